Context: an optimization exercise on an open-source flow, tuned for small area. The choices shown serve that exercise and are no tape-out recipe. In this exercise RTL edits were held to simulation tests only and were not proved equivalent to the original. Order is by start time. A run may have started before the one above it ended, and the first run may already hold edits. Not every run is shown, and edits may drop behaviour that the tests do not exercise. Power figures rest on the tool's default switching activity, not on a simulated workload.

`flow/constraint.sdc`:
```
create_clock -name core_clock -period 5.5 [get_ports {clk}]
set_input_delay 1.1000 -clock core_clock [delete_from_list [all_inputs] [get_ports {clk}]]
set_output_delay 1.1000 -clock core_clock [all_outputs]
set_load 0.01 [all_outputs]
```
`flow/config.mk`:
```
export PLATFORM = sky130hd
export DESIGN_NAME = regfile_sb
export DESIGN_NICKNAME = regfile_sb
export VERILOG_FILES = /design/flow/design.v
export SDC_FILE = /design/flow/constraint.sdc
export NUM_CORES = 4
export LEC_CHECK = 0
export CAP_MARGIN = 20
export CORE_MARGIN = 2
export CORE_UTILIZATION = 40
export SLEW_MARGIN = 20
```
`flow/design.v`:
```
module regfile_sb #(
    parameter int DATA_W = 32,
    parameter int ADDR_W = 5,
    parameter int BYPASS = 1,
    parameter int V0_IDX = 2,
    parameter int A0_IDX = 4
) (
    input  logic              clk,
    input  logic              rst,
    input  logic [ADDR_W-1:0] rd_addr_a,
    output logic [DATA_W-1:0] rd_data_a,
    input  logic [ADDR_W-1:0] rd_addr_b,
    output logic [DATA_W-1:0] rd_data_b,
    input  logic              wr_en,
    input  logic [ADDR_W-1:0] wr_addr,
    input  logic [DATA_W-1:0] wr_data,
    input  logic              iss_en,
    input  logic [ADDR_W-1:0] iss_addr,
    output logic              busy_a,
    output logic              busy_b,
    output logic [DATA_W-1:0] sys_v0,
    input  logic              print_req,
    output logic [DATA_W-1:0] sys_a0,
    output logic              sys_a0_vld
);
    localparam int              DEPTH  = 1 << ADDR_W;
    localparam bit              LP_BYP = (BYPASS != 0);
    localparam logic [ADDR_W-1:0] LP_V0 = V0_IDX[ADDR_W-1:0];
    localparam logic [ADDR_W-1:0] LP_A0 = A0_IDX[ADDR_W-1:0];
    logic [DATA_W-1:0] r_regs [DEPTH];
    logic [DEPTH-1:0]  r_pend;
    logic [DATA_W-1:0] r_sys_a0;
    logic              r_sys_a0_vld;
    logic              w_wr_ok;
    logic              w_hit_a;
    logic              w_hit_b;
    logic              w_hit_a0;
    logic [DATA_W-1:0] w_a0_val;
    logic [DEPTH-1:0]  w_pend_nxt;
    assign w_wr_ok  = wr_en && (wr_addr != '0);
    assign w_hit_a  = LP_BYP && w_wr_ok && (wr_addr == rd_addr_a);
    assign w_hit_b  = LP_BYP && w_wr_ok && (wr_addr == rd_addr_b);
    assign w_hit_a0 = LP_BYP && w_wr_ok && (wr_addr == LP_A0);
    always_comb begin
        rd_data_a = '0;
        rd_data_b = '0;
        busy_a    = 1'b0;
        busy_b    = 1'b0;
        sys_v0    = '0;
        w_a0_val  = '0;
        if (rd_addr_a != '0) begin
            rd_data_a = w_hit_a ? wr_data : r_regs[rd_addr_a];
            busy_a    = w_hit_a ? 1'b0 : r_pend[rd_addr_a];
        end
        if (rd_addr_b != '0) begin
            rd_data_b = w_hit_b ? wr_data : r_regs[rd_addr_b];
            busy_b    = w_hit_b ? 1'b0 : r_pend[rd_addr_b];
        end
        if (LP_V0 != '0) begin
            sys_v0 = r_regs[LP_V0];
        end
        if (LP_A0 != '0) begin
            w_a0_val = w_hit_a0 ? wr_data : r_regs[LP_A0];
        end
    end
    always_comb begin
        w_pend_nxt = r_pend;
        if (w_wr_ok) begin
            w_pend_nxt[wr_addr] = 1'b0;
        end
        if (iss_en && (iss_addr != '0)) begin
            w_pend_nxt[iss_addr] = 1'b1;
        end
        w_pend_nxt[0] = 1'b0;
    end
    always_ff @(posedge clk) begin
        if (rst) begin
            for (int i = 0; i < DEPTH; i++) begin
                r_regs[i] <= '0;
            end
            r_pend       <= '0;
            r_sys_a0     <= '0;
            r_sys_a0_vld <= 1'b0;
        end else begin
            if (w_wr_ok) begin
                r_regs[wr_addr] <= wr_data;
            end
            r_pend       <= w_pend_nxt;
            r_sys_a0_vld <= print_req;
            if (print_req) begin
                r_sys_a0 <= w_a0_val;
            end
        end
    end
    assign sys_a0     = r_sys_a0;
    assign sys_a0_vld = r_sys_a0_vld;
endmodule
```
`flow/run.sh`:
```
#!/bin/bash
# synth_recipe.tcl (not shown) runs the flow's synth.tcl, then flattens the netlist and writes it again
# the make line also repeats each setting of config.mk as NAME=value (left out here)
make -C /OpenROAD-flow-scripts/flow DESIGN_CONFIG=/design/flow/config.mk WORK_HOME=/design/flow/orfs CLKGATE_MAP_FILE= SYNTH_SCRIPT=/design/flow/synth_recipe.tcl finish
```
==> flow_summary.json, run 1 <==
{
  "place_congestion": 0.979,
  "arrival_ns": 4.36,
  "holdPathEnd": "r_sys_a0[13]$_SDFFE_PP0P_",
  "r2r_start": "r_regs[4][30]$_SDFFCE_PN0P_",
  "p_seq_frac": 0.480,
  "reg2reg_slack_ns": 4.54,
  "dieHeight_um": 386,
  "grt_usage": 0.294,
  "p_int_mw": 15.0,
  "async_flop_share": 0,
  "grt_overflow_total": 0,
  "syn_to_final_growth_pct": 15.8,
  "nNetsFinal": 4366,
  "finalHoldViolCount": 0,
  "final_cell_area_sq_um": 67600,
  "cts_max_level": 3,
  "yosysSeqAreaShare": 0.549,
  "cp.required_ns": 4.40,
  "wirelength_mm": 220,
  "via_per_inst": 6.35,
  "dr.pass1.iters": 7,
  "hold_class": "register to register",
  "power_density_nw_per_um2": 300,
  "syn_area_sq_um": 58400,
  "min_from": "r_sys_a0[13]$_SDFFE_PP0P_",
  "synth_top_area_cell": "edfxtp_1",
  "start_kind": "input port",
  "cp-end-kind": "primary output",
  "place_area_sq_um": 64000,
  "finalSetupTns_ns": 0,
  "grt_start_max_net_pins": 66,
  "max_clock_freq_ghz": 0.183,
  "drt_iter0_markers": 5609,
  "p_sw_mw": 5.31,
  "setup_violations": 0,
  "clk_latency_ns": 0.75,
  "routedWlPerCell_um": 34.7,
  "synth-seq-cells": 1088,
  "remaining_drc_errors": 0,
  "fp.dieW_um": 386,
  "synth_top_area_share": 0.527,
  "finalClockSkew_ns": 0.00592,
  "reg2regPathDepth": 2,
  "antenna_found_initial": 22,
  "synthFlopType": "edfxtp_1",
  "rr_endpoint": "r_sys_a0[30]$_SDFFE_PP0P_",
  "initial_core_util": 0.402,
  "grt_pass1_wl_mm": 306,
  "place_hpwl_mm": 145,
  "cts.sinks": 1088,
  "yosys_warnings": 1,
  "slew_viol_final": 0,
  "clockPowerShare": 0.374,
  "cts_buffers": 114,
  "drive_above_1_share": 0.245,
  "ctsRootBufferMaster": "clkbuf_16",
  "grt_setup_unrepaired": "no",
  "synth_area_per_cell_sq_um": 14.2,
  "ioPinCount": 188,
  "io_buffers": 187,
  "maxSlewHeadroom": 0.226,
  "clk_path_buf_depth": 3,
  "netSwitchingFraction": 0.261,
  "period_share": 0.993,
  "synth-edff-count": 1024,
  "dr_total_vias": 40100,
  "ir_drop_v": 0.000249,
  "worst_slew_pin_slew_ns": 1.15,
  "fin_crit_ns": 5.46,
  "ys_top_cells_by_area": "edfxtp_1 (53%), mux4_2 (19%), and2_1 (11%), mux2i_1 (2.5%), dfxtp_1 (2.2%)",
  "clkSlewWorstSetupHoldPaths_ns": 0.06,
  "p_comb_frac": 0.146,
  "dieArea_sq_um": 149000,
  "whs_path_depth": 2,
  "drtAntennaViolNets": 0,
  "fillers": 12600,
  "post_cts_buffers": 0,
  "outcome": "finished clean",
  "power.leakage_nw": 23.6,
  "holdWs_ns": 0.483,
  "maxCapViolations": 0,
  "core_area_sq_um": 145000,
  "crit_fanout": 11,
  "synth_cell_type_count": 61,
  "first_global_vias": 39400,
  "cts_tree": "built",
  "rows": 140,
  "synthCells": 4116,
  "path_class": "input port to primary output"
}
==> cell type report <==
class	count	area, sq um	share of cell area
Antenna cell	11	27.5	0.000407
Clock buffer	154	3140	0.0464
Clock inverter	57	432	0.00639
Inverter	45	169	0.00250
Multi-Input combinational cell	2559	24500	0.362
Sequential cell	1088	32000	0.474
Tap cell	1917	2400	0.0355
Timing Repair Buffer	492	4920	0.0729
==> metrics by stage <==
| stage | worst slack, ns | power, mW | util | cells |
|---|---|---|---|---|
| 2_1_floorplan | 1.12 | 11.4 | - | 4116 |
| 3_3_place_gp | 0.157 | 12.8 | 0.441 | 6101 |
| 3_5_place_dp | 0.168 | 12.8 | 0.441 | 6101 |
| 4_1_cts | 0.157 | 20.3 | 0.465 | 6312 |
| 5_1_grt | 0.00231 | 20.8 | 0.465 | 6316 |
| 6_report | 0.0398 | 20.3 | 0.466 | 6323 |
==> registers in the layout (all words and copies together), names as in the netlist <==
signal and cells:
r_pend 31, r_regs 1024, r_sys_a0 32, r_sys_a0_vld 1
==> worst max-delay path by stage <==
stage / startpoint / end / slack, ns / cells past startpoint
after CTS: wr_addr[0] / rd_data_a[14] / 0.16 / 11
after global routing: wr_addr[2] / rd_data_a[14] / 0.002 / 10
after floorplan: wr_addr[1] / rd_data_b[18] / 1.12 / 12
after detailed placement: wr_addr[2] / rd_data_a[14] / 0.17 / 10
after global placement: wr_addr[0] / rd_data_a[14] / 0.16 / 11
final: wr_addr[2] / rd_data_b[22] / 0.04 / 11
==> power by group through the flow <==
stage	logic, mW	clock network, mW	registers [mW]
after floorplan	1.55	0	9.81
after global placement	2.90	0	9.87
after detailed placement	2.90	0	9.90
after CTS	2.91	7.67	9.73
after global routing	3.04	7.97	9.78
final	2.96	7.60	9.74
==> cell families after synthesis <==
logic type	share of synthesized area
buffers and inverters	0.0354
and+or+nand+nor	0.145
xor gates and xnor gates	0.00255
muxes	0.219
DFF	0.549
adders and majority gates	0.00193
AOI/OAI and AO/OA	0.0477
==> repair_timing <==
| item | in CTS | in global routing |
|---|---|---|
| resized for setup | 0 | 1 |
| hold endpoints to repair | 0 | 0 |
| hold buffers | 0 | 0 |
| setup endpoints to repair | 0 | 1 |
==> per-layer routing <==
metal / GRT usage / vias up / share of wire
met1: 0.387 / 20900 / 0.38
met3: 0.0805 / 491 / 0.11
met2: 0.454 / 2667 / 0.46
met5: 0 / - / 0.00025
met4: 0.135 / 10 / 0.051
li1: - / 16100 / -
==> cells in the mapped netlist (8+ instances only) <==
cell and n:
buf_4 22, a21oi_1 63, dfxtp_1 64, xor2_1 8
and2_1 994, nand2_1 155, mux2_2 30, a221o_1 22
xnor2_1 9, ha_1 9, a221oi_1 11, mux2i_1 145
nand3_1 36, nor3_1 43, clkbuf_1 291, o21ai_0 40
a32o_1 30, buf_6 13, or2_2 35, mux4_2 487
nor2b_1 26, o22ai_1 98, buf_2 75, o221ai_1 21
edfxtp_1 1024, inv_1 44, nor4_1 11, nor2_1 139
nand2b_1 11, buf_1 20, a311oi_1 35, a22oi_1 51
==> critical path: stages <==
cell,delay (ns)
clkdlybuf4s50_1,0.72
nor2_1,0.15
and2_1,0.18
ha_1,0.21
nor2b_1,0.16
nand2_1,0.14
nor2_4,0.40
buf_4,0.27
nor3_1,0.09
nor3_1,0.32
clkdlybuf4s50_1,0.61
==> layout by cell type (no fill, tap or decap), types with 5 or more instances in the layout <==
| cell type | count |
|---|---|
| ha_1 | 9 |
| nand3_1 | 36 |
| mux4_2 | 487 |
| nor2_1 | 106 |
| clkinv_2 | 23 |
| o22ai_1 | 98 |
| a311oi_1 | 35 |
| nand4_1 | 6 |
| inv_1 | 44 |
| or3_1 | 5 |
| a21oi_1 | 62 |
| clkbuf_1 | 29 |
| mux2_2 | 30 |
| nor4_1 | 10 |
| clkdlybuf4s50_1 | 177 |
| nor2_4 | 22 |
| nor3_1 | 43 |
| buf_4 | 248 |
| dfxtp_1 | 64 |
| clkinv_1 | 21 |
| buf_12 | 61 |
| and2_1 | 994 |
| nand2b_1 | 10 |
| edfxtp_1 | 1024 |
| xnor2_1 | 9 |
| xor2_1 | 8 |
| diode_2 | 11 |
| a221o_1 | 22 |
| nor2b_1 | 25 |
| a32o_1 | 29 |
| o21ai_0 | 40 |
| o221ai_1 | 21 |
| a22oi_1 | 51 |
| nand2_1 | 155 |
| or2_2 | 35 |
| bufinv_16 | 5 |
| mux2i_1 | 145 |
| clkbuf_16 | 118 |
| nor2_2 | 12 |
| a221oi_1 | 11 |
==> run 2: changes to the inputs <==
==> flow/design.v (replaced) <==
module regfile_sb #(
    parameter int DATA_W = 32,
    parameter int ADDR_W = 5,
    parameter int BYPASS = 1,
    parameter int V0_IDX = 2,
    parameter int A0_IDX = 4
) (
    input  logic              clk,
    input  logic              rst,
    input  logic [ADDR_W-1:0] rd_addr_a,
    output logic [DATA_W-1:0] rd_data_a,
    input  logic [ADDR_W-1:0] rd_addr_b,
    output logic [DATA_W-1:0] rd_data_b,
    input  logic              wr_en,
    input  logic [ADDR_W-1:0] wr_addr,
    input  logic [DATA_W-1:0] wr_data,
    input  logic              iss_en,
    input  logic [ADDR_W-1:0] iss_addr,
    output logic              busy_a,
    output logic              busy_b,
    output logic [DATA_W-1:0] sys_v0,
    input  logic              print_req,
    output logic [DATA_W-1:0] sys_a0,
    output logic              sys_a0_vld
);
    localparam int DEPTH = 1 << ADDR_W;
    logic [DATA_W-1:0] r_regs [1:DEPTH-1];
    logic [DEPTH-1:1]  r_pend;
    logic [DATA_W-1:0] r_sys_a0;
    logic              r_sys_a0_vld;
    logic [DEPTH-1:1]  w_we;       
    logic [DEPTH-1:1]  w_iss;      
    logic [DEPTH-1:1]  w_sel_a;    
    logic [DEPTH-1:1]  w_sel_b;
    logic              w_hit_a;
    logic              w_hit_b;
    logic [DATA_W-1:0] w_wdata;    
    always_comb begin
        for (int i = 1; i < DEPTH; i++) begin
            w_we[i]    = wr_en && (wr_addr == i[ADDR_W-1:0]);
            w_iss[i]   = iss_en && (iss_addr == i[ADDR_W-1:0]);
            w_sel_a[i] = (rd_addr_a == i[ADDR_W-1:0]) && !w_we[i];
            w_sel_b[i] = (rd_addr_b == i[ADDR_W-1:0]) && !w_we[i];
        end
    end
    assign w_hit_a = wr_en && (wr_addr == rd_addr_a) && (rd_addr_a != '0);
    assign w_hit_b = wr_en && (wr_addr == rd_addr_b) && (rd_addr_b != '0);
    assign w_wdata = rst ? '0 : wr_data;
    logic [DATA_W-1:0] w_col_a [DEPTH];    
    always_comb begin
        w_col_a[0] = wr_data;
        for (int i = 1; i < DEPTH; i++) w_col_a[i] = r_regs[i];
    end
    genvar gk;
    generate
        for (gk = 0; gk < DATA_W; gk++) begin : g_col
            logic [DEPTH-1:0] d;
            for (genvar gi = 0; gi < DEPTH; gi++) begin : g_d
                assign d[gi] = w_col_a[gi][gk];
            end
            rf_col32 u_a (.s({w_sel_a, w_hit_a}), .d(d), .y(rd_data_a[gk]));
            rf_col32 u_b (.s({w_sel_b, w_hit_b}), .d(d), .y(rd_data_b[gk]));
        end
    endgenerate
    rf_col32 u_busy_a (.s({w_sel_a, w_hit_a}), .d({r_pend, 1'b0}), .y(busy_a));
    rf_col32 u_busy_b (.s({w_sel_b, w_hit_b}), .d({r_pend, 1'b0}), .y(busy_b));
    assign sys_v0 = r_regs[V0_IDX];
    always_ff @(posedge clk) begin
        for (int i = 1; i < DEPTH; i++) begin
            if (w_we[i] || rst) begin
                r_regs[i] <= w_wdata;
            end
        end
    end
    always_ff @(posedge clk) begin
        for (int i = 1; i < DEPTH; i++) begin
            if (rst) begin
                r_pend[i] <= 1'b0;
            end else if (w_iss[i]) begin
                r_pend[i] <= 1'b1;
            end else if (w_we[i]) begin
                r_pend[i] <= 1'b0;
            end
        end
    end
    always_ff @(posedge clk) begin
        r_sys_a0_vld <= print_req && !rst;
        if (print_req || rst) begin
            r_sys_a0 <= (w_we[A0_IDX] || rst) ? w_wdata : r_regs[A0_IDX];
        end
    end
    assign sys_a0     = r_sys_a0;
    assign sys_a0_vld = r_sys_a0_vld;
endmodule
module rf_col32 (
    input  logic [31:0] s,
    input  logic [31:0] d,
    output logic        y
);
    logic [10:0] n;
    for (genvar g = 0; g < 10; g++) begin : g_aoi
        rf_aoi3 u (.s(s[3*g+2:3*g]), .d(d[3*g+2:3*g]), .y(n[g]));
    end
    rf_aoi2 u_last (.s(s[31:30]), .d(d[31:30]), .y(n[10]));
    rf_or11n u_or (.n(n), .y(y));
endmodule
module rf_aoi3 (
    input  logic [2:0] s,
    input  logic [2:0] d,
    output logic       y
);
    assign y = ~|(s & d);
endmodule
module rf_aoi2 (
    input  logic [1:0] s,
    input  logic [1:0] d,
    output logic       y
);
    assign y = ~|(s & d);
endmodule
module rf_or11n (
    input  logic [10:0] n,
    output logic        y
);
    assign y = ~&n;
endmodule
--- a/flow/config.mk
+++ b/flow/config.mk
@@ -9,3 +9,4 @@
 export CORE_MARGIN = 2
 export CORE_UTILIZATION = 40
 export SLEW_MARGIN = 20
+export SYNTH_HIERARCHICAL = 1
==> run 2 against run 1 <==
Against the previous run:
- now fails the layout checks on negative setup slack
- sequential power increased by 1%
- combinational power decreased by 39%
- cell count decreased by 27%
- total power decreased by 6.4%
- clock power decreased by 3.6%
- global-route usage increased by 1.4 points
- count of clock-buffer cells in the layout decreased by 10
- worst setup slack got worse by 0.062 ns
- die area decreased by 26%
- clock skew increased by 0.011 ns
- cell area decreased by 19%
- first-iteration DRC count increased by 42%
- largest power group unchanged
- highest routed layer unchanged
==> flow_summary.json, run 2 <==
{
  "outcome": "failed layout checks",
  "so_faults": "negative setup slack",
  "pre_cts_slack_ns": -0.571,
  "p_int_mw": 14.4,
  "finalHoldViolCount": 0,
  "worst_slew_pin_slew_ns": 1.18,
  "grt_usage": 0.307,
  "synth_area_per_cell_sq_um": 16.9,
  "first_global_vias": 33200,
  "synth-seq-cells": 1056,
  "synth_top_area_share": 0.695,
  "holdWs_ns": 0.494,
  "final_common_cell": "edfxtp_1",
  "arrival_ns": 4.42,
  "io_buffers": 187,
  "cts_max_level": 3,
  "synth-edff-count": 992,
  "ctsHoldBuffers": 0,
  "setup_violations": 2,
  "dr.pass1.iters": 13,
  "setup_slack_ns": -0.0224,
  "final_cell_count_no_fill": 4625,
  "routedWlPerCell_um": 37.8,
  "dieHeight_um": 331,
  "grt_overflow_total": 0,
  "power_density_nw_per_um2": 347,
  "syn_area_sq_um": 42900,
  "largest_register": "r_regs",
  "finalClockSkew_ns": 0.0168,
  "synthCells": 2537,
  "p_comb_frac": 0.095,
  "drt-met1-wl_mm": 62.3,
  "reg2regPathDepth": 2,
  "place_congestion": 0.989,
  "wl_met3_mm": 25.7,
  "reg.largest.list": "r_regs x992, r_sys_a0 x32, r_pend x31",
  "largest_reg_flops": 992,
  "cp-end-kind": "primary output",
  "nNetsFinal": 3190,
  "fp.dieW_um": 331,
  "top_layer": "met5",
  "via_per_inst": 7.37,
  "core_area_sq_um": 107000,
  "netSwitchingFraction": 0.243,
  "clk_path_buf_depth": 3,
  "yosysMostFrequentCell": "edfxtp_1",
  "slew_viol_final": 0,
  "place_area_sq_um": 50600,
  "ctsRootBufferMaster": "clkbuf_16",
  "most-common-layout-cells": "edfxtp_1 (992), a222oi_1 (660), buf_4 (266)",
  "period_share": 1.00,
  "final_cell_area_sq_um": 54700,
  "path_class": "input port to primary output",
  "hold_class": "register to register",
  "clockPowerShare": 0.386,
  "met2_wirelength_mm": 75.9,
  "synth_cell_type_count": 41,
  "fin_crit_ns": 5.52,
  "yosys_warnings": 9,
  "dp.cells": 4405,
  "syn_to_final_growth_pct": 27.6,
  "power.leakage_nw": 18.0,
  "drive_above_1_share": 0.242,
  "drt_iter0_markers": 7984,
  "p_sw_mw": 4.62,
  "dieArea_sq_um": 110000,
  "grt_pass1_wl_mm": 244,
  "cp.required_ns": 4.40,
  "ys_top_cells_by_area": "edfxtp_1 (70%), a222oi_1 (15%), dfxtp_1 (3.0%), nand4_1 (1.9%), a22oi_2 (1.9%)",
  "async_flop_share": 0,
  "crit_fanout": 10,
  "synth_common_cells": "edfxtp_1 (992), a222oi_1 (660), nand4_1 (133)",
  "ir_drop_v": 0.000282,
  "whs_path_depth": 2,
  "maxSlewHeadroom": 0.213,
  "start_kind": "input port",
  "remaining_drc_errors": 0,
  "max_clock_freq_ghz": 0.181,
  "cts_tree": "built",
  "min_from": "r_pend[6]$_SDFFE_PP0P_",
  "clk_latency_ns": 0.70,
  "place_hpwl_mm": 113,
  "drtAntennaViolNets": 0,
  "yosysSeqAreaShare": 0.725,
  "dr_total_vias": 34100,
  "rows": 120,
  "ioPinCount": 188,
  "crit_start": "rd_addr_a[3]",
  "synth_top_area_cell": "edfxtp_1",
  "r2r_start": "r_regs[4][16]$_DFF_P_",
  "cts_buffers": 108,
  "maxCapViolations": 0,
  "initial_core_util": 0.402,
  "antenna_found_initial": 5,
  "synthFlopType": "edfxtp_1",
  "p_seq_frac": 0.520,
  "cts.sinks": 1056,
  "grt_start_max_net_pins": 89,
  "clkSlewWorstSetupHoldPaths_ns": 0.06,
  "wirelength_mm": 175
}
==> run 2: worst max-delay path, stage by stage <==
cell and delay [ns]:
clkdlybuf4s50_1 0.54, buf_4 0.25, nand2b_2 0.28, buf_4 0.17, nor3_2 0.08, buf_4 0.21
a222oi_1 0.40, nand4_1 0.38, or3_4 0.50, clkdlybuf4s50_1 0.50
==> run 2: path summary, 6_finish.rpt <==
check                                              end  slack, ns
worst max-delay path                     rd_data_a[29]      -0.02
worst min-delay path            r_pend[6]$_SDFFE_PP0P_       0.49
worst max register to register  r_sys_a0[16]$_DFFE_PP_       4.43
worst min register to register  r_pend[6]$_SDFFE_PP0P_       0.49
==> run 2: repair_timing <==
item                       CTS  global route
pin swaps                   66            40
setup buffers               16             5
setup endpoints to repair   66            53
gates cloned                 0             0
resized for setup           69            36
==> run 2: logic make-up (layout without fill, tap and decap cells) <==
logic type | count (synthesis) | in the layout | synth area share
buffers and inverters | 112 | 795 | 0.0138
AO/OA/AOI/OAI | 833 | 833 | 0.189
AND/OR/NAND/NOR | 527 | 527 | 0.0706
XOR/XNOR | 8 | 8 | 0.00163
flip-flops | 1056 | 1056 | 0.725
other | 1 | 3 | 0.0000875
==> run 2: power groups by stage <==
stage	combinational [mW]	sequential [mW]	clock [mW]
CTS	1.75	9.86	7.37
finish	1.80	9.87	7.33
global route	1.84	9.93	7.69
floorplan	0.684	9.91	0
global placement	1.70	9.96	0
detailed placement	1.72	10.0	0
==> run 2: cell type report <==
type | instances | area, sq um
Timing Repair Buffer | 566 | 6060
Tap cell | 1403 | 1760
Multi-Input combinational cell | 1370 | 12200
Clock inverter | 54 | 589
Fill cell | 8694 | 51900
Clock buffer | 144 | 2920
Antenna cell | 1 | 2.50
Sequential cell | 1056 | 31100
Inverter | 31 | 116
==> run 2: layer usage <==
layer  GRT usage  up-vias
met1       0.412    17000
met2       0.457     3231
met4       0.173        6
li1            -    13300
met3      0.0792      525
met5           0        -
==> run 2: through the flow <==
stage,power [mW],util,setup TNS [ns]
floorplan,10.6,-,-10.23
global placement,11.7,0.474,-17.85
detailed placement,11.7,0.474,-18.36
CTS,19.0,0.511,0
global route,19.5,0.513,-0.00747
finish,19.0,0.513,-0.0319
==> run 2: Yosys stat by module, one instance, submodules excluded, excerpt <==
module	cells	cell area, sq um	times used
rf_or11n	4	23.8	66
regfile_sb	1547	33900	1
rf_aoi3	1	10.0	660
rf_aoi2	1	12.5	66
==> run 3: changes to the inputs <==
==> flow/flow/run.sh (new file) <==
#!/bin/bash
# Standard synthesis, then the standard ORFS layout with a few extra knobs:
# plain buffers on the ports, free resizing, no CTS dummy loads, power
# (and so area) recovery after global routing.
set -euo pipefail
bash standard.sh synth > synth.log 2>&1
bash standard.sh finish \
  "BUFFER_PORTS_ARGS=-buffer_cell sky130_fd_sc_hd__buf_2" \
  "MATCH_CELL_FOOTPRINT=0" \
  "RECOVER_POWER=100" \
  "CTS_ARGS=-sink_clustering_enable -repair_clock_nets -dont_use_dummy_load -sink_clustering_size 20 -buf_list {sky130_fd_sc_hd__clkbuf_4 sky130_fd_sc_hd__clkbuf_8}" \
  > layout.log 2>&1
==> flow/standard.sh (new file) <==
#!/bin/bash
# synth_recipe.tcl (not shown) runs the flow's synth.tcl, then flattens the netlist and writes it again
# the make line also repeats each setting of config.mk as NAME=value (left out here)
make -C /OpenROAD-flow-scripts/flow DESIGN_CONFIG=/design/flow/config.mk WORK_HOME=/design/flow/orfs CLKGATE_MAP_FILE= SYNTH_SCRIPT=/design/flow/synth_recipe.tcl "${@:-finish}"
==> flow/config.mk (replaced) <==
export PLATFORM = sky130hd
export DESIGN_NAME = regfile_sb
export DESIGN_NICKNAME = regfile_sb
export VERILOG_FILES = /design/flow/design.v
export SDC_FILE = /design/flow/constraint.sdc
export NUM_CORES = 4
export LEC_CHECK = 0
export CAP_MARGIN = 0
export CORE_MARGIN = 2
export CORE_UTILIZATION = 55
export CTS_BUF_LIST = sky130_fd_sc_hd__clkbuf_4 sky130_fd_sc_hd__clkbuf_8
export CTS_CLUSTER_SIZE = 20
export SLEW_MARGIN = 0
export SYNTH_HIERARCHICAL = 1
removed: flow/run.sh
==> run 3 against run 2 <==
Against the previous run:
- sequential cell count unchanged
- hold slack better by 0.011 ns
- fails the layout checks on max-capacitance violations, max-slew violations, negative setup slack
- clock power down 26%
- worst setup slack worse by 0.0062 ns
- cell area down 11%
- area after synthesis unchanged
- critical path depth unchanged
==> flow_summary.json, run 3 <==
{
  "io_buffers": 187,
  "largest_register": "r_regs",
  "reg2regPathDepth": 2,
  "power_density_nw_per_um2": 345,
  "synth-edff-count": 992,
  "final_common_cell": "edfxtp_1",
  "start_kind": "input port",
  "crit_fanout": 33,
  "cts_buffers": 170,
  "clkSlewWorstSetupHoldPaths_ns": 0.06,
  "wirelength_mm": 173,
  "yosysSeqAreaShare": 0.725,
  "cts_resized": 0,
  "rr_endpoint": "r_sys_a0[26]$_DFFE_PP_",
  "slew_viol_final": 1718,
  "crit_start": "wr_addr[4]",
  "fillers": 5836,
  "drtAntennaViolNets": 0,
  "ioPinCount": 188,
  "dr.pass1.iters": 13,
  "synth_common_cells": "edfxtp_1 (992), a222oi_1 (660), nand4_1 (133)",
  "grt_overflow_total": 0,
  "clk_path_buf_depth": 3,
  "dieArea_sq_um": 80200,
  "rows": 102,
  "yosys_warnings": 9,
  "synth_top_area_cell": "edfxtp_1",
  "synthCells": 2537,
  "fin_crit_ns": 5.53,
  "first_global_vias": 32700,
  "via_per_inst": 8.33,
  "holdPathEnd": "r_pend[5]$_SDFFE_PP0P_",
  "setup_slack_ns": -0.0286,
  "maxSlewHeadroom": -1.54,
  "largest_reg_flops": 992,
  "ys_top_cells_by_area": "edfxtp_1 (70%), a222oi_1 (15%), dfxtp_1 (3.0%), nand4_1 (1.9%), a22oi_2 (1.9%)",
  "clk_latency_ns": 0.81,
  "power.leakage_nw": 15.6,
  "place_hpwl_mm": 110,
  "antenna_found_initial": 11,
  "so_faults": "max-capacitance violations, max-slew violations, negative setup slack",
  "ir_drop_v": 0.000282,
  "worst_slew_pin_slew_ns": 3.81,
  "async_flop_share": 0,
  "cp-end-kind": "primary output",
  "syn_to_final_growth_pct": 14.2,
  "most-common-layout-cells": "edfxtp_1 (992), a222oi_1 (660), clkbuf_8 (170)",
  "synth-seq-cells": 1056,
  "remaining_drc_errors": 0,
  "min_from": "r_pend[5]$_SDFFE_PP0P_",
  "grt_usage": 0.420,
  "max_clock_freq_ghz": 0.181,
  "core_area_sq_um": 77300,
  "yosysMostFrequentCell": "edfxtp_1",
  "arrival_ns": 4.43,
  "syn_area_sq_um": 42900,
  "whs_path_depth": 2,
  "finalHoldViolCount": 0,
  "synthFlopType": "edfxtp_1",
  "initial_core_util": 0.554,
  "maxCapViolations": 62,
  "synth_cell_type_count": 41,
  "nNetsFinal": 3063,
  "holdWs_ns": 0.505,
  "dieHeight_um": 283,
  "cts.sinks": 1056,
  "routedWlPerCell_um": 42.7,
  "ctsRootBufferMaster": "clkbuf_8",
  "cts_max_level": 4,
  "place_congestion": 0.985,
  "outcome": "failed layout checks",
  "period_share": 1.01,
  "hold_class": "register to register",
  "setup_violations": 1,
  "final_util": 0.633,
  "dr_total_vias": 33700,
  "cts_tree": "built",
  "drt_iter0_markers": 8651,
  "finalClockSkew_ns": 0.0420,
  "fp.dieW_um": 283,
  "grt_start_max_net_pins": 87,
  "drive_above_1_share": 0.181,
  "grt_pass1_wl_mm": 239,
  "post_cts_buffers": 0,
  "reg2reg_slack_ns": 4.25,
  "ctsHoldBuffers": 0,
  "path_class": "input port to primary output",
  "synth_area_per_cell_sq_um": 16.9,
  "grt_setup_unrepaired": "no",
  "reg.largest.list": "r_regs x992, r_sys_a0 x32, r_pend x31",
  "r2r_start": "r_regs[4][26]$_DFF_P_",
  "synth_top_area_share": 0.695,
  "cp.required_ns": 4.40
}
==> run 3: changes by cell type in the layout (fill, tap and decap cells not counted), sizes merged, moves of 4 or more <==
| cell | delta |
|---|---|
| bufinv | -10 |
| dlygate4sd2 | -20 |
| clkbuf | +180 |
| diode | +4 |
| dlymetal6s2s | -10 |
| buf | -159 |
| clkinv | -42 |
| clkdlybuf4s50 | -153 |
==> run 3: worst max-delay path by stage <==
stage | end | slack (ns) | depth (start not counted)
after floorplan | busy_a | -0.15 | 8
after global placement | rd_data_b[13] | 0.20 | 10
after detailed placement | rd_data_b[24] | 0.23 | 10
after CTS | rd_data_b[24] | 0.22 | 10
after global routing | rd_data_b[28] | 0.04 | 9
final | rd_data_a[31] | -0.03 | 10
==> run 3: Yosys stat by module (local to each module, per instance), a selection <==
module / flip-flops and latches / copies in the design / cell area, sq um / cells
rf_aoi2: 0 / 66 / 12.5 / 1
regfile_sb: 1056 / 1 / 33900 / 1547
rf_aoi3: 0 / 660 / 10.0 / 1
rf_or11n: 0 / 66 / 23.8 / 4
==> run 3: cells by family after synthesis <==
family,count (synthesis),share of synthesized area
other,1,0.0000875
and+or+nand+nor,527,0.0706
DFF,1056,0.725
buffers and inverters,112,0.0138
AOI/OAI and AO/OA,833,0.189
xor gates and xnor gates,8,0.00163
==> run 3: stage by stage <==
step           std cells  TNS [ns]  power [mW]  cell area (sq um)  setup WS, ns
5_1_grt             4049         0        17.3              48900        0.0357
6_report            4049   -0.0286        16.9              48900       -0.0286
3_5_place_dp        3872         0        11.5              47000         0.234
4_1_cts             4042         0        16.8              49300         0.217
2_1_floorplan       2538    -10.23        10.6              43000        -0.155
3_3_place_gp        3871         0        11.4              47000         0.203
==> run 3: layout make-up <==
class,instances,area [sq um],area share
clock buffers,170,2340,0.0478
well taps,1040,1300,0.0266
inverters,31,116,0.00238
flip-flops and latches,1056,31100,0.635
repair buffers,377,2410,0.0493
diodes,5,12.5,0.000256
multi-input cells,1370,11700,0.239
==> run 3: critical path, stage by stage <==
cell and delay [ns]:
buf_2 0.18, nand4bb_2 0.44, clkbuf_4 0.36, nor2_1 0.29, nor3_1 0.13, buf_4 0.34
a222oi_1 0.44, nand4_1 0.38, or3_1 0.55, buf_2 0.18
==> run 3: layer usage <==
metal / vias up / global-route usage / part of all wire
li1: 13000 / - / -
met1: 16600 / 0.542 / 0.33
met2: 3521 / 0.606 / 0.42
met3: 670 / 0.131 / 0.16
met4: 4 / 0.297 / 0.085
met5: - / 0 / 0.00016
==> run 3: power breakdown <==
| part | leakage [nW] | total, mW | internal (mW) | switching [mW] |
|---|---|---|---|---|
| clock | 1.22 | 5.46 | 2.71 | 2.75 |
| combinational | 4.24 | 1.49 | 0.392 | 1.10 |
| sequential | 10.2 | 9.91 | 9.55 | 0.358 |
==> run 4: changes to the inputs <==
==> flow/flow/run.sh (replaced) <==
#!/bin/bash
# Standard synthesis, then the standard ORFS layout with a few extra knobs:
# plain buffers on the ports, free resizing, smaller clock buffers and no
# CTS dummy loads.
set -euo pipefail
bash standard.sh synth > synth.log 2>&1
bash standard.sh finish \
  "BUFFER_PORTS_ARGS=-buffer_cell sky130_fd_sc_hd__buf_1" \
  "MATCH_CELL_FOOTPRINT=0" \
  "CTS_ARGS=-sink_clustering_enable -repair_clock_nets -dont_use_dummy_load -sink_clustering_size 20 -buf_list {sky130_fd_sc_hd__clkbuf_4 sky130_fd_sc_hd__clkbuf_8}" \
  > layout.log 2>&1
--- a/flow/config.mk
+++ b/flow/config.mk
@@ -7,8 +7,6 @@
 export LEC_CHECK = 0
 export CAP_MARGIN = 0
 export CORE_MARGIN = 2
-export CORE_UTILIZATION = 55
-export CTS_BUF_LIST = sky130_fd_sc_hd__clkbuf_4 sky130_fd_sc_hd__clkbuf_8
-export CTS_CLUSTER_SIZE = 20
+export CORE_UTILIZATION = 45
 export SLEW_MARGIN = 0
 export SYNTH_HIERARCHICAL = 1
==> run 4 against run 3 <==
Against the previous run:
- still fails the layout checks on max-capacitance violations, max-slew violations, negative setup slack
- cell area rose by 1.4%
- clock power rose by 1%
- die area rose by 22%
- sequential share of layout area fell by 0.85 points
- via count rose by 2.9%
- area after synthesis did not move
- clock skew rose by 0.0090 ns
- critical path type unchanged
- critical endpoint is now rd_data_a[28]
- largest cell class unchanged
==> flow_summary.json, run 4 <==
{
  "dieArea_sq_um": 97700,
  "reg.largest.list": "r_regs x992, r_sys_a0 x32, r_pend x31",
  "yosysMostFrequentCell": "edfxtp_1",
  "cts_tree": "built",
  "synthCells": 2537,
  "ir_drop_v": 0.000234,
  "wirelength_mm": 188,
  "most-common-layout-cells": "edfxtp_1 (992), a222oi_1 (660), buf_1 (186)",
  "slew_viol_final": 11,
  "clockPowerShare": 0.326,
  "r2r_start": "r_regs[4][14]$_DFF_P_",
  "routedWlPerCell_um": 43.8,
  "yosysSeqAreaShare": 0.725,
  "final_common_cell": "edfxtp_1",
  "core_area_sq_um": 94700,
  "netSwitchingFraction": 0.257,
  "hold_class": "register to register",
  "crit_start": "rd_addr_a[3]",
  "io_buffers": 187,
  "finalHoldViolCount": 0,
  "async_flop_share": 0,
  "finalClockSkew_ns": 0.0510,
  "synth_top_area_cell": "edfxtp_1",
  "dr_total_vias": 34700,
  "drt_iter0_markers": 10900,
  "synth_cell_type_count": 41,
  "final_util": 0.524,
  "largest_reg_flops": 992,
  "ctsHoldBuffers": 0,
  "worst_slew_pin_slew_ns": 1.57,
  "grt_setup_unrepaired": "no",
  "largest_register": "r_regs",
  "grt_start_max_net_pins": 63,
  "cp.required_ns": 4.40,
  "arrival_ns": 4.47,
  "period_share": 1.01,
  "setup_slack_ns": -0.0652,
  "critical_path.max_stage_delay_ns": 1.11,
  "dp.cells": 4104,
  "clk_path_buf_depth": 3,
  "ys_top_cells_by_area": "edfxtp_1 (70%), a222oi_1 (15%), dfxtp_1 (3.0%), nand4_1 (1.9%), a22oi_2 (1.9%)",
  "crit_family": "simple AND/OR/NAND/NOR gates",
  "rows": 113,
  "path_buf_inv": 4,
  "synth_top_area_share": 0.695,
  "place_congestion": 1.01,
  "min_from": "r_pend[10]$_SDFFE_PP0P_",
  "crit_fanout": 24,
  "grt_pass1_wl_mm": 255,
  "fp.dieW_um": 313,
  "drive_above_1_share": 0.186,
  "cts_max_level": 4,
  "ctsRootBufferMaster": "clkbuf_8",
  "first_global_vias": 33600,
  "path_class": "input port to primary output",
  "ioPinCount": 188,
  "holdWs_ns": 0.498,
  "grt_overflow_total": 0,
  "start_kind": "input port",
  "outcome": "failed layout checks",
  "power_density_nw_per_um2": 342,
  "grt_usage": 0.373,
  "cpMaxStageDelayCell": "nor3_2",
  "initial_core_util": 0.452,
  "cts_resized": 0,
  "via_per_inst": 8.12,
  "crit_chain": "buf_1 > buf_4 > nand3b_1 > nor3_2 > buf_4 > a222oi_1 > nand4_1 > or3_1 > buf_1",
  "place_hpwl_mm": 112,
  "nNetsFinal": 3065,
  "cts_buffers": 167,
  "final_cell_count_no_fill": 4280,
  "cts.sinks": 1056,
  "antenna_found_initial": 12,
  "p_int_mw": 12.6,
  "synthFlopType": "edfxtp_1",
  "p_comb_frac": 0.091,
  "dieHeight_um": 313,
  "dr.pass1.iters": 14,
  "clkSlewWorstSetupHoldPaths_ns": 0.05,
  "synth_area_per_cell_sq_um": 16.9,
  "setup_violations": 1,
  "synth-edff-count": 992,
  "post_cts_buffers": 0,
  "synth-seq-cells": 1056,
  "syn_to_final_growth_pct": 15.7,
  "cp-end-kind": "primary output",
  "p_sw_mw": 4.35,
  "fin_total_pwr_mw": 16.9,
  "p_seq_frac": 0.584,
  "maxSlewHeadroom": -0.0510,
  "maxCapViolations": 1,
  "drtAntennaViolNets": 0,
  "fin_crit_ns": 5.57,
  "clk_latency_ns": 0.85,
  "max_clock_freq_ghz": 0.180,
  "syn_area_sq_um": 42900,
  "power.leakage_nw": 15.6,
  "yosys_warnings": 9,
  "so_faults": "max-capacitance violations, max-slew violations, negative setup slack",
  "remaining_drc_errors": 0,
  "synth_common_cells": "edfxtp_1 (992), a222oi_1 (660), nand4_1 (133)"
}
[run 4: cell counts after synthesis]
Identical to the previous run, type by type.
[run 4: Yosys stat by module (local to each module, per instance), excerpt]
module / cells / times used
rf_or11n: 4 / 66
rf_aoi2: 1 / 66
regfile_sb: 1547 / 1
rf_aoi3: 1 / 660
[run 4: power groups by stage]
stage / clock [mW] / sequential (mW) / combinational (mW)
final: 5.52 / 9.89 / 1.53
after global routing: 5.84 / 9.94 / 1.54
after CTS: 5.52 / 9.87 / 1.47
after detailed placement: 0 / 10.0 / 1.46
after global placement: 0 / 9.97 / 1.45
after floorplan: 0 / 9.91 / 0.684
[run 4: layout make-up]
cell class,instances,area [sq um]
fillers,7830,45100
flip-flops and latches,1056,31100
multi-input cells,1370,11800
repair buffers,382,2720
clock buffers,167,2300
well taps,1265,1580
inverters,31,116
diodes,9,22.5
[run 4: worst paths after layout]
check / endpoint / slack, ns / depth (start not counted)
max reg2reg: r_sys_a0[14]$_DFFE_PP_ / 3.88 / 2
min: r_pend[10]$_SDFFE_PP0P_ / 0.50 / 2
min reg2reg: r_pend[10]$_SDFFE_PP0P_ / 0.50 / 2
max: rd_data_a[28] / -0.07 / 9
[run 4: kinds of logic after synthesis]
family,count (synthesis),synth area share
other cells,1,0.0000875
simple gates,527,0.0706
xor+xnor,8,0.00163
buf+inv,112,0.0138
flops,1056,0.725
compound gates,833,0.189
[run 4: per-stage QoR]
stage | instance area, sq um | setup WS (ns) | TNS [ns]
finish | 49600 | -0.0652 | -0.0652
global route | 49600 | 0.00911 | 0
CTS | 49600 | 0.233 | 0
detailed placement | 47300 | 0.242 | 0
global placement | 47300 | 0.239 | 0
floorplan | 43000 | -0.155 | -10.23
[run 4: worst register-to-register path, stage by stage, from the launching register on]
cell and delay, ns:
dfxtp_1 0.39, o21ai_0 0.11, a21oi_1 0.77
[run 4: per-layer routing]
| layer | routed length (um) | track usage | part of all wire |
|---|---|---|---|
| met5 | 10 | 0.00435 | 0.000053 |
| met4 | 12400 | 0.218 | 0.066 |
| met3 | 32100 | 0.135 | 0.17 |
| met2 | 78400 | 0.532 | 0.42 |
| met1 | 64700 | 0.493 | 0.34 |
==> run 5: changes to the inputs <==
--- a/flow/flow/run.sh
+++ b/flow/flow/run.sh
@@ -7,5 +7,5 @@
 bash standard.sh finish \
   "BUFFER_PORTS_ARGS=-buffer_cell sky130_fd_sc_hd__buf_1" \
   "MATCH_CELL_FOOTPRINT=0" \
-  "CTS_ARGS=-sink_clustering_enable -repair_clock_nets -dont_use_dummy_load -sink_clustering_size 20 -buf_list {sky130_fd_sc_hd__clkbuf_4 sky130_fd_sc_hd__clkbuf_8}" \
+  "CTS_ARGS=-sink_clustering_enable -repair_clock_nets -dont_use_dummy_load -sink_clustering_size 30 -sink_buffer_max_cap_derate 1.0 -buf_list {sky130_fd_sc_hd__clkbuf_8}" \
   > layout.log 2>&1
==> run 5 against run 4 <==
Against the previous run:
- the layout still fails its checks (max-capacitance violations, max-slew violations, negative setup slack)
- combinational power about the same
- via count decreased by 0.39%
- area after synthesis unchanged
- critical path type unchanged
- largest power group unchanged
- highest routed layer unchanged
==> flow_summary.json, run 5 <==
{
  "routedWlPerCell_um": 44.0,
  "drt_iter0_markers": 10400,
  "cts_tree": "built",
  "place_congestion": 1.01,
  "cp-end-kind": "primary output",
  "synth-edff-count": 992,
  "cts.sinks": 1056,
  "nNetsFinal": 3064,
  "synth_top_area_cell": "edfxtp_1",
  "async_flop_share": 0,
  "yosysSeqAreaShare": 0.725,
  "place_hpwl_mm": 112,
  "slew_viol_final": 21,
  "drtAntennaViolNets": 0,
  "final_cell_area_sq_um": 49600,
  "crit_chain": "buf_1 > buf_4 > nand3b_1 > nor3_2 > buf_4 > a222oi_1 > nand4_1 > or3_1 > buf_1",
  "wirelength_mm": 188,
  "clk_latency_ns": 0.87,
  "synth_top_area_share": 0.695,
  "rows": 113,
  "largest_register": "r_regs",
  "post_cts_buffers": 0,
  "clkSlewWorstSetupHoldPaths_ns": 0.05,
  "power_density_nw_per_um2": 341,
  "initial_core_util": 0.452,
  "synthFlopType": "edfxtp_1",
  "ctsRootBufferMaster": "clkbuf_8",
  "finalHoldViolCount": 0,
  "ctsHoldBuffers": 0,
  "crit_fanout": 24,
  "final_common_cell": "edfxtp_1",
  "cts_resized": 0,
  "so_faults": "max-capacitance violations, max-slew violations, negative setup slack",
  "setup_violations": 1,
  "synth_area_per_cell_sq_um": 16.9,
  "dr.pass1.iters": 14,
  "yosys_warnings": 9,
  "period_share": 1.01,
  "maxSlewHeadroom": -0.0503,
  "ioPinCount": 188,
  "start_kind": "input port",
  "synth_cell_type_count": 41,
  "fin_total_pwr_mw": 16.9,
  "dieHeight_um": 313,
  "grt_usage": 0.374,
  "via_per_inst": 8.09,
  "synthCells": 2537,
  "cts_buffers": 166,
  "core_area_sq_um": 94700,
  "max_clock_freq_ghz": 0.180,
  "antenna_found_initial": 13,
  "fp.dieW_um": 313,
  "grt_setup_unrepaired": "no",
  "hold_class": "register to register",
  "dr_total_vias": 34600,
  "path_class": "input port to primary output",
  "syn_to_final_growth_pct": 15.7,
  "synth_common_cells": "edfxtp_1 (992), a222oi_1 (660), nand4_1 (133)",
  "syn_area_sq_um": 42900,
  "cpMaxStageDelayCell": "nor3_2",
  "most-common-layout-cells": "edfxtp_1 (992), a222oi_1 (660), buf_1 (186)",
  "finalClockSkew_ns": 0.0431,
  "cts_max_level": 4,
  "largest_reg_flops": 992,
  "grt_pass1_wl_mm": 255,
  "remaining_drc_errors": 0,
  "cp.required_ns": 4.40,
  "grt_start_max_net_pins": 63,
  "dieArea_sq_um": 97700,
  "drive_above_1_share": 0.186,
  "reg.largest.list": "r_regs x992, r_sys_a0 x32, r_pend x31",
  "maxCapViolations": 2,
  "synth-seq-cells": 1056,
  "ys_top_cells_by_area": "edfxtp_1 (70%), a222oi_1 (15%), dfxtp_1 (3.0%), nand4_1 (1.9%), a22oi_2 (1.9%)",
  "fin_crit_ns": 5.55,
  "ir_drop_v": 0.000232,
  "setup_slack_ns": -0.0517,
  "critical_path.max_stage_delay_ns": 1.10,
  "arrival_ns": 4.45,
  "place_area_sq_um": 47300,
  "worst_slew_pin_slew_ns": 1.57,
  "io_buffers": 187,
  "power.leakage_nw": 15.6,
  "clk_path_buf_depth": 3,
  "yosysMostFrequentCell": "edfxtp_1",
  "grt_overflow_total": 0,
  "outcome": "failed layout checks",
  "first_global_vias": 33700
}
==> run 5: path summary, 6_finish.rpt <==
kind	startpoint	end	slack, ns	cells past startpoint
setup / recovery	rd_addr_a[3]	rd_data_a[28]	-0.05	9
hold / removal	r_pend[2]$_SDFFE_PP0P_	r_pend[2]$_SDFFE_PP0P_	0.50	2
setup reg to reg	r_regs[4][14]$_DFF_P_	r_sys_a0[14]$_DFFE_PP_	3.87	2
hold reg to reg	r_pend[2]$_SDFFE_PP0P_	r_pend[2]$_SDFFE_PP0P_	0.50	2
==> run 5: Yosys stat by module (local to each module, per instance), excerpt <==
module,area [sq um],flip-flops and latches
rf_aoi3,10.0,0
regfile_sb,33900,1056
rf_or11n,23.8,0
rf_aoi2,12.5,0
==> run 5: logic make-up after synthesis <==
logic type,share of synthesized area
flops,0.725
compound gates,0.189
simple gates,0.0706
buf+inv,0.0138
xor+xnor,0.00163
other cells,0.0000875
==> run 5: metal layers <==
layer	wire [um]	global-route usage
met1	64700	0.486
met2	78500	0.534
met3	32400	0.149
met4	12300	0.212
met5	40	0
==> run 5: final cells by class <==
cell class                      instances  area, sq um
Antenna cell                            5         12.5
Fill cell                            7838        45200
Tap cell                             1265         1580
Inverter                               31          116
Timing Repair Buffer                  382         2720
Clock buffer                          166         2280
Multi-Input combinational cell       1370        11800
Sequential cell                      1056        31100
==> run 5: where the power goes <==
part | internal (mW) | total [mW] | switching, mW
combinational | 0.399 | 1.54 | 1.14
sequential | 9.53 | 9.89 | 0.362
clock | 2.65 | 5.51 | 2.86
==> run 5: through the flow <==
| step | util | instances | TNS (ns) | setup WS, ns | hold slack [ns] |
|---|---|---|---|---|---|
| 6_report | 0.523 | 4275 | -0.0517 | -0.0517 | 0.500 |
| 5_1_grt | 0.523 | 4272 | 0 | 0.0101 | 0.512 |
| 4_1_cts | 0.523 | 4270 | 0 | 0.233 | 0.496 |
| 3_5_place_dp | 0.499 | 4104 | 0 | 0.242 | 0.488 |
| 3_3_place_gp | 0.499 | 4104 | 0 | 0.239 | 0.484 |
| 2_1_floorplan | - | 2538 | -10.23 | -0.155 | 0.463 |
==> run 5: critical path, delay by kind of cell <==
kind | cells | cell delay [ns]
simple gates | 4 | 1.92
compound gates | 1 | 0.20
buf+inv | 4 | 1.23
==> run 6: changes to the inputs <==
==> flow/flow/run.sh (replaced) <==
#!/bin/bash
# Standard synthesis, then the standard ORFS layout with a few extra knobs:
# plain buffers on the ports, free resizing, and a clock tree of small
# buffers with larger sink clusters and no dummy loads.
set -euo pipefail
bash standard.sh synth > synth.log 2>&1
bash standard.sh finish \
  "BUFFER_PORTS_ARGS=-buffer_cell sky130_fd_sc_hd__buf_1" \
  "MATCH_CELL_FOOTPRINT=0" \
  "CTS_ARGS=-sink_clustering_enable -repair_clock_nets -dont_use_dummy_load -sink_clustering_size 10 -sink_clustering_max_diameter 80 -buf_list {sky130_fd_sc_hd__clkbuf_8}" \
  > layout.log 2>&1
==> flow/config.mk (replaced) <==
export PLATFORM = sky130hd
export DESIGN_NAME = regfile_sb
export DESIGN_NICKNAME = regfile_sb
export VERILOG_FILES = /design/flow/design.v
export SDC_FILE = /design/flow/constraint.sdc
export NUM_CORES = 4
export LEC_CHECK = 0
export CAP_MARGIN = 20
export CORE_MARGIN = 2
export CORE_UTILIZATION = 50
export SLEW_MARGIN = 20
export SYNTH_HIERARCHICAL = 1
==> run 6 against run 5 <==
Against the previous run:
- now clean on timing, DRC and antenna
- sequential share of layout area is 0.99 points higher
- clock skew shrank 0.0096 ns
- global-route usage up 2.6 points
- register-to-register slack improved by 0.05 ns
- hold slack improved by 0.0075 ns
- area after synthesis unchanged
- cell area is 1.6% lower
- sequential cell count unchanged
- worst setup slack improved by 0.11 ns
- synthesized cell count unchanged
- sequential power is essentially flat
- critical endpoint is now rd_data_b[28]
- largest cell class unchanged
- highest routed layer unchanged
==> flow_summary.json, run 6 <==
{
  "io_buffers": 187,
  "clk_latency_ns": 0.77,
  "dr_total_vias": 33800,
  "wirelength_mm": 182,
  "fp.dieW_um": 297,
  "finalSetupTns_ns": 0,
  "synth_common_cells": "edfxtp_1 (992), a222oi_1 (660), nand4_1 (133)",
  "cp.required_ns": 4.40,
  "worst_slew_pin_slew_ns": 1.26,
  "via_per_inst": 8.22,
  "ioPinCount": 188,
  "outcome": "finished clean",
  "fin_crit_ns": 5.44,
  "slew_viol_final": 0,
  "ir_drop_v": 0.000268,
  "rr_endpoint": "r_sys_a0[30]$_DFFE_PP_",
  "nNetsFinal": 3020,
  "async_flop_share": 0,
  "cts_max_level": 3,
  "synth_top_area_cell": "edfxtp_1",
  "crit_fanout": 26,
  "crit_start": "wr_addr[0]",
  "synth-edff-count": 992,
  "r2r_start": "r_regs[4][30]$_DFF_P_",
  "dr.pass1.iters": 13,
  "dieHeight_um": 297,
  "ys_top_cells_by_area": "edfxtp_1 (70%), a222oi_1 (15%), dfxtp_1 (3.0%), nand4_1 (1.9%), a22oi_2 (1.9%)",
  "drtAntennaViolNets": 0,
  "yosysSeqAreaShare": 0.725,
  "grt_setup_unrepaired": "no",
  "dp.cells": 3983,
  "place_hpwl_mm": 110,
  "clkSlewWorstSetupHoldPaths_ns": 0.09,
  "synthFlopType": "edfxtp_1",
  "core_area_sq_um": 85000,
  "start_kind": "input port",
  "maxCapViolations": 0,
  "fillers": 6606,
  "ctsRootBufferMaster": "clkbuf_8",
  "synth-seq-cells": 1056,
  "cts.sinks": 1056,
  "final_cell_count_no_fill": 4112,
  "initial_core_util": 0.504,
  "rows": 107,
  "setup_violations": 0,
  "yosysMostFrequentCell": "edfxtp_1",
  "arrival_ns": 4.34,
  "final_util": 0.574,
  "synth_area_per_cell_sq_um": 16.9,
  "hold_class": "register to register",
  "synth_top_area_share": 0.695,
  "path_class": "input port to primary output",
  "cp-end-kind": "primary output",
  "drt_iter0_markers": 8226,
  "grt_start_max_net_pins": 61,
  "grt_pass1_wl_mm": 248,
  "grt_usage": 0.400,
  "clk_path_buf_depth": 3,
  "synthCells": 2537,
  "setup_slack_ns": 0.0580,
  "antenna_found_initial": 6,
  "remaining_drc_errors": 0,
  "reg2reg_slack_ns": 3.92,
  "cts_tree": "built",
  "reg2regPathDepth": 2,
  "cts_buffers": 116,
  "finalClockSkew_ns": 0.0335,
  "largest_reg_flops": 992,
  "max_clock_freq_ghz": 0.184,
  "power.leakage_nw": 15.3,
  "dieArea_sq_um": 88100,
  "synth_cell_type_count": 41,
  "reg.largest.list": "r_regs x992, r_sys_a0 x32, r_pend x31",
  "finalHoldViolCount": 0,
  "largest_register": "r_regs",
  "syn_area_sq_um": 42900,
  "maxSlewHeadroom": 0.152,
  "syn_to_final_growth_pct": 13.9,
  "first_global_vias": 32900,
  "setup.worst_path.end": "rd_data_b[28]",
  "cts_resized": 0,
  "most-common-layout-cells": "edfxtp_1 (992), a222oi_1 (660), buf_1 (186)",
  "pre_cts_slack_ns": 0.153,
  "place_congestion": 0.959,
  "period_share": 0.989,
  "routedWlPerCell_um": 44.3,
  "grt_overflow_total": 0,
  "power_density_nw_per_um2": 326,
  "yosys_warnings": 9,
  "final_common_cell": "edfxtp_1",
  "drive_above_1_share": 0.173
}
-- run 6: metrics by stage --
step	hold slack, ns	instance area, sq um	power, mW
2_1_floorplan	0.463	43000	10.6
3_3_place_gp	0.477	47000	11.4
3_5_place_dp	0.488	47000	11.5
4_1_cts	0.499	48600	15.8
5_1_grt	0.518	48800	16.2
6_report	0.508	48800	15.9
-- run 6: cell type report --
class / count / area [sq um] / share of cell area
well taps: 1144 / 1430 / 0.0293
multi-input cells: 1370 / 11900 / 0.243
inverters: 31 / 116 / 0.00238
diodes: 7 / 17.5 / 0.000359
flip-flops and latches: 1056 / 31100 / 0.637
repair buffers: 388 / 2690 / 0.0552
clock buffers: 116 / 1600 / 0.0327
-- run 6: worst min path at each step --
stage	startpoint	endpoint	slack, ns	depth (start not counted)
6_report	r_pend[2]$_SDFFE_PP0P_	r_pend[2]$_SDFFE_PP0P_	0.51	2
5_1_grt	r_pend[3]$_SDFFE_PP0P_	r_pend[3]$_SDFFE_PP0P_	0.52	2
4_1_cts	r_pend[5]$_SDFFE_PP0P_	r_pend[5]$_SDFFE_PP0P_	0.50	2
3_5_place_dp	r_pend[5]$_SDFFE_PP0P_	r_pend[5]$_SDFFE_PP0P_	0.49	2
3_3_place_gp	r_pend[14]$_SDFFE_PP0P_	r_pend[14]$_SDFFE_PP0P_	0.48	2
2_1_floorplan	r_pend[23]$_SDFFE_PP0P_	r_pend[23]$_SDFFE_PP0P_	0.46	1
-- run 6: timing repair --
item,4_1_cts,5_1_grt
setup endpoints to repair,0,2
setup buffers,0,3
hold buffers,0,0
hold endpoints to repair,0,0
-- run 6: per-layer routing --
| metal | up-vias | part of all wire | GRT usage | wire, um |
|---|---|---|---|---|
| met1 | 16800 | 0.34 | 0.506 | 61200 |
| met2 | 3422 | 0.43 | 0.585 | 77900 |
| met3 | 712 | 0.16 | 0.144 | 29700 |
| met5 | - | 0.00015 | 0 | 27 |
| li1 | 12900 | - | - | - |
| met4 | 4 | 0.074 | 0.252 | 13500 |
-- run 6: critical path, cell delays in order --
cell	delay (ns)
buf_1	0.44
nand2_1	0.36
nor2_1	0.40
nor3_2	0.23
buf_12	0.24
a222oi_1	0.40
nand4_1	0.38
or3_1	0.58
buf_1	0.18
-- run 6: power breakdown --
| group | leakage [nW] | internal, mW | switching (mW) |
|---|---|---|---|
| Combinational | 4.36 | 0.392 | 1.14 |
| Clock | 0.834 | 1.86 | 2.64 |
| Sequential | 10.2 | 9.51 | 0.351 |
| Total | 15.3 | 11.8 | 4.13 |
-- run 6: cell families (layout without fill, tap and decap cells) --
logic type / after synthesis / in the layout / synth area share
flops: 1056 / 1056 / 0.725
compound gates: 833 / 833 / 0.189
simple gates: 527 / 527 / 0.0706
buf+inv: 112 / 535 / 0.0138
xor+xnor: 8 / 8 / 0.00163
other cells: 1 / 9 / 0.0000875
-- run 6: modules after synthesis (local to each module, per instance), excerpt --
module	copies in the design	flops+latches	cells inside	cell area (sq um)
rf_aoi2	66	0	1	12.5
rf_or11n	66	0	4	23.8
regfile_sb	1	1056	1547	33900
rf_aoi3	660	0	1	10.0
==> run 7: changes to the inputs <==
--- a/flow/flow/run.sh
+++ b/flow/flow/run.sh
@@ -7,5 +7,5 @@
 bash standard.sh finish \
   "BUFFER_PORTS_ARGS=-buffer_cell sky130_fd_sc_hd__buf_1" \
   "MATCH_CELL_FOOTPRINT=0" \
-  "CTS_ARGS=-sink_clustering_enable -repair_clock_nets -dont_use_dummy_load -sink_clustering_size 10 -sink_clustering_max_diameter 80 -buf_list {sky130_fd_sc_hd__clkbuf_8}" \
+  "CTS_ARGS=-sink_clustering_enable -repair_clock_nets -dont_use_dummy_load -buf_list {sky130_fd_sc_hd__clkbuf_8}" \
   > layout.log 2>&1
==> run 7 against run 6 <==
Against the previous run:
- still clean
- cell area rose by 1.5%
- routed wire length rose by 0.28%
- critical path depth rose by 1
- register-to-register slack improved by 0.11 ns
- count of clock-buffer cells in the layout rose by 54
- total power rose by 6.5%
- clock power rose by 23%
- sequential cell count did not move
- area after synthesis did not move
- largest power group unchanged
- highest routed layer unchanged
==> flow_summary.json, run 7 <==
{
  "outcome": "finished clean",
  "cts_buffers": 170,
  "clk_latency_ns": 0.87,
  "cts_max_level": 4,
  "ys_top_cells_by_area": "edfxtp_1 (70%), a222oi_1 (15%), dfxtp_1 (3.0%), nand4_1 (1.9%), a22oi_2 (1.9%)",
  "initial_core_util": 0.504,
  "drt_iter0_markers": 8313,
  "finalHoldViolCount": 0,
  "syn_to_final_growth_pct": 15.6,
  "worst_slew_pin_slew_ns": 1.28,
  "fin_crit_ns": 5.36,
  "rows": 107,
  "fin_total_pwr_mw": 16.9,
  "ctsRootBufferMaster": "clkbuf_8",
  "crit_fanout": 26,
  "start_kind": "input port",
  "place_congestion": 0.959,
  "fp.dieW_um": 297,
  "cts_tree": "built",
  "slew_viol_final": 0,
  "cts.sinks": 1056,
  "finalClockSkew_ns": 0.0417,
  "multi_input_area_sq_um": 11900,
  "synth-seq-cells": 1056,
  "yosys_warnings": 9,
  "synth-edff-count": 992,
  "max_clock_freq_ghz": 0.186,
  "place_hpwl_mm": 110,
  "fillers": 6524,
  "synth_common_cells": "edfxtp_1 (992), a222oi_1 (660), nand4_1 (133)",
  "synth_area_per_cell_sq_um": 16.9,
  "grt_setup_unrepaired": "no",
  "drtAntennaViolNets": 0,
  "synth_top_area_share": 0.695,
  "core_area_sq_um": 85000,
  "maxSlewHeadroom": 0.142,
  "reg.largest.list": "r_regs x992, r_sys_a0 x32, r_pend x31",
  "setup_violations": 0,
  "dieHeight_um": 297,
  "nNetsFinal": 3074,
  "arrival_ns": 4.26,
  "synth_top_area_cell": "edfxtp_1",
  "dr.pass1.iters": 13,
  "synthFlopType": "edfxtp_1",
  "ir_drop_v": 0.000243,
  "period_share": 0.975,
  "cp.required_ns": 4.40,
  "pre_cts_slack_ns": 0.153,
  "routedWlPerCell_um": 43.9,
  "drive_above_1_share": 0.188,
  "finalSetupTns_ns": 0,
  "reg2reg_slack_ns": 4.03,
  "path_class": "input port to primary output",
  "setup_slack_ns": 0.136,
  "maxCapViolations": 0,
  "syn_area_sq_um": 42900,
  "dr_total_vias": 34100,
  "power_density_nw_per_um2": 342,
  "wirelength_mm": 183,
  "async_flop_share": 0,
  "antenna_found_initial": 10,
  "via_per_inst": 8.19,
  "power.leakage_nw": 15.7,
  "first_global_vias": 33300,
  "clk_path_buf_depth": 3,
  "dieArea_sq_um": 88100,
  "most-common-layout-cells": "edfxtp_1 (992), a222oi_1 (660), buf_1 (185)",
  "largest_register": "r_regs",
  "hold_class": "input port to register",
  "final_cell_area_sq_um": 49500,
  "io_buffers": 187,
  "cp-end-kind": "primary output",
  "yosysMostFrequentCell": "edfxtp_1",
  "holdWs_ns": 0.482,
  "final_common_cell": "edfxtp_1",
  "remaining_drc_errors": 0,
  "ioPinCount": 188,
  "clkSlewWorstSetupHoldPaths_ns": 0.06,
  "grt_pass1_wl_mm": 249,
  "final-seq-area_sq_um": 31100,
  "yosysSeqAreaShare": 0.725,
  "largest_reg_flops": 992,
  "grt_overflow_total": 0,
  "synthCells": 2537,
  "place_area_sq_um": 47000,
  "synth_cell_type_count": 41,
  "ctsHoldBuffers": 0,
  "grt_start_max_net_pins": 61,
  "grt_usage": 0.403
}
==> run 7: cell counts after synthesis <==
Identical to the previous run, type by type.
==> run 7: cell type report <==
| type | instances | share of cell area |
|---|---|---|
| diodes | 5 | 0.000253 |
| clock buffers | 170 | 0.0472 |
| inverters | 31 | 0.00235 |
| multi-input cells | 1370 | 0.240 |
| flip-flops and latches | 1056 | 0.627 |
| well taps | 1144 | 0.0289 |
| repair buffers | 388 | 0.0544 |
==> run 7: stage by stage <==
step / std cells / utilization
finish: 4164 / 0.583
global route: 4162 / 0.583
CTS: 4153 / 0.581
detailed placement: 3983 / 0.553
global placement: 3982 / 0.553
floorplan: 2538 / -
==> run 7: per-layer routing <==
layer | vias to the layer above | GRT usage | part of all wire
li1 | 13000 | - | -
met5 | - | 0.00974 | 0.00095
met1 | 16800 | 0.506 | 0.33
met2 | 3593 | 0.589 | 0.43
met4 | 8 | 0.251 | 0.072
met3 | 730 | 0.151 | 0.17
==> run 7: power breakdown <==
| group | total (mW) | internal (mW) | leakage (nW) | switching (mW) |
|---|---|---|---|---|
| combinational | 1.54 | 0.392 | 4.36 | 1.14 |
| clock | 5.51 | 2.71 | 1.22 | 2.80 |
| sequential | 9.88 | 9.52 | 10.2 | 0.351 |
| total | 16.9 | 12.6 | 15.7 | 4.30 |
==> run 7: Yosys stat by module (local to each module, per instance), a selection <==
module | cell area (sq um) | copies in the design | flops+latches | cells
rf_aoi2 | 12.5 | 66 | 0 | 1
regfile_sb | 33900 | 1 | 1056 | 1547
rf_or11n | 23.8 | 66 | 0 | 4
rf_aoi3 | 10.0 | 660 | 0 | 1
==> run 7: logic make-up after synthesis <==
| group | after synthesis | share of synthesized area |
|---|---|---|
| flops | 1056 | 0.725 |
| compound gates | 833 | 0.189 |
| simple gates | 527 | 0.0706 |
| buf+inv | 112 | 0.0138 |
| xor+xnor | 8 | 0.00163 |
| other cells | 1 | 0.0000875 |
==> run 7: final timing paths <==
path | cells past startpoint | start | endpoint
setup reg to reg | 2 | r_regs[4][30]$_DFF_P_ | r_sys_a0[30]$_DFFE_PP_
setup / recovery | 10 | wr_addr[2] | rd_data_b[28]
hold / removal | 2 | print_req | r_sys_a0_vld$_DFF_P_
hold reg to reg | 2 | r_pend[5]$_SDFFE_PP0P_ | r_pend[5]$_SDFFE_PP0P_
==> run 7: worst max-delay path, stage by stage <==
cell and delay [ns]:
buf_1 0.19, buf_4 0.21, nand4b_1 0.27, nor2_1 0.37
nor3_2 0.23, buf_12 0.25, a222oi_1 0.41, nand4_1 0.44
or3_1 0.59, buf_1 0.18
==> run 7: what timing repair did <==
action | in CTS | in global routing
gates resized for setup | 0 | 1
setup buffers | 0 | 3
setup endpoints to repair | 0 | 3
==> run 8: changes to the inputs <==
--- a/flow/flow/run.sh
+++ b/flow/flow/run.sh
@@ -7,5 +7,5 @@
 bash standard.sh finish \
   "BUFFER_PORTS_ARGS=-buffer_cell sky130_fd_sc_hd__buf_1" \
   "MATCH_CELL_FOOTPRINT=0" \
-  "CTS_ARGS=-sink_clustering_enable -repair_clock_nets -dont_use_dummy_load -buf_list {sky130_fd_sc_hd__clkbuf_8}" \
+  "CTS_ARGS=-sink_clustering_enable -repair_clock_nets -dont_use_dummy_load -sink_clustering_size 10 -sink_clustering_max_diameter 80 -buf_list {sky130_fd_sc_hd__clkbuf_8}" \
   > layout.log 2>&1
--- a/flow/config.mk
+++ b/flow/config.mk
@@ -7,6 +7,6 @@
 export LEC_CHECK = 0
 export CAP_MARGIN = 20
 export CORE_MARGIN = 2
-export CORE_UTILIZATION = 50
+export CORE_UTILIZATION = 62
 export SLEW_MARGIN = 20
 export SYNTH_HIERARCHICAL = 1
==> run 8 against run 7 <==
Against the previous run:
- largest cell class unchanged
- highest routed layer unchanged
- cell area fell by 2.0%
- count of clock-buffer cells in the layout fell by 54
- utilization is 13 points higher
- now fails the layout checks on negative setup slack
- sequential cell count unchanged
- sequential power about the same
- synthesized cell count unchanged
- combinational power is essentially flat
- die area fell by 19%
- global-route usage increased by 6.7 points
- register-to-register slack got worse by 0.02 ns
- largest power group unchanged
- first-iteration DRC count rose by 16%
- non-clock buffer count decreased by 2
==> flow_summary.json, run 8 <==
{
  "outcome": "failed layout checks",
  "so_faults": "negative setup slack",
  "arrival_ns": 4.41,
  "drive_above_1_share": 0.173,
  "ctsHoldBuffers": 0,
  "drtAntennaViolNets": 0,
  "dr_total_vias": 34100,
  "ys_top_cells_by_area": "edfxtp_1 (70%), a222oi_1 (15%), dfxtp_1 (3.0%), nand4_1 (1.9%), a22oi_2 (1.9%)",
  "final_cell_area_sq_um": 48500,
  "path_buf_inv": 4,
  "slew_viol_final": 0,
  "grt_overflow_total": 0,
  "fin_crit_ns": 5.51,
  "io_buffers": 187,
  "synth-edff-count": 992,
  "grt_pass1_wl_mm": 234,
  "crit_fanout": 14,
  "power.leakage_nw": 15.4,
  "fp.dieW_um": 267,
  "crit_family": "simple AND/OR/NAND/NOR gates",
  "first_global_vias": 33200,
  "synth_cell_type_count": 41,
  "maxSlewHeadroom": 0.142,
  "hold_class": "register to register",
  "synthCells": 2537,
  "most-common-layout-cells": "edfxtp_1 (992), a222oi_1 (660), buf_1 (185)",
  "cts_resized": 0,
  "ir_drop_v": 0.000251,
  "cp.required_ns": 4.40,
  "synth_top_area_cell": "edfxtp_1",
  "syn_area_sq_um": 42900,
  "routedWlPerCell_um": 44.0,
  "critical_path.max_stage_delay_ns": 1.04,
  "cts.sinks": 1056,
  "remaining_drc_errors": 0,
  "clk_path_buf_depth": 3,
  "async_flop_share": 0,
  "crit_chain": "buf_1 > or2_1 > nor2_1 > nor3_2 > buf_4 > buf_4 > a222oi_1 > nand4_1 > or3_1 > buf_1",
  "grt_start_max_net_pins": 83,
  "maxCapViolations": 0,
  "cts_max_level": 3,
  "synth-seq-cells": 1056,
  "max_clock_freq_ghz": 0.182,
  "finalHoldViolCount": 0,
  "via_per_inst": 8.87,
  "place_congestion": 1.02,
  "clkSlewWorstSetupHoldPaths_ns": 0.07,
  "synth_area_per_cell_sq_um": 16.9,
  "worst_slew_pin_slew_ns": 1.28,
  "place_area_sq_um": 46800,
  "grt_usage": 0.470,
  "final_cell_count_no_fill": 3844,
  "ctsRootBufferMaster": "clkbuf_8",
  "cts_buffers": 116,
  "synth_top_area_share": 0.695,
  "drt_iter0_markers": 9619,
  "cpMaxStageDelayCell": "nor3_2",
  "path_class": "input port to primary output",
  "dr.pass1.iters": 14,
  "antenna_found_initial": 9,
  "setup_violations": 1,
  "core_area_sq_um": 68500,
  "dieArea_sq_um": 71200,
  "yosys_warnings": 9,
  "yosysMostFrequentCell": "edfxtp_1",
  "place_hpwl_mm": 104,
  "cp-end-kind": "primary output",
  "period_share": 1.00,
  "clk_latency_ns": 0.76,
  "yosysSeqAreaShare": 0.725,
  "rows": 96,
  "reg.largest.list": "r_regs x992, r_sys_a0 x32, r_pend x31",
  "dp.cells": 3722,
  "cts_tree": "built",
  "wirelength_mm": 169,
  "synth_common_cells": "edfxtp_1 (992), a222oi_1 (660), nand4_1 (133)",
  "grt_setup_unrepaired": "no",
  "nNetsFinal": 3018,
  "power_density_nw_per_um2": 326,
  "post_cts_buffers": 0,
  "largest_register": "r_regs",
  "final_common_cell": "edfxtp_1",
  "synthFlopType": "edfxtp_1",
  "initial_core_util": 0.626,
  "start_kind": "input port",
  "finalClockSkew_ns": 0.0164,
  "syn_to_final_growth_pct": 13.2,
  "setup_slack_ns": -0.00581,
  "largest_reg_flops": 992,
  "dieHeight_um": 267,
  "ioPinCount": 188
}
==> run 8: cell count changes in the layout (fill, tap and decap cells not counted), moves of 4 or more <==
cell / delta
nor2b_2: -7
buf_4: -4
or2_2: +7
nor2b_4: +8
or2_4: -7
clkbuf_8: -56
==> run 8: tightest hold or removal path: stages (launching register included) <==
cell and delay (ns):
dfxtp_1 0.32, inv_1 0.05, o32ai_1 0.07
==> run 8: cell families (layout without fill, tap and decap cells) <==
group	count (synthesis)	after routing	synth area share
AOI/OAI and AO/OA	833	833	0.189
other	1	5	0.0000875
DFF	1056	1056	0.725
buffers and inverters	112	533	0.0138
xor gates and xnor gates	8	8	0.00163
and+or+nand+nor	527	527	0.0706
==> run 8: final cells by class <==
cell class                 instances  area [sq um]
inverter                          31           116
fill                            4446         19900
antenna                            3          7.51
tap                              882          1100
multi-input combinational       1370         11900
timing repair buffer             386          2720
sequential                      1056         31100
clock buffer                     116          1600
==> run 8: path summary, 6_finish.rpt <==
kind	cells after the start	start	endpoint	slack, ns
max	10	wr_addr[0]	rd_data_b[6]	-0.006
min	2	r_pend[14]$_SDFFE_PP0P_	r_pend[14]$_SDFFE_PP0P_	0.50
min reg2reg	2	r_pend[14]$_SDFFE_PP0P_	r_pend[14]$_SDFFE_PP0P_	0.50
max reg2reg	2	r_regs[4][26]$_DFF_P_	r_sys_a0[26]$_DFFE_PP_	4.01
==> run 8: per-stage QoR <==
| step | total power [mW] | utilization | setup TNS (ns) | setup slack, ns | hold slack [ns] |
|---|---|---|---|---|---|
| after floorplan | 10.6 | - | -10.23 | -0.155 | 0.463 |
| after global placement | 11.4 | 0.682 | 0 | 0.142 | 0.481 |
| final | 15.8 | 0.709 | -0.00581 | -0.00581 | 0.501 |
| after global routing | 16.1 | 0.709 | 0 | 0.0117 | 0.527 |
| after CTS | 15.7 | 0.707 | 0 | 0.0952 | 0.497 |
| after detailed placement | 11.5 | 0.683 | 0 | 0.106 | 0.486 |
==> run 8: Yosys stat by module (local to each module, per instance), a selection <==
module / flops+latches / cells inside
regfile_sb: 1056 / 1547
rf_or11n: 0 / 4
rf_aoi2: 0 / 1
rf_aoi3: 0 / 1
==> run 8: layer usage <==
metal  GRT usage  wire length [um]  up-vias
met4       0.344             15500        6
met3       0.154             30400      860
met2       0.656             69800     3995
li1            -                 -    12900
met1       0.619             53200    16400
met5     0.00693                74        -
==> run 8: power by group <==
part           switching, mW  internal [mW]  leakage [nW]
Combinational           1.11          0.409          4.42
Sequential             0.361           9.51          10.2
Clock                   2.58           1.86         0.834
Total                   4.05           11.8          15.4
==> run 9: changes to the inputs <==
--- a/flow/flow/run.sh
+++ b/flow/flow/run.sh
@@ -7,5 +7,5 @@
 bash standard.sh finish \
   "BUFFER_PORTS_ARGS=-buffer_cell sky130_fd_sc_hd__buf_1" \
   "MATCH_CELL_FOOTPRINT=0" \
-  "CTS_ARGS=-sink_clustering_enable -repair_clock_nets -dont_use_dummy_load -sink_clustering_size 10 -sink_clustering_max_diameter 80 -buf_list {sky130_fd_sc_hd__clkbuf_8}" \
+  "CTS_ARGS=-sink_clustering_enable -repair_clock_nets -dont_use_dummy_load -sink_clustering_size 12 -sink_clustering_max_diameter 80 -buf_list {sky130_fd_sc_hd__clkbuf_8}" \
   > layout.log 2>&1
--- a/flow/config.mk
+++ b/flow/config.mk
@@ -7,6 +7,6 @@
 export LEC_CHECK = 0
 export CAP_MARGIN = 20
 export CORE_MARGIN = 2
-export CORE_UTILIZATION = 62
+export CORE_UTILIZATION = 50
 export SLEW_MARGIN = 20
 export SYNTH_HIERARCHICAL = 1
==> run 9 against run 8 <==
Against the previous run:
- now clean on timing, DRC and antenna
- combinational power barely moved
- routed wire length is 7.5% higher
- area after synthesis unchanged
- die area grew 24%
- first-iteration DRC count decreased by 8.6%
- cell count rose by 6.6%
- sequential cell count unchanged
- register-to-register slack worse by 0.11 ns
- via count fell by 1.4%
- count of clock-buffer cells in the layout shrank 17
==> flow_summary.json, run 9 <==
{
  "synth_top_area_share": 0.695,
  "clkSlewWorstSetupHoldPaths_ns": 0.08,
  "ir_drop_v": 0.000199,
  "drive_above_1_share": 0.169,
  "rr_endpoint": "r_sys_a0[30]$_DFFE_PP_",
  "pre_cts_slack_ns": 0.153,
  "power_density_nw_per_um2": 320,
  "core_area_sq_um": 85000,
  "reg2regPathDepth": 2,
  "reg2reg_slack_ns": 3.90,
  "place_hpwl_mm": 110,
  "dr_total_vias": 33600,
  "drt_iter0_markers": 8793,
  "ys_top_cells_by_area": "edfxtp_1 (70%), a222oi_1 (15%), dfxtp_1 (3.0%), nand4_1 (1.9%), a22oi_2 (1.9%)",
  "r2r_start": "r_regs[4][30]$_DFF_P_",
  "synth_cell_type_count": 41,
  "initial_core_util": 0.504,
  "grt_setup_unrepaired": "no",
  "cts_buffers": 99,
  "crit_start": "wr_en",
  "largest_reg_flops": 992,
  "setup_slack_ns": 0.122,
  "clk_latency_ns": 0.77,
  "routedWlPerCell_um": 44.3,
  "period_share": 0.978,
  "setup_violations": 0,
  "p_comb_frac": 0.099,
  "hold_class": "register to register",
  "crit_family": "simple AND/OR/NAND/NOR gates",
  "grt_usage": 0.399,
  "max_clock_freq_ghz": 0.186,
  "slew_viol_final": 0,
  "yosysMostFrequentCell": "edfxtp_1",
  "power.leakage_nw": 15.2,
  "netSwitchingFraction": 0.261,
  "ctsRootBufferMaster": "clkbuf_8",
  "synthCells": 2537,
  "dr.pass1.iters": 13,
  "finalHoldViolCount": 0,
  "p_int_mw": 11.5,
  "remaining_drc_errors": 0,
  "whs_path_depth": 2,
  "cp-end-kind": "primary output",
  "synthFlopType": "edfxtp_1",
  "fp.dieW_um": 297,
  "fin_total_pwr_mw": 15.6,
  "grt_overflow_total": 0,
  "final_cell_count_no_fill": 4097,
  "start_kind": "input port",
  "dieArea_sq_um": 88100,
  "clockPowerShare": 0.268,
  "p_seq_frac": 0.633,
  "crit_chain": "buf_1 > buf_4 > nand4bb_2 > nor2_1 > nor3_2 > clkbuf_8 > a222oi_1 > nand4_1 > or3_1 > buf_1",
  "ioPinCount": 188,
  "rows": 107,
  "arrival_ns": 4.28,
  "syn_area_sq_um": 42900,
  "maxSlewHeadroom": 0.140,
  "grt_start_max_net_pins": 61,
  "worst_slew_pin_slew_ns": 1.28,
  "finalClockSkew_ns": 0.0242,
  "min_from": "r_pend[2]$_SDFFE_PP0P_",
  "largest_register": "r_regs",
  "yosysSeqAreaShare": 0.725,
  "final_cell_area_sq_um": 48600,
  "via_per_inst": 8.21,
  "final_util": 0.572,
  "cts_max_level": 3,
  "ctsHoldBuffers": 0,
  "path_buf_inv": 4,
  "outcome": "finished clean",
  "yosys_warnings": 9,
  "synth-seq-cells": 1056,
  "nNetsFinal": 3004,
  "cts_tree": "built",
  "final_common_cell": "edfxtp_1",
  "synth_area_per_cell_sq_um": 16.9,
  "reg.largest.list": "r_regs x992, r_sys_a0 x32, r_pend x31",
  "maxCapViolations": 0,
  "crit_fanout": 9,
  "io_buffers": 187,
  "holdPathEnd": "r_pend[2]$_SDFFE_PP0P_",
  "antenna_found_initial": 9,
  "fillers": 6627,
  "cts.sinks": 1056,
  "fin_crit_ns": 5.38,
  "synth_top_area_cell": "edfxtp_1",
  "first_global_vias": 32600,
  "dieHeight_um": 297,
  "critical_path.max_stage_delay_ns": 0.58,
  "syn_to_final_growth_pct": 13.4,
  "cpMaxStageDelayCell": "a222oi_1",
  "p_sw_mw": 4.06,
  "place_congestion": 0.959,
  "cp_common_cell": "buf_1",
  "cp.required_ns": 4.40,
  "clk_path_buf_depth": 3,
  "drtAntennaViolNets": 0,
  "dp.cells": 3983,
  "grt_pass1_wl_mm": 248,
  "synth-edff-count": 992,
  "synth_common_cells": "edfxtp_1 (992), a222oi_1 (660), nand4_1 (133)",
  "most-common-layout-cells": "edfxtp_1 (992), a222oi_1 (660), buf_1 (185)",
  "path_class": "input port to primary output",
  "wirelength_mm": 182,
  "place_area_sq_um": 47000,
  "async_flop_share": 0
}
run 9: cell counts after synthesis:
No cell type changed its count.
run 9: cell families after synthesis:
group	Yosys count	synth area share
flops	1056	0.725
compound gates	833	0.189
simple gates	527	0.0706
buf+inv	112	0.0138
xor+xnor	8	0.00163
other cells	1	0.0000875
run 9: metal layers:
metal | wire, um | GRT usage
met4 | 13600 | 0.244
met3 | 30100 | 0.139
met5 | 98 | 0.00866
met1 | 60100 | 0.510
met2 | 77700 | 0.585
run 9: modules after synthesis, one instance, submodules excluded, a selection:
module      flops+latches  cell area (sq um)  times used
rf_aoi3                 0               10.0         660
regfile_sb           1056              33900           1
rf_aoi2                 0               12.5          66
rf_or11n                0               23.8          66
run 9: worst max path at each step:
stage                     cells past startpoint  slack (ns)             to
after detailed placement                     10        0.15   rd_data_a[3]
after global routing                         10        0.07  rd_data_b[15]
after global placement                       10        0.18   rd_data_a[3]
after CTS                                    10        0.14   rd_data_a[6]
after floorplan                               8       -0.15         busy_a
final                                        10        0.12  rd_data_b[15]
run 9: area by class of cell:
type | count | area, sq um | share of cell area
multi-input cells | 1370 | 11900 | 0.244
flip-flops and latches | 1056 | 31100 | 0.639
clock buffers | 99 | 1360 | 0.0280
well taps | 1144 | 1430 | 0.0295
repair buffers | 389 | 2720 | 0.0559
inverters | 31 | 116 | 0.00239
diodes | 8 | 20.0 | 0.000412
run 9: metrics by stage:
stage	setup TNS, ns	hold WS, ns
after floorplan	-10.23	0.463
after global routing	0	0.518
after CTS	0	0.500
after detailed placement	0	0.488
after global placement	0	0.477
final	0	0.504
run 9: worst reg2reg max path, stage by stage (launching register included):
cell and delay [ns]:
dfxtp_1 0.36, o21ai_1 0.07, a21oi_1 0.84
run 9: timing repair:
action / 4_1_cts / 5_1_grt
setup endpoints to repair: 0 / 3
resized for setup: 0 / 1
setup buffers: 0 / 3
run 9: power by group through the flow:
stage	Clock, mW	Sequential [mW]	Combinational [mW]
2_1_floorplan	0	9.91	0.684
3_3_place_gp	0	9.97	1.45
3_5_place_dp	0	10.0	1.46
4_1_cts	4.17	9.83	1.47
5_1_grt	4.42	9.91	1.54
6_report	4.17	9.85	1.53
==> run 10: changes to the inputs <==
--- a/flow/config.mk
+++ b/flow/config.mk
@@ -8,5 +8,6 @@
 export CAP_MARGIN = 20
 export CORE_MARGIN = 2
 export CORE_UTILIZATION = 50
+export SETUP_SLACK_MARGIN = 0.2
 export SLEW_MARGIN = 20
 export SYNTH_HIERARCHICAL = 1
==> run 10 against run 9 <==
Against the previous run:
- still clean
- clock skew shrank 0.0069 ns
- clock power barely moved
- register-to-register slack improved by 0.05 ns
- total power is essentially flat
==> flow_summary.json, run 10 <==
{
  "crit_fanout": 14,
  "maxCapViolations": 0,
  "fp.dieW_um": 297,
  "ir_drop_v": 0.000201,
  "p_sw_mw": 4.06,
  "path_class": "input port to primary output",
  "holdWs_ns": 0.505,
  "synth_cell_type_count": 41,
  "drt_iter0_markers": 8482,
  "synth_top_area_share": 0.695,
  "crit_family": "simple AND/OR/NAND/NOR gates",
  "cts_max_level": 3,
  "power_density_nw_per_um2": 320,
  "place_congestion": 0.959,
  "p_comb_frac": 0.099,
  "ioPinCount": 188,
  "period_share": 0.973,
  "synth_common_cells": "edfxtp_1 (992), a222oi_1 (660), nand4_1 (133)",
  "synth-edff-count": 992,
  "yosysSeqAreaShare": 0.725,
  "synthCells": 2537,
  "cp-end-kind": "primary output",
  "grt_overflow_total": 0,
  "final_cell_area_sq_um": 48600,
  "core_area_sq_um": 85000,
  "dieHeight_um": 297,
  "maxSlewHeadroom": 0.109,
  "p_seq_frac": 0.634,
  "grt_use_met2": 0.584,
  "netSwitchingFraction": 0.261,
  "setup_violations": 0,
  "hold_class": "register to register",
  "finalClockSkew_ns": 0.0173,
  "clkSlewWorstSetupHoldPaths_ns": 0.09,
  "drive_above_1_share": 0.170,
  "cp.required_ns": 4.40,
  "cpMaxStageDelayCell": "nor4_4",
  "final_util": 0.572,
  "dieArea_sq_um": 88100,
  "ctsRootBufferMaster": "clkbuf_8",
  "largest_register": "r_regs",
  "grt_start_max_net_pins": 61,
  "io_buffers": 187,
  "reg.largest.list": "r_regs x992, r_sys_a0 x32, r_pend x31",
  "initial_core_util": 0.504,
  "cts_buffers": 99,
  "fin_total_pwr_mw": 15.5,
  "syn_to_final_growth_pct": 13.4,
  "via_per_inst": 8.22,
  "start_kind": "input port",
  "grt_pass1_wl_mm": 248,
  "synthFlopType": "edfxtp_1",
  "clk_path_buf_depth": 3,
  "critical_path.max_stage_delay_ns": 1.06,
  "dr_total_vias": 33700,
  "power.leakage_nw": 15.3,
  "wirelength_mm": 182,
  "dr.pass1.iters": 12,
  "outcome": "finished clean",
  "max_clock_freq_ghz": 0.187,
  "yosys_warnings": 9,
  "largest_reg_flops": 992,
  "yosysMostFrequentCell": "edfxtp_1",
  "rows": 107,
  "finalHoldViolCount": 0,
  "first_global_vias": 32600,
  "remaining_drc_errors": 0,
  "synth_area_per_cell_sq_um": 16.9,
  "place_hpwl_mm": 110,
  "routedWlPerCell_um": 44.4,
  "clk_latency_ns": 0.77,
  "grt.met3_usage": 0.139,
  "synth_top_area_cell": "edfxtp_1",
  "grt.busiest_layer": "met2",
  "synth-seq-cells": 1056,
  "syn_area_sq_um": 42900,
  "place_area_sq_um": 47000,
  "clockPowerShare": 0.268,
  "antenna_found_initial": 9,
  "arrival_ns": 4.25,
  "path_buf_inv": 4,
  "grt_use_met1": 0.511,
  "grt_setup_unrepaired": "yes",
  "grt_usage": 0.399,
  "worst_slew_pin_slew_ns": 1.33,
  "drtAntennaViolNets": 0,
  "crit_chain": "buf_1 > or4b_4 > nor2_1 > buf_4 > nor4_4 > buf_4 > a222oi_1 > nand4_1 > or3_1 > buf_1",
  "async_flop_share": 0,
  "ctsHoldBuffers": 0,
  "most-common-layout-cells": "edfxtp_1 (992), a222oi_1 (660), buf_1 (185)",
  "slew_viol_final": 0,
  "ys_top_cells_by_area": "edfxtp_1 (70%), a222oi_1 (15%), dfxtp_1 (3.0%), nand4_1 (1.9%), a22oi_2 (1.9%)",
  "nNetsFinal": 3006,
  "final_common_cell": "edfxtp_1",
  "p_int_mw": 11.5,
  "cts.sinks": 1056,
  "cts_tree": "built",
  "fin_crit_ns": 5.35
}
[run 10: through the flow]
stage | cells | setup WS (ns) | setup TNS (ns)
floorplan | 2538 | -0.155 | -10.23
global placement | 3982 | 0.182 | 0
detailed placement | 3983 | 0.153 | 0
CTS | 4088 | 0.247 | 0
global route | 4095 | 0.186 | 0
finish | 4098 | 0.148 | 0
[run 10: final cells by class]
class | instances | area, sq um
multi-input cells | 1370 | 11900
clock buffers | 99 | 1360
fillers | 6626 | 36400
flip-flops and latches | 1056 | 31100
well taps | 1144 | 1430
inverters | 31 | 116
repair buffers | 391 | 2740
diodes | 7 | 17.5
[run 10: timing repair]
action,in CTS,in global routing
pin swaps,2,1
gates cloned,0,0
setup buffers,6,0
resized for setup,0,3
setup endpoints to repair,9,37
[run 10: power by group through the flow]
| stage | Sequential (mW) | Clock [mW] | Combinational [mW] |
|---|---|---|---|
| 2_1_floorplan | 9.91 | 0 | 0.684 |
| 3_3_place_gp | 9.97 | 0 | 1.45 |
| 3_5_place_dp | 10.0 | 0 | 1.46 |
| 4_1_cts | 9.83 | 4.17 | 1.47 |
| 5_1_grt | 9.91 | 4.42 | 1.55 |
| 6_report | 9.85 | 4.16 | 1.54 |
[run 10: metal layers]
layer  part of all wire  up-vias
li1                   -    12800
met2               0.43     3430
met3               0.16      663
met1               0.33    16700
met4              0.072        8
met5             0.0011        -
[run 10: cells by family after synthesis]
family,count (synthesis),synth area share
buffers and inverters,112,0.0138
AOI/OAI and AO/OA,833,0.189
DFF,1056,0.725
xor gates and xnor gates,8,0.00163
and+or+nand+nor,527,0.0706
other,1,0.0000875
[run 10: final timing paths]
check | endpoint | slack [ns] | cells past startpoint | start
max | rd_data_a[26] | 0.15 | 10 | wr_addr[2]
min | r_pend[5]$_SDFFE_PP0P_ | 0.50 | 2 | r_pend[5]$_SDFFE_PP0P_
max reg2reg | r_sys_a0[30]$_DFFE_PP_ | 3.95 | 2 | r_regs[4][30]$_DFF_P_
min reg2reg | r_pend[5]$_SDFFE_PP0P_ | 0.50 | 2 | r_pend[5]$_SDFFE_PP0P_
[run 10: Yosys stat by module (local to each module, per instance), excerpt]
| module | flip-flops and latches | area (sq um) | copies in the design | cells inside |
|---|---|---|---|---|
| regfile_sb | 1056 | 33900 | 1 | 1547 |
| rf_or11n | 0 | 23.8 | 66 | 4 |
| rf_aoi2 | 0 | 12.5 | 66 | 1 |
| rf_aoi3 | 0 | 10.0 | 660 | 1 |
[run 10: worst reg2reg max path, cell delays in order (launching register included)]
cell	delay [ns]
dfxtp_1	0.36
o21ai_1	0.07
a21oi_1	0.80
==> run 11: changes to the inputs <==
--- a/flow/flow/run.sh
+++ b/flow/flow/run.sh
@@ -7,5 +7,5 @@
 bash standard.sh finish \
   "BUFFER_PORTS_ARGS=-buffer_cell sky130_fd_sc_hd__buf_1" \
   "MATCH_CELL_FOOTPRINT=0" \
-  "CTS_ARGS=-sink_clustering_enable -repair_clock_nets -dont_use_dummy_load -sink_clustering_size 12 -sink_clustering_max_diameter 80 -buf_list {sky130_fd_sc_hd__clkbuf_8}" \
+  "CTS_ARGS=-sink_clustering_enable -repair_clock_nets -dont_use_dummy_load -sink_clustering_size 14 -sink_clustering_max_diameter 80 -buf_list {sky130_fd_sc_hd__clkbuf_8}" \
   > layout.log 2>&1
==> run 11 against run 10 <==
Against the previous run:
- die area unchanged
- utilization decreased by 0.22 points
- largest power group unchanged
- critical path depth unchanged
- first-iteration DRC count increased by 1.2%
- critical path type unchanged
- hold slack improved by 0.00058 ns
- critical endpoint unchanged
- sequential power about the same
==> flow_summary.json, run 11 <==
{
  "outcome": "finished clean",
  "grt_overflow_total": 0,
  "yosysMostFrequentCell": "edfxtp_1",
  "slew_viol_final": 0,
  "drive_above_1_share": 0.166,
  "synth_common_cells": "edfxtp_1 (992), a222oi_1 (660), nand4_1 (133)",
  "dr_total_vias": 33500,
  "fin_crit_ns": 5.32,
  "fin_total_pwr_mw": 15.3,
  "dieArea_sq_um": 88100,
  "routedWlPerCell_um": 44.3,
  "fillers": 6664,
  "netSwitchingFraction": 0.261,
  "syn_area_sq_um": 42900,
  "critical_path.max_stage_delay_ns": 1.03,
  "power.leakage_nw": 15.2,
  "pre_cts_slack_ns": 0.153,
  "yosysSeqAreaShare": 0.725,
  "p_sw_mw": 3.98,
  "arrival_ns": 4.22,
  "ys_top_cells_by_area": "edfxtp_1 (70%), a222oi_1 (15%), dfxtp_1 (3.0%), nand4_1 (1.9%), a22oi_2 (1.9%)",
  "grt_setup_unrepaired": "yes",
  "synth_top_area_share": 0.695,
  "crit_chain": "buf_1 > or4b_4 > nor2_1 > buf_4 > nor4_4 > buf_4 > a222oi_1 > nand4_1 > or3_1 > buf_1",
  "grt_pass1_wl_mm": 247,
  "synth-edff-count": 992,
  "grt_usage": 0.398,
  "synth_area_per_cell_sq_um": 16.9,
  "p_comb_frac": 0.100,
  "period_share": 0.968,
  "hold_class": "register to register",
  "drtAntennaViolNets": 0,
  "holdWs_ns": 0.505,
  "worst_slew_pin_slew_ns": 1.29,
  "p_seq_frac": 0.645,
  "io_buffers": 187,
  "clkSlewWorstSetupHoldPaths_ns": 0.08,
  "grt_start_max_net_pins": 61,
  "most-common-layout-cells": "edfxtp_1 (992), a222oi_1 (660), buf_1 (185)",
  "synth_cell_type_count": 41,
  "yosys_warnings": 9,
  "setup_violations": 0,
  "largest_register": "r_regs",
  "cts_max_level": 3,
  "final_common_cell": "edfxtp_1",
  "cts_tree": "built",
  "async_flop_share": 0,
  "clockPowerShare": 0.255,
  "nNetsFinal": 2993,
  "ioPinCount": 188,
  "ctsRootBufferMaster": "clkbuf_8",
  "antenna_found_initial": 7,
  "initial_core_util": 0.504,
  "core_area_sq_um": 85000,
  "synth-seq-cells": 1056,
  "final_util": 0.570,
  "finalHoldViolCount": 0,
  "max_clock_freq_ghz": 0.188,
  "crit_fanout": 14,
  "ir_drop_v": 0.000230,
  "rows": 107,
  "place_congestion": 0.959,
  "synthCells": 2537,
  "remaining_drc_errors": 0,
  "via_per_inst": 8.21,
  "path_class": "input port to primary output",
  "cp.required_ns": 4.40,
  "reg.largest.list": "r_regs x992, r_sys_a0 x32, r_pend x31",
  "wirelength_mm": 181,
  "cts.sinks": 1056,
  "final_cell_area_sq_um": 48400,
  "cts_buffers": 86,
  "syn_to_final_growth_pct": 13.0,
  "clk_latency_ns": 0.74,
  "fp.dieW_um": 297,
  "start_kind": "input port",
  "place_hpwl_mm": 110,
  "dieHeight_um": 297,
  "finalClockSkew_ns": 0.0286,
  "synth_top_area_cell": "edfxtp_1",
  "p_int_mw": 11.3,
  "first_global_vias": 32600,
  "largest_reg_flops": 992,
  "power_density_nw_per_um2": 315,
  "place_area_sq_um": 47000,
  "synthFlopType": "edfxtp_1",
  "drt_iter0_markers": 8588,
  "maxCapViolations": 0,
  "dr.pass1.iters": 11,
  "cpMaxStageDelayCell": "nor4_4",
  "setup_slack_ns": 0.176,
  "maxSlewHeadroom": 0.135,
  "cp-end-kind": "primary output",
  "clk_path_buf_depth": 3
}
## run 11: area by class of cell
cell class | count | area, sq um | area share
inverters | 31 | 116 | 0.00240
repair buffers | 391 | 2730 | 0.0563
flip-flops and latches | 1056 | 31100 | 0.642
multi-input cells | 1370 | 11900 | 0.245
well taps | 1144 | 1430 | 0.0296
clock buffers | 86 | 1180 | 0.0244
diodes | 6 | 15.0 | 0.000310
## run 11: final timing paths
path | startpoint | endpoint | slack (ns) | cells after the start
max | wr_addr[2] | rd_data_a[26] | 0.18 | 10
min reg2reg | r_pend[2]$_SDFFE_PP0P_ | r_pend[2]$_SDFFE_PP0P_ | 0.51 | 2
max reg2reg | r_regs[4][30]$_DFF_P_ | r_sys_a0[30]$_DFFE_PP_ | 3.84 | 2
min | r_pend[2]$_SDFFE_PP0P_ | r_pend[2]$_SDFFE_PP0P_ | 0.51 | 2
## run 11: per-layer routing
layer  vias up  part of all wire  track usage
met5         -           0.00085       0.0114
met4         4             0.072        0.246
met3       649              0.16        0.132
met2      3403              0.43        0.585
met1     16700              0.33        0.510
li1      12800                 -            -
## run 11: Yosys stat by module, one instance, submodules excluded, a selection
module      cells inside  flops+latches  times used
regfile_sb          1547           1056           1
rf_or11n               4              0          66
rf_aoi3                1              0         660
rf_aoi2                1              0          66
## run 11: kinds of logic after synthesis
logic type / after synthesis / share of synthesized area
buffers and inverters: 112 / 0.0138
and+or+nand+nor: 527 / 0.0706
other: 1 / 0.0000875
AOI/OAI and AO/OA: 833 / 0.189
DFF: 1056 / 0.725
xor gates and xnor gates: 8 / 0.00163
## run 11: power by group through the flow
stage / combinational, mW / clock (mW) / sequential [mW]
2_1_floorplan: 0.684 / 0 / 9.91
3_3_place_gp: 1.45 / 0 / 9.97
3_5_place_dp: 1.46 / 0 / 10.0
4_1_cts: 1.47 / 3.90 / 9.83
5_1_grt: 1.55 / 4.14 / 9.91
6_report: 1.53 / 3.89 / 9.85
## run 11: worst max-delay path: cells and delay by family
family	cells	cell delay, ns
buf+inv	4	1.12
simple gates	5	1.81
compound gates	1	0.19
## run 11: stage by stage
step	setup TNS (ns)	instances
after floorplan	-10.23	2538
after global placement	0	3982
after detailed placement	0	3983
after CTS	0	4075
after global routing	0	4081
final	0	4084
## run 11: what timing repair did
action	in CTS	in global routing
hold buffers	0	0
resized for setup	0	3
setup endpoints to repair	9	31
pin swaps	2	2
setup buffers	6	0
==> run 12: changes to the inputs <==
--- a/flow/config.mk
+++ b/flow/config.mk
@@ -8,6 +8,7 @@
 export CAP_MARGIN = 20
 export CORE_MARGIN = 2
 export CORE_UTILIZATION = 50
-export SETUP_SLACK_MARGIN = 0.2
+export PLACE_DENSITY = 0.65
+export SETUP_SLACK_MARGIN = 0.3
 export SLEW_MARGIN = 20
 export SYNTH_HIERARCHICAL = 1
==> run 12 against run 11 <==
Against the previous run:
- still clean
- sequential power hardly changed
- cell count hardly changed
- utilization is 0.15 points lower
- die area stayed put
- worst setup slack better by 0.037 ns
- register-to-register slack worse by 0.22 ns
- via count is 1.7% higher
- critical path type unchanged
- critical endpoint is now rd_data_a[17]
- largest power group unchanged
- highest routed layer unchanged
==> flow_summary.json, run 12 <==
{
  "max_clock_freq_ghz": 0.189,
  "netSwitchingFraction": 0.258,
  "p_sw_mw": 3.93,
  "dieHeight_um": 297,
  "synthFlopType": "edfxtp_1",
  "hold_class": "register to register",
  "synth-edff-count": 992,
  "finalClockSkew_ns": 0.0725,
  "worst_slew_pin_slew_ns": 1.31,
  "synth_top_area_cell": "edfxtp_1",
  "final_util": 0.568,
  "place_congestion": 0.979,
  "maxCapViolations": 0,
  "drt-met1-wl_mm": 58.4,
  "reg.largest.list": "r_regs x992, r_sys_a0 x32, r_pend x31",
  "setup_violations": 0,
  "cts_buffers": 86,
  "drt_iter0_markers": 9167,
  "synth_area_per_cell_sq_um": 16.9,
  "dr.pass1.iters": 14,
  "rows": 107,
  "synth-seq-cells": 1056,
  "cp.required_ns": 4.40,
  "yosysMostFrequentCell": "edfxtp_1",
  "first_global_vias": 33500,
  "outcome": "finished clean",
  "wirelength_mm": 179,
  "clk_latency_ns": 0.74,
  "start_kind": "input port",
  "final_common_cell": "edfxtp_1",
  "synth_common_cells": "edfxtp_1 (992), a222oi_1 (660), nand4_1 (133)",
  "clockPowerShare": 0.255,
  "ys_top_cells_by_area": "edfxtp_1 (70%), a222oi_1 (15%), dfxtp_1 (3.0%), nand4_1 (1.9%), a22oi_2 (1.9%)",
  "grt_overflow_total": 0,
  "top_layer": "met5",
  "wl_met3_mm": 31.1,
  "fp.dieW_um": 297,
  "p_comb_frac": 0.098,
  "largest_register": "r_regs",
  "synthCells": 2537,
  "most-common-layout-cells": "edfxtp_1 (992), a222oi_1 (660), buf_1 (180)",
  "path_class": "input port to primary output",
  "synth_cell_type_count": 41,
  "fin_crit_ns": 5.29,
  "grt_setup_unrepaired": "no",
  "syn_area_sq_um": 42900,
  "async_flop_share": 0,
  "synth_top_area_share": 0.695,
  "critical_path.max_stage_delay_ns": 1.02,
  "ir_drop_v": 0.000261,
  "cts.sinks": 1056,
  "dr_total_vias": 34100,
  "finalSetupTns_ns": 0,
  "yosys_warnings": 9,
  "via_per_inst": 8.35,
  "ioPinCount": 188,
  "initial_core_util": 0.504,
  "clk_path_buf_depth": 3,
  "cpMaxStageDelayCell": "nor3_4",
  "final_cell_count_no_fill": 4083,
  "drive_above_1_share": 0.164,
  "io_buffers": 187,
  "cp-end-kind": "primary output",
  "grt_start_max_net_pins": 45,
  "cts_tree": "built",
  "remaining_drc_errors": 0,
  "path_buf_inv": 4,
  "dp.cells": 3987,
  "grt_usage": 0.395,
  "cts_max_level": 3,
  "yosysSeqAreaShare": 0.725,
  "met2_wirelength_mm": 74.7,
  "grt_pass1_wl_mm": 246,
  "final_cell_area_sq_um": 48300,
  "power_density_nw_per_um2": 315,
  "maxSlewHeadroom": 0.123,
  "finalHoldViolCount": 0,
  "place_area_sq_um": 47000,
  "place_hpwl_mm": 108,
  "slew_viol_final": 0,
  "drtAntennaViolNets": 0,
  "core_area_sq_um": 85000,
  "clkSlewWorstSetupHoldPaths_ns": 0.07,
  "arrival_ns": 4.19,
  "dieArea_sq_um": 88100,
  "period_share": 0.961,
  "ctsRootBufferMaster": "clkbuf_8",
  "crit_chain": "clkbuf_2 > buf_4 > nand2_1 > nor2_2 > nor3_4 > buf_12 > a222oi_1 > nand4_1 > or3_1 > buf_1",
  "largest_reg_flops": 992,
  "p_int_mw": 11.3,
  "syn_to_final_growth_pct": 12.7,
  "crit_family": "simple AND/OR/NAND/NOR gates",
  "p_seq_frac": 0.647,
  "crit_fanout": 20,
  "antenna_found_initial": 10,
  "routedWlPerCell_um": 43.8,
  "nNetsFinal": 2991,
  "power.leakage_nw": 15.1
}
run 12: area by class of cell:
class	count	area, sq um
clock buffers	86	1180
multi-input cells	1370	11900
inverters	31	119
well taps	1144	1430
repair buffers	389	2630
diodes	7	17.5
fillers	6587	36700
flip-flops and latches	1056	31100
run 12: timing repair:
action / in CTS / in global routing
gates resized for setup: 10 / 7
hold buffers: 0 / 0
pin swaps: 0 / 7
endpoints found under the setup margin: 65 / 35
setup buffers: 0 / 2
run 12: through the flow:
step | setup WS [ns] | power, mW | hold slack (ns)
CTS | 0.332 | 15.1 | 0.503
floorplan | 0.301 | 10.6 | 0.463
global route | 0.324 | 15.6 | 0.523
detailed placement | 0.0217 | 11.4 | 0.490
finish | 0.213 | 15.2 | 0.504
global placement | 0.0832 | 11.3 | 0.484
run 12: worst paths after layout:
path / startpoint / end / slack (ns) / cells past startpoint
worst max-delay path: wr_addr[1] / rd_data_a[17] / 0.21 / 10
worst min-delay path: r_pend[24]$_SDFFE_PP0P_ / r_pend[24]$_SDFFE_PP0P_ / 0.50 / 2
worst max register to register: r_regs[4][10]$_DFF_P_ / r_sys_a0[10]$_DFFE_PP_ / 3.62 / 2
worst min register to register: r_pend[24]$_SDFFE_PP0P_ / r_pend[24]$_SDFFE_PP0P_ / 0.50 / 2
run 12: power by group through the flow:
stage | logic (mW) | registers [mW] | clock network [mW]
floorplan | 0.686 | 9.91 | 0
global placement | 1.39 | 9.96 | 0
detailed placement | 1.41 | 10.0 | 0
CTS | 1.42 | 9.83 | 3.88
global route | 1.50 | 9.91 | 4.15
finish | 1.48 | 9.85 | 3.88
run 12: tightest hold or removal path: stages (launching register included):
cell and delay [ns]:
dfxtp_1 0.32, inv_1 0.05, o32ai_1 0.08
run 12: kinds of logic (layout without fill, tap and decap cells):
group / Yosys count / after routing / share of synthesized area
AO/OA/AOI/OAI: 833 / 833 / 0.189
XOR/XNOR: 8 / 8 / 0.00163
buffers and inverters: 112 / 506 / 0.0138
flip-flops: 1056 / 1056 / 0.725
other: 1 / 9 / 0.0000875
AND/OR/NAND/NOR: 527 / 527 / 0.0706
run 12: per-layer routing:
metal / GRT usage / vias up
li1: - / 12800
met1: 0.504 / 16600
met2: 0.566 / 3803
met3: 0.140 / 890
met4: 0.262 / 6
met5: 0.0189 / -
run 12: modules after synthesis, one instance, submodules excluded, excerpt:
module	cells	copies in the design
regfile_sb	1547	1
rf_aoi2	1	66
rf_or11n	4	66
rf_aoi3	1	660
==> run 13: changes to the inputs <==
--- a/flow/config.mk
+++ b/flow/config.mk
@@ -8,7 +8,7 @@
 export CAP_MARGIN = 20
 export CORE_MARGIN = 2
 export CORE_UTILIZATION = 50
-export PLACE_DENSITY = 0.65
-export SETUP_SLACK_MARGIN = 0.3
+export PLACE_DENSITY = 0.7
+export SETUP_SLACK_MARGIN = 0.4
 export SLEW_MARGIN = 20
 export SYNTH_HIERARCHICAL = 1
==> run 13 against run 12 <==
Against the previous run:
- sequential share of layout area shrank 0.35 points
- highest routed layer unchanged
- via count shrank 0.55%
- critical endpoint is now rd_data_b[23]
- still clean on timing, DRC and antenna
- die area is the same
- largest power group unchanged
- total power grew 0.15%
==> flow_summary.json, run 13 <==
{
  "maxSlewHeadroom": 0.198,
  "synth_top_area_cell": "edfxtp_1",
  "reg.largest.list": "r_regs x992, r_sys_a0 x32, r_pend x31",
  "grt_overflow_total": 0,
  "ioPinCount": 188,
  "outcome": "finished clean",
  "reg2reg_slack_ns": 4.01,
  "worst_slew_pin_slew_ns": 1.20,
  "cts_max_level": 3,
  "wirelength_mm": 173,
  "core_area_sq_um": 85000,
  "syn_to_final_growth_pct": 13.3,
  "largest_reg_flops": 992,
  "pre_cts_slack_ns": 0.209,
  "nNetsFinal": 2991,
  "io_buffers": 187,
  "grt_start_max_net_pins": 57,
  "fin_total_pwr_mw": 15.2,
  "dieArea_sq_um": 88100,
  "synthFlopType": "edfxtp_1",
  "ir_drop_v": 0.000258,
  "initial_core_util": 0.504,
  "arrival_ns": 4.06,
  "most-common-layout-cells": "edfxtp_1 (992), a222oi_1 (660), buf_1 (180)",
  "max_clock_freq_ghz": 0.194,
  "drive_above_1_share": 0.165,
  "finalClockSkew_ns": 0.0540,
  "async_flop_share": 0,
  "drt_iter0_markers": 10200,
  "grt_pass1_wl_mm": 237,
  "holdPathEnd": "r_pend[13]$_SDFFE_PP0P_",
  "cp-end-kind": "primary output",
  "final_util": 0.571,
  "slew_viol_final": 0,
  "min_from": "r_pend[13]$_SDFFE_PP0P_",
  "reg2regPathDepth": 2,
  "grt_setup_unrepaired": "yes",
  "syn_area_sq_um": 42900,
  "rows": 107,
  "critical_path.max_stage_delay_ns": 0.53,
  "first_global_vias": 32600,
  "dieHeight_um": 297,
  "cts.sinks": 1056,
  "yosysMostFrequentCell": "edfxtp_1",
  "period_share": 0.938,
  "fin_crit_ns": 5.16,
  "clk_latency_ns": 0.75,
  "cp.required_ns": 4.40,
  "setup_violations": 0,
  "rr_endpoint": "r_sys_a0[12]$_DFFE_PP_",
  "start_kind": "input port",
  "synth-seq-cells": 1056,
  "grt_usage": 0.376,
  "fp.dieW_um": 297,
  "clk_path_buf_depth": 3,
  "antenna_found_initial": 7,
  "routedWlPerCell_um": 42.4,
  "dr.pass1.iters": 15,
  "drtAntennaViolNets": 0,
  "clkSlewWorstSetupHoldPaths_ns": 0.10,
  "yosys_warnings": 9,
  "dr_total_vias": 33900,
  "via_per_inst": 8.32,
  "synth_cell_type_count": 41,
  "power.leakage_nw": 15.2,
  "ctsRootBufferMaster": "clkbuf_8",
  "maxCapViolations": 0,
  "remaining_drc_errors": 0,
  "dp.cells": 3983,
  "crit_chain": "buf_1 > buf_4 > or3_1 > nor3_2 > buf_12 > a222oi_1 > nand4_1 > or3_1 > buf_1",
  "cpMaxStageDelayCell": "or3_1",
  "synth-edff-count": 992,
  "setup_slack_ns": 0.341,
  "synth_common_cells": "edfxtp_1 (992), a222oi_1 (660), nand4_1 (133)",
  "yosysSeqAreaShare": 0.725,
  "largest_register": "r_regs",
  "ys_top_cells_by_area": "edfxtp_1 (70%), a222oi_1 (15%), dfxtp_1 (3.0%), nand4_1 (1.9%), a22oi_2 (1.9%)",
  "synth_area_per_cell_sq_um": 16.9,
  "synthCells": 2537,
  "final_cell_count_no_fill": 4078,
  "holdWs_ns": 0.502,
  "finalHoldViolCount": 0,
  "r2r_start": "r_regs[4][12]$_DFF_P_",
  "cts_tree": "built",
  "ctsHoldBuffers": 0,
  "hold_class": "register to register",
  "final_common_cell": "edfxtp_1",
  "whs_path_depth": 2,
  "place_congestion": 0.994,
  "synth_top_area_share": 0.695,
  "power_density_nw_per_um2": 314,
  "place_hpwl_mm": 105,
  "path_class": "input port to primary output",
  "crit_fanout": 26,
  "cts_buffers": 85
}
[run 13: kinds of logic after synthesis]
group | Yosys count | share of synthesized area
other | 1 | 0.0000875
AND/OR/NAND/NOR | 527 | 0.0706
XOR/XNOR | 8 | 0.00163
AO/OA/AOI/OAI | 833 | 0.189
flip-flops | 1056 | 0.725
buffers and inverters | 112 | 0.0138
[run 13: repair_timing]
| item | CTS | global route |
|---|---|---|
| endpoints found under the setup margin | 57 | 55 |
| pin swaps | 1 | 7 |
| gates cloned | 0 | 0 |
| setup buffers | 2 | 5 |
| resized for setup | 17 | 15 |
[run 13: per-module statistics from Yosys, one instance, submodules excluded, a selection]
module	times used	flops+latches	cells inside	area [sq um]
regfile_sb	1	1056	1547	33900
rf_or11n	66	0	4	23.8
rf_aoi3	660	0	1	10.0
rf_aoi2	66	0	1	12.5
[run 13: how the worst max path moves through the flow]
stage               depth (start not counted)          from       endpoint
floorplan                                   6  rd_addr_a[2]         busy_a
global route                                9  rd_addr_b[4]  rd_data_b[23]
global placement                           10  rd_addr_a[0]  rd_data_a[12]
finish                                      9  rd_addr_b[4]  rd_data_b[23]
detailed placement                          9    wr_addr[0]  rd_data_b[15]
CTS                                        11    wr_addr[2]  rd_data_a[15]
[run 13: area by class of cell]
class / count / area [sq um]
antenna: 2 / 5.00
multi-input combinational: 1370 / 12000
clock buffer: 85 / 1170
tap: 1144 / 1430
timing repair buffer: 390 / 2800
fill: 6490 / 36400
sequential: 1056 / 31100
inverter: 31 / 116
[run 13: report_power, final]
part	switching, mW	internal, mW	leakage (nW)
sequential	0.363	9.50	10.2
combinational	1.13	0.395	4.39
clock	2.47	1.38	0.611
[run 13: stage by stage]
step / TNS, ns / cell area [sq um]
global route: 0 / 48600
detailed placement: 0 / 47200
floorplan: 0 / 43100
finish: 0 / 48600
CTS: 0 / 48400
global placement: -0.116 / 47100
[run 13: worst max-delay path, delay by kind of cell]
family          cells  cell delay, ns
simple gates        4            1.48
buf+inv             4            1.06
compound gates      1            0.40
[run 13: layer usage]
layer / GRT usage / part of all wire / up-vias
met5: 0 / 0.00023 / -
met1: 0.484 / 0.31 / 16300
met2: 0.551 / 0.43 / 3978
met4: 0.236 / 0.077 / 6
met3: 0.125 / 0.18 / 781
li1: - / - / 12800

-- re-timing with driven ports --
The results above use ideal ports. As a check the final layouts listed here were re-extracted and re-timed, cells and wires unchanged. Step 1 assumes that a clkbuf_16 drives the clock port and a buf_2 every other input. Step 2, shift: input delay + t, output delay - t, t = (earliest + latest rising clock arrival at the registers) / 2. This alone moves slack from input paths to output paths. Slacks: no drivers / after step 1 / after step 2; pairs: no drivers / after step 1.
| run | t, ns | setup WS [ns] | worst setup path after step 2 | slew at the worst register clock pin (ns) | pins driven straight from the clock port |
|---|---|---|---|---|---|
| run 1 | 0.824 | 0.040 / -0.068 / -0.068 | input to output | 0.07 / 0.07 | 1 |
| run 2 | 0.764 | -0.022 / -0.054 / -0.054 | input to output | 0.07 / 0.07 | 1 |
| run 3 | 0.869 | -0.029 / -0.049 / -0.404 | input to register | 0.06 / 0.06 | 1 |
| run 4 | 0.904 | -0.065 / -0.090 / -0.090 | input to output | 0.07 / 0.07 | 1 |
| run 5 | 0.901 | -0.052 / -0.076 / -0.076 | input to output | 0.07 / 0.07 | 1 |
| run 6 | 0.828 | 0.058 / 0.027 / 0.027 | input to output | 0.09 / 0.09 | 1 |
| run 7 | 0.890 | 0.136 / 0.107 / 0.107 | input to output | 0.07 / 0.07 | 1 |
| run 8 | 0.813 | -0.006 / -0.043 / -0.043 | input to output | 0.09 / 0.09 | 1 |
| run 9 | 0.796 | 0.122 / 0.098 / 0.098 | input to output | 0.09 / 0.09 | 1 |
| run 10 | 0.785 | 0.148 / 0.114 / 0.114 | input to output | 0.09 / 0.09 | 1 |
| run 11 | 0.763 | 0.176 / 0.140 / 0.140 | input to output | 0.11 / 0.11 | 1 |
| run 12 | 0.782 | 0.213 / 0.173 / 0.173 | input to output | 0.10 / 0.10 | 1 |
| run 13 | 0.779 | 0.341 / 0.306 / 0.306 | input to output | 0.11 / 0.11 | 1 |
Met with ideal ports but missed after step 2: setup timing in run 1. For run 3, which loses most, drivers alone change the setup slack by -0.020 ns; drivers and shift together by -0.375 ns.
